Context: an optimization exercise on an open-source flow, tuned for small area. The choices shown serve that exercise and are no tape-out recipe.
In this exercise RTL edits were held to simulation tests only and were not proved equivalent to the original.
Order is by start time. A run may have started before the one above it ended, and the first run may already hold edits.
Some runs may be left out. An edit can pass the tests and still lose a function that they never use.
Power figures rest on the tool's default switching activity, not on a simulated workload.

===== flow/config.mk =====
export PLATFORM = sky130hd
export DESIGN_NAME = dmem_host_port
export DESIGN_NICKNAME = dmem_host_port
export VERILOG_FILES = /design/flow/design.v
export SDC_FILE = /design/flow/constraint.sdc
export NUM_CORES = 4
export LEC_CHECK = 0
export CAP_MARGIN = 20
export CORE_MARGIN = 2
export CORE_UTILIZATION = 50
export PLACE_DENSITY = 0.6
export SLEW_MARGIN = 20
export SYNTH_HIERARCHICAL = 1
export SYNTH_MINIMUM_KEEP_SIZE = 0

===== flow/design.v =====
module dhp_wcell (input logic we, input logic wen, input logic wd, input logic q,
                  output logic d);
  assign d = (we & wd) | (wen & q);
endmodule
module dhp_rsel3 (input logic s0, input logic d0, input logic s1, input logic d1,
                  input logic s2, input logic d2, output logic y);
  assign y = ~((s0 & d0) | (s1 & d1) | (s2 & d2));
endmodule
module dhp_nand2 (input logic a, input logic b, output logic y);
  assign y = ~(a & b);
endmodule
module dhp_nor2 (input logic a, input logic b, output logic y);
  assign y = ~(a | b);
endmodule
module dhp_inv (input logic a, output logic y);
  assign y = ~a;
endmodule
module dhp_rdbit (input logic [255:0] sel, input logic [255:0] d, output logic y);
  logic [85:0] t;    
  for (genvar k = 0; k < 85; k++) begin : g_t
    dhp_rsel3 u_t (.s0(sel[3*k]), .d0(d[3*k]), .s1(sel[3*k+1]), .d1(d[3*k+1]),
                   .s2(sel[3*k+2]), .d2(d[3*k+2]), .y(t[k]));
  end
  dhp_nand2 u_t85 (.a(sel[255]), .b(d[255]), .y(t[85]));
  assign y = ~(&t);
endmodule
module dmem_host_port #(
  parameter int DEPTH      = 256,
  parameter int MAX_CYCLES = 7000
) (
  input  logic        CLK,
  input  logic        RSTN,
  input  logic [15:0] dmem_addr,
  input  logic [15:0] dmem_wdata,
  input  logic        dmem_write,
  output logic [15:0] dmem_rdata,
  input  logic        load_req,
  input  logic        dump_req,
  input  logic        run_req,
  input  logic        halt_req,
  input  logic        host_wvalid,
  input  logic [15:0] host_wdata,
  output logic        host_wready,
  output logic        host_rvalid,
  output logic [15:0] host_rdata,
  input  logic        host_rready,
  output logic        start,
  output logic        stop,
  output logic [1:0]  state,
  output logic        err
);
  localparam logic [1:0] S_IDLE = 2'd0, S_LOAD = 2'd1, S_RUN = 2'd2, S_DUMP = 2'd3;
  logic [1:0]  state_q, state_d;
  logic        start_q, stop_q, err_q;
  logic [12:0] c_q, c_d;
  logic        s_idle, s_load, s_run, s_dump;
  assign s_idle = (state_q == S_IDLE);
  assign s_load = (state_q == S_LOAD);
  assign s_run  = (state_q == S_RUN);
  assign s_dump = (state_q == S_DUMP);
  logic in_range;
  assign in_range = (dmem_addr[15:8] == 8'd0);
  logic last;       
  assign last = &c_q[7:0];
  logic wd_hit;     
  assign wd_hit = (c_q == 13'(MAX_CYCLES - 1));
  logic h_step;     
  assign h_step = (s_load & host_wvalid) | (s_dump & host_rready);
  always_comb begin
    state_d = state_q;
    unique case (state_q)
      S_IDLE: begin
        if (load_req)      state_d = S_LOAD;
        else if (dump_req) state_d = S_DUMP;
        else if (run_req)  state_d = S_RUN;
      end
      S_RUN:   if (halt_req || wd_hit) state_d = S_IDLE;
      default: if (h_step && last) state_d = S_IDLE;
    endcase
  end
  assign c_d = s_idle ? 13'd0 : (c_q + 13'((s_run | h_step) ? 1 : 0));
  always_ff @(posedge CLK or negedge RSTN) begin
    if (!RSTN) begin
      state_q <= S_IDLE;
      start_q <= 1'b0;
      stop_q  <= 1'b0;
      err_q   <= 1'b0;
    end else begin
      state_q <= state_d;
      start_q <= s_idle & ~load_req & ~dump_req & run_req;
      stop_q  <= s_run & (halt_req | wd_hit);
      err_q   <= err_q | (s_run & dmem_write & ~in_range);
    end
  end
  always_ff @(posedge CLK) c_q <= c_d;
  logic [7:0]  addr;
  logic [15:0] wdata;
  logic        we;
  assign addr  = s_run ? dmem_addr[7:0] : c_q[7:0];
  assign wdata = s_run ? dmem_wdata : host_wdata;
  assign we    = s_run ? (dmem_write & in_range) : (s_load & host_wvalid);
  logic [15:0] hi_n, hiw_n, lo_n;
  always_comb begin
    for (int i = 0; i < 16; i++) begin
      hi_n[i]  = ~(addr[7:4] == 4'(i));
      hiw_n[i] = ~((addr[7:4] == 4'(i)) & we);
      lo_n[i]  = ~(addr[3:0] == 4'(i));
    end
  end
  logic [255:0]  rsel, wsel, wsel_n;
  logic [4095:0] mem_q, mem_d;    
  for (genvar i = 0; i < 256; i++) begin : g_word
    dhp_nor2 u_rsel (.a(hi_n[i/16]),  .b(lo_n[i%16]), .y(rsel[i]));
    dhp_nor2 u_wsel (.a(hiw_n[i/16]), .b(lo_n[i%16]), .y(wsel[i]));
    dhp_inv  u_wseln (.a(wsel[i]), .y(wsel_n[i]));
    for (genvar b = 0; b < 16; b++) begin : g_bit
      dhp_wcell u_w (.we(wsel[i]), .wen(wsel_n[i]), .wd(wdata[b]), .q(mem_q[16*i+b]),
                     .d(mem_d[16*i+b]));
    end
  end
  always_ff @(posedge CLK) mem_q <= mem_d;
  logic [15:0] rd;
  for (genvar b = 0; b < 16; b++) begin : g_rd
    logic [255:0] col;
    for (genvar i = 0; i < 256; i++) begin : g_col
      assign col[i] = mem_q[16*i+b];
    end
    dhp_rdbit u_rd (.sel(rsel), .d(col), .y(rd[b]));
  end
  assign dmem_rdata  = in_range ? rd : 16'h0000;
  assign host_rdata  = rd;
  assign host_wready = s_load;
  assign host_rvalid = s_dump;
  assign start       = start_q;
  assign stop        = stop_q;
  assign state       = state_q;
  assign err         = err_q;
endmodule

===== flow/constraint.sdc =====
create_clock -name core_clock -period 12.0 [get_ports {CLK}]
set_input_delay 2.4000 -clock core_clock [delete_from_list [all_inputs] [get_ports {CLK}]]
set_output_delay 2.4000 -clock core_clock [all_outputs]
set_load 0.01 [all_outputs]

===== flow/run.sh =====
#!/bin/bash
# synth_recipe.tcl (not shown) runs the flow's synth.tcl, then flattens the netlist and writes it again
# the make line also repeats each setting of config.mk as NAME=value (left out here)
make -C /OpenROAD-flow-scripts/flow DESIGN_CONFIG=/design/flow/config.mk WORK_HOME=/design/flow/orfs CLKGATE_MAP_FILE= SYNTH_SCRIPT=/design/flow/synth_recipe.tcl finish

==> run notes, run 1 <==
| Parameter | Reported | Unit |
| --- | --- | --- |
| Run status | timing/DRC/antenna clean | - |
| Mean Syn Cell Area | 12.6 | µm² |
| Met1 capacity usage during global routing | 0.512 | - |
| Worst endpoint required time | 9.60 | ns |
| Minimum clock period | 11.34 | ns |
| Estimated wirelength of the detail-placed design | 340,000 | µm |
| CP Data Arrival Time | 8.94 | ns |
| # nets final | 12,195 | - |
| Distinct cell type count after synthesis | 49 | - |
| Simple logic cell fraction of the synthesized area | 0.0422 | - |
| DR pass1 iterations | 13 | - |
| Setup total negative slack | 0 | ns |
| # setup viols final | 0 | - |
| Initial Utilization | 0.503 | - |
| Met3 global-route usage | 0.0771 | - |
| Core area | 277,000 | µm² |
| Utilization after layout | 0.591 | - |
| DIE HEIGHT | 532 | µm |
| Post-synthesis compound-gate area fraction | 0.357 | - |
| Ratio of total power to cell area | 196 | nW/µm² |
| Reg2Reg Launch Point | state_q[1] | - |
| Post-synthesis sequential area ratio | 0.592 | - |
| Largest net degree at the start of global routing | 159 | - |
| Initial antenna violation count | 29 | - |
| Max Transition Viols Final | 0 | - |
| Yosys warning count | 7 | - |
| Total wire length after detailed routing | 553,000 | µm |
| Number of clock sinks | 4,114 | - |
| Top fanout value on the critical path | 16 | - |
| Count of hold-fix buffers inserted at cts | 0 | - |
| Min-delay worst type | flip-flop to flip-flop | - |
| P_leak | 61.6 | nW |
| Global route total overflow | 0 | - |
| Synthesized cell area | 139,000 | µm² |
| I/O pin count | 96 | - |
| Routed len/inst | 34.1 | µm |
| Die outline area | 283,000 | µm² |
| Vias in the first global route | 112,543 | - |
| Antenna-violating nets left | 0 | - |
| Achievable Freq | 88.2 | MHz |
| Clock latency reported for the late side of the worst-skew pair | 0.97 | ns |
| Maximum clock skew at final layout | 0.0275 | ns |
| Setup repair after global routing missed its margin | false | - |
| Worst Setup SP | dmem_addr[5] | - |
| Global placer's final weighted congestion | 0.992 | - |
| Clock transition time at the flip-flop clock pins of the worst setup and hold paths | 0.06 | ns |
| Worst hold start | mem_q[3820] | - |
| Kind of start point of the critical path | input pin | - |
| H-tree Lvls | 5 | - |
| Max-slew headroom | 0.111 | - |
| Vias | 119,476 | - |
| Final Total Pwr | 0.0320 | W |
| CTS tree | done | - |
| Number of synthesized register bits | 4,114 | - |
| Gate Count Post-Synth | 11,068 | - |
| Post-synthesis adder-cell area fraction | 0.000180 | - |
| Final cycle utilization of the critical path | 0.945 | - |
| Root Buffer | clkbuf_16 | - |
| CTS buffer count | 411 | - |
| Post_cts resized | 0 | - |
| Post-CTS Repair Setup Buffers | 0 | - |
| Slew of the pin with the lowest slew margin | 1.33 | ns |
| Starting DRT DRC Count | 21,378 | - |
| Dominant combinational cell family by area after synthesis | compound AO/OA/AOI/OAI gates | - |
| Final count of hold timing violations | 0 | - |
| Rows | 193 | - |
| Type of element capturing the critical path | primary output | - |
| Overall track demand over capacity in global routing | 0.368 | - |
| Number of max-cap violations | 0 | - |
| Synthesized-area fraction occupied by xor and xnor cells | 0.000566 | - |
| Number of port buffers | 95 | - |
| Synthesis-to-finish area growth | 17.6 | % |
| Category of the critical setup timing path | input pin to primary output | - |
| Share of final-layout standard cells stronger than drive strength 1 | 0.114 | - |
| Met2 track utilization from global routing | 0.536 | - |
| Peak supply drop | 0.125 | mV |
| Syn nets | 11,127 | - |
| Proportion of synthesized area in mux cells | 0.0000719 | - |
| DRC violations left | 0 | - |
| Global-route wire length before repair | 796,000 | µm |
| Maximum number of buffers from clock root to sink | 4 | - |
| Via density per instance | 7.38 | - |
| X dimension of the die | 532 | µm |
| Grt peak-use layer | met2 | - |
| Worst-case register-to-register setup slack | 7.02 | ns |
logic make-up (layout without fill, tap and decap cells):
kind of cell	Yosys count	after routing
fa+ha+maj	2	2
other cells	0	18
xor+xnor	9	9
buf+inv	276	1673
simple gates	1180	1180
flops	4114	4114
mux	1	1
compound gates	5486	5486
registers in the layout, summed over array words and instances, names as in the netlist:
register  count
c_q          13
err_q         1
mem_q      4096
start_q       1
state_q       2
stop_q        1
Yosys stat by module (local to each module, per instance):
module	cells	times used	flip-flops and latches	area, µm²
dhp_rsel3	1	1360	0	10.0
dhp_rdbit	29	16	0	181
dhp_wcell	1	4096	0	8.76
dhp_nor2	1	512	0	3.75
dmem_host_port	4364	1	4114	83800
dhp_nand2	1	16	0	3.75
dhp_inv	1	256	0	3.75
placed cells by master (no fill, tap or decap), drive strengths merged, types with 22 or more instances in the layout:
cell and instances:
a22o 4096, clkinv 79, inv 270, bufinv 22, dfxtp 4109, clkdlybuf4s50 94, nand2 141, a222oi 1360
clkbuf 624, nor4 71, nand4 353, buf 573, or4 32, nor2 527
metrics by stage:
stage / setup WS (ns) / hold slack [ns] / cell area, µm² / std cells
2_1_floorplan: 4.27 / 0.438 / 139000 / 11068
3_3_place_gp: 0.464 / 0.450 / 149000 / 15409
3_5_place_dp: 0.437 / 0.451 / 150000 / 15420
4_1_cts: 0.424 / 0.471 / 163000 / 16162
5_1_grt: 0.790 / 0.476 / 164000 / 16186
6_report: 0.662 / 0.468 / 164000 / 16188
final timing paths:
| check | to | cells after the start |
|---|---|---|
| setup / recovery | dmem_rdata[9] | 15 |
| hold / removal | mem_q[3820] | 1 |
| setup reg to reg | mem_q[3525] | 9 |
| hold reg to reg | mem_q[3820] | 1 |
| max in group asynchronous | err_q | 1 |
| min in group asynchronous | start_q | 1 |
layout make-up:
class                      count  area, µm²
fill                       22363     113000
sequential                  4114      82400
multi-input combinational   6678      56400
clock buffer                 623      12500
timing repair buffer         668       5460
tap                         3705       4640
clock inverter               119       1280
inverter                     263        987
antenna                       18       45.0
cell usage after synthesis, drive strengths merged:
cell type	count	area share
buf	7	0.00029
o31ai	4	0.00025
inv	263	0.0071
or3	9	0.00045
a2bb2oi	1	0.000063
mux2i	1	0.000072
nand3	8	0.00029
nand3b	11	0.00059
or4	32	0.0017
or2b	1	0.000063
nor2	527	0.014
nor4	71	0.0036
a22o	4096	0.26
nand2	141	0.0038
ha	2	0.00018
xnor2	7	0.00044
a41oi	1	0.00020
clkbuf	6	0.00031
a31o	1	0.000063
nor2b	3	0.00019
nand2b	5	0.00033
nand4	353	0.016
o21ai	10	0.00041
a21oi	9	0.00035
a211oi	3	0.00027
o21a	1	0.000054
and3	17	0.00082
xor2	2	0.00013
nor3	1	0.000036
dfxtp	4109	0.59
and3b	1	0.000063
dfrtp	5	0.00090
a222oi	1360	0.098
where the power goes:
group	switching (W)	internal, W
clock	0.00549	0.00762
combinational	0.00264	0.00117
sequential	0.000529	0.0146
total	0.00866	0.0234
per-layer routing:
metal | wire, µm | part of all wire
met4 | 31900 | 0.058
met3 | 59800 | 0.11
met5 | 176 | 0.00032
met1 | 225000 | 0.41
met2 | 236000 | 0.43
worst max-delay path, cell delays in order:
cell             delay (ns)
clkdlybuf4s50_1        0.62
or3_1                  0.19
nand2_1                0.16
nand2_1                0.88
buf_4                  0.35
nor2_1                 0.05
buf_4                  0.21
a222oi_1               0.47
nand4_1                0.59
nor4_2                 0.74
buf_4                  0.28
nand4_1                0.45
or4_1                  0.83
and3_1                 0.21
clkdlybuf4s50_1        0.47
==> run 2, diff against run 1 <==
==> flow/flow/run.sh (new file) <==
#!/bin/bash
# Own flow: the standard layout (standard.sh, unchanged synthesis), with
#  - a clock tree of clkbuf_16 with sink clusters of up to 30 flip-flops within
#    70 um, buffers every 80 um on the upper tree, and no dummy loads,
#  - port buffers of the smallest buffer (every port still gets one).
set -euo pipefail
here=$(pwd)
bash standard.sh \
  "CTS_ARGS=-sink_clustering_enable -repair_clock_nets -dont_use_dummy_load -root_buf sky130_fd_sc_hd__clkbuf_16 -tree_buf sky130_fd_sc_hd__clkbuf_16 -buf_list sky130_fd_sc_hd__clkbuf_16 -sink_clustering_size 30 -sink_clustering_max_diameter 70 -distance_between_buffers 80" \
  "BUFFER_PORTS_ARGS=-buffer_cell sky130_fd_sc_hd__buf_1" \
  finish > "$here/standard_flow.log" 2>&1
==> flow/standard.sh (new file) <==
#!/bin/bash
# synth_recipe.tcl (not shown) runs the flow's synth.tcl, then flattens the netlist and writes it again
# the make line also repeats each setting of config.mk as NAME=value (left out here)
make -C /OpenROAD-flow-scripts/flow DESIGN_CONFIG=/design/flow/config.mk WORK_HOME=/design/flow/orfs CLKGATE_MAP_FILE= SYNTH_SCRIPT=/design/flow/synth_recipe.tcl "${@:-finish}"
--- a/flow/config.mk
+++ b/flow/config.mk
@@ -5,10 +5,10 @@
 export SDC_FILE = /design/flow/constraint.sdc
 export NUM_CORES = 4
 export LEC_CHECK = 0
-export CAP_MARGIN = 20
+export CAP_MARGIN = 10
 export CORE_MARGIN = 2
 export CORE_UTILIZATION = 50
 export PLACE_DENSITY = 0.6
-export SLEW_MARGIN = 20
+export SLEW_MARGIN = 10
 export SYNTH_HIERARCHICAL = 1
 export SYNTH_MINIMUM_KEEP_SIZE = 0
removed: flow/run.sh
==> run 2 against run 1 <==
  * Maximum frequency is 0.55% higher
  * Cell count is 3.3% lower
  * Area after synthesis stayed put
  * Largest cell class unchanged
  * Highest routed layer unchanged
==> run notes, run 2 <==
| Parameter | Reported | Unit | Delta |
| --- | --- | --- | --- |
| # setup viols final | 0 | - | unchanged |
| Syn nets | 11,127 | - | unchanged |
| Number of synthesized flops with an enable pin | 0 | - | unchanged |
| Library cell with the largest summed area after synthesis | dfxtp_1 | - |  |
| Peak supply drop | 0.141 | mV | +13% |
| DRC violations left | 0 | - | unchanged |
| Most common cell after layout, fill and taps aside | dfxtp_1 | - |  |
| H-tree Lvls | 4 | - | -1 |
| Via density per instance | 7.51 | - | +1.7% |
| Overall track demand over capacity in global routing | 0.359 | - | -0.00927 |
| Post-synthesis sequential area ratio | 0.592 | - | unchanged |
| CP Data Arrival Time | 8.88 | ns | -0.06 ns |
| Global route total overflow | 0 | - | unchanged |
| Routed len/inst | 34.5 | µm | +1.1% |
| Sum of met3 wire segment lengths after detailed routing | 57,900 | µm | -3.2% |
| # nets final | 12,002 | - | -1.6% |
| Initial antenna violation count | 32 | - | +10% |
| Vias | 117,533 | - | -1.6% |
| Maximum number of buffers from clock root to sink | 7 | - | +3 |
| Length of routed met2 wiring | 232,000 | µm | -1.7% |
| Kind of start point of the critical path | input pin | - |  |
| Yosys warning count | 7 | - | unchanged |
| Worst R2R Path Depth | 9 | - | unchanged |
| Clk network pwr share | 0.283 | - | -0.126 |
| Clock transition time at the flip-flop clock pins of the worst setup and hold paths | 0.07 | ns | about the same |
| Combinational cell fraction of total power | 0.142 | - | +0.023 |
| Internal power summed over all cells | 0.0187 | W | -20% |
| Maximum clock skew at final layout | 0.0696 | ns | +0.0421 ns |
| Hold Path Cell Cnt | 1 | - | unchanged |
| Top routing layer in use | met5 | - |  |
| Largest net degree at the start of global routing | 150 | - | -5.7% |
| Synth top area cells | dfxtp_1 59%, a22o_1 26%, a222oi_1 9.8% | - |  |
| Sum of routed wire segments on met1 | 222,000 | µm | -1.0% |
| Number of port buffers | 95 | - | unchanged |
| Largest registers | mem_q (4096), c_q (13), state_q (2) | - |  |
| Most frequent cells after synthesis | 4,109 x dfxtp_1, 4,096 x a22o_1, 1,360 x a222oi_1 | - |  |
| Initial Utilization | 0.503 | - | unchanged |
| Estimated wirelength of the detail-placed design | 336,000 | µm | -1.1% |
| Final cycle utilization of the critical path | 0.940 | - | -0.00518 |
| Max Transition Viols Final | 0 | - | unchanged |
| Fill cell total of the finished layout | 23,270 | - | +4.1% |
| Ratio of total power to cell area | 170 | nW/µm² | -13% |
| Mean Syn Cell Area | 12.6 | µm² | unchanged |
| Synthesis-to-finish area growth | 10.9 | % |  |
| Fraction of registers with async set/reset | 0.00122 | - | unchanged |
| Root Buffer | clkbuf_16 | - |  |
| Global placer's final weighted congestion | 0.938 | - | -5.4% |
| Achievable Freq | 88.7 | MHz | +0.55% |
| CTS buffer count | 208 | - | -49% |
| Type of element capturing the critical path | primary output | - |  |
| Count of hold-fix buffers inserted at cts | 0 | - | unchanged |
| Minimum clock period | 11.28 | ns | -0.0622 ns |
| Max-slew headroom | 0.0604 | - | -0.0506 |
| Register with the most flip-flops | mem_q | - |  |
| P_leak | 57.1 | nW | -7.3% |
| Number of max-cap violations | 0 | - | unchanged |
| CTS tree | done | - |  |
| Global-route wire length before repair | 779,000 | µm | -2.2% |
| X dimension of the die | 532 | µm | unchanged |
| Top fanout value on the critical path | 16 | - | unchanged |
| Vias in the first global route | 109,325 | - | -2.9% |
| Starting DRT DRC Count | 21,958 | - | +2.7% |
| Antenna-violating nets left | 0 | - | unchanged |
| Share of final-layout standard cells stronger than drive strength 1 | 0.0760 | - | -0.0385 |
| Core area | 277,000 | µm² | unchanged |
| Main synth FF type | dfxtp_1 | - |  |
| Net switching power | 0.00760 | W | -12% |
| Switching power share of the total | 0.289 | - | +0.0182 |
| Category of the critical setup timing path | input pin to primary output | - |  |
| Die outline area | 283,000 | µm² | unchanged |
| Part of the total power dissipated in sequential elements | 0.574 | - | +0.102 |
| Post-CTS Repair Setup Buffers | 0 | - | unchanged |
| Distinct cell type count after synthesis | 49 | - | unchanged |
| Synthesized cell area | 139,000 | µm² | unchanged |
| Worst endpoint required time | 9.60 | ns | about the same |
| Most frequently used cell type in the post-synthesis netlist | dfxtp_1 | - |  |
| Clock latency reported for the late side of the worst-skew pair | 1.20 | ns | +0.23 ns |
| Gate Count Post-Synth | 11,068 | - | unchanged |
| I/O pin count | 96 | - | unchanged |
| Slew of the pin with the lowest slew margin | 1.41 | ns | +0.0725 ns |
| Setup repair after global routing missed its margin | false | - |  |
| Max reg flops | 4,096 | - | unchanged |
| Rows | 193 | - | unchanged |
| Yosys top cell area share | 0.591 | - | unchanged |
| Number of synthesized register bits | 4,114 | - | unchanged |
| Min-delay worst type | flip-flop to flip-flop | - |  |
| Post_cts resized | 0 | - | unchanged |
| Total wire length after detailed routing | 540,000 | µm | -2.2% |
| DIE HEIGHT | 532 | µm | unchanged |
| Number of clock sinks | 4,114 | - | unchanged |
| Highest-count cells in the layout ignoring fill and taps | 4,109 x dfxtp_1, 4,096 x a22o_1, 1,360 x a222oi_1, 564 x buf_4, 498 x nor2_1 | - |  |
| Final Total Pwr | 0.0263 | W | -18% |
| Run status | timing/DRC/antenna clean | - |  |
| DR pass1 iterations | 13 | - | unchanged |
| Final count of hold timing violations | 0 | - | unchanged |
| Setup total negative slack | 0 | ns | unchanged |
==> run 2: cell counts after synthesis <==
No cell type changed its count.
==> run 2: final timing paths <==
kind                               from             to  slack (ns)
max                        dmem_addr[5]  dmem_rdata[8]        0.72
min                         mem_q[3333]    mem_q[3333]        0.47
max reg2reg                  state_q[1]     mem_q[547]        6.72
min reg2reg                 mem_q[3333]    mem_q[3333]        0.47
max in group asynchronous          RSTN          err_q       10.33
min in group asynchronous          RSTN        start_q        1.22
==> run 2: area by class of cell <==
cell class / count / area [µm²] / share of cell area
sequential: 4114 / 82400 / 0.534
tap: 3705 / 4640 / 0.0300
clock buffer: 208 / 5200 / 0.0337
antenna: 12 / 30.0 / 0.000195
timing repair buffer: 678 / 4920 / 0.0319
inverter: 263 / 987 / 0.00640
multi-input combinational: 6678 / 56100 / 0.364
==> run 2: per-module statistics from Yosys, one instance, submodules excluded <==
module          cell area [µm²]  cells  flops+latches
dhp_inv                    3.75      1              0
dhp_wcell                  8.76      1              0
dhp_rsel3                  10.0      1              0
dhp_nor2                   3.75      1              0
dmem_host_port            83800   4364           4114
dhp_rdbit                   181     29              0
dhp_nand2                  3.75      1              0
==> run 2: power by group through the flow <==
stage	Sequential [W]	Clock [W]	Combinational (W)
finish	0.0151	0.00745	0.00374
global route	0.0152	0.00798	0.00378
CTS	0.0151	0.00753	0.00361
detailed placement	0.0154	0	0.00361
global placement	0.0154	0	0.00354
floorplan	0.0152	0	0.00168
==> run 2: metrics by stage <==
step / util / worst slack [ns] / hold slack, ns / area (µm²) / cells
2_1_floorplan: - / 4.27 / 0.438 / 139000 / 11068
3_3_place_gp: 0.538 / 1.10 / 0.447 / 149000 / 15421
3_5_place_dp: 0.538 / 1.03 / 0.451 / 149000 / 15426
4_1_cts: 0.557 / 1.01 / 0.475 / 154000 / 15634
5_1_grt: 0.557 / 0.865 / 0.483 / 154000 / 15647
6_report: 0.558 / 0.725 / 0.473 / 154000 / 15658
==> run 2: critical path: stages <==
cell and delay [ns]:
buf_1 0.27, inv_1 0.10, a21oi_1 0.25, a21oi_1 0.17, nand2_1 1.08, nor2_1 0.64
a222oi_1 1.10, nand4_1 0.46, nor4_1 0.52, buf_4 0.26, nand4_1 0.41, or4_1 0.83
and3_1 0.21, buf_1 0.13
==> run 2: layer usage <==
layer,GRT usage,vias up
li1,-,49661
met1,0.509,59297
met2,0.528,7550
met3,0.0668,1007
met4,0.162,18
met5,0,-
==> run 2: logic make-up after synthesis <==
group	count (synthesis)	synth area share
compound gates	5486	0.357
flops	4114	0.592
simple gates	1180	0.0422
buf+inv	276	0.00769
xor+xnor	9	0.000567
fa+ha+maj	2	0.000180
mux	1	0.0000719
==> run 3, diff against run 2 <==
--- a/flow/config.mk
+++ b/flow/config.mk
@@ -5,10 +5,10 @@
 export SDC_FILE = /design/flow/constraint.sdc
 export NUM_CORES = 4
 export LEC_CHECK = 0
-export CAP_MARGIN = 10
+export CAP_MARGIN = 20
 export CORE_MARGIN = 2
 export CORE_UTILIZATION = 50
 export PLACE_DENSITY = 0.6
-export SLEW_MARGIN = 10
+export SLEW_MARGIN = 20
 export SYNTH_HIERARCHICAL = 1
 export SYNTH_MINIMUM_KEEP_SIZE = 0
==> run 3 against run 2 <==
  * Design area is essentially flat
  * Hold slack lost 0.0046 ns
  * Core utilization is essentially flat
  * Maximum frequency grew 3.1%
  * Cell count is essentially flat
  * Worst setup slack gained 0.33 ns
  * Global-route usage is essentially flat
  * Critical path depth shrank 1
  * Combinational power is essentially flat
  * Die area is the same
  * Synthesized cell count is the same
==> run notes, run 3 <==
| Parameter | Reported | Unit | Delta |
| --- | --- | --- | --- |
| Largest net degree at the start of global routing | 150 | - | unchanged |
| Final count of hold timing violations | 0 | - | unchanged |
| Count of hold-fix buffers inserted at cts | 0 | - | unchanged |
| Minimum clock period | 10.94 | ns | -0.334 ns |
| CTS tree | done | - |  |
| Instance area after placement | 149,000 | µm² | about the same |
| Register with the most flip-flops | mem_q | - |  |
| DIE HEIGHT | 532 | µm | unchanged |
| X dimension of the die | 532 | µm | unchanged |
| Bufs and invs on worst path | 3 | - | -1 |
| Root Buffer | clkbuf_16 | - |  |
| Syn nets | 11,127 | - | unchanged |
| Global-route wire length before repair | 778,000 | µm | about the same |
| Simple logic cell fraction of the synthesized area | 0.0422 | - | unchanged |
| Achievable Freq | 91.4 | MHz | +3.1% |
| Most frequent cells after synthesis | 4,109 x dfxtp_1, 4,096 x a22o_1, 1,360 x a222oi_1 | - |  |
| Most frequently used cell type in the post-synthesis netlist | dfxtp_1 | - |  |
| Main synth FF type | dfxtp_1 | - |  |
| Hold Path Cell Cnt | 1 | - | unchanged |
| Worst hold start | mem_q[3333] | - |  |
| Max-slew headroom | 0.135 | - | +0.0745 |
| Vias in the first global route | 109,443 | - | +0.11% |
| Largest registers | mem_q (4096), c_q (13), state_q (2) | - |  |
| Slew of the pin with the lowest slew margin | 1.30 | ns | -0.108 ns |
| Clock transition time at the flip-flop clock pins of the worst setup and hold paths | 0.05 | ns | -0.02 ns |
| Clock latency reported for the late side of the worst-skew pair | 1.20 | ns | about the same |
| Overall track demand over capacity in global routing | 0.359 | - | about the same |
| Yosys warning count | 7 | - | unchanged |
| Die outline area | 283,000 | µm² | unchanged |
| Highest-count cells in the layout ignoring fill and taps | 4,109 x dfxtp_1, 4,096 x a22o_1, 1,360 x a222oi_1, 560 x buf_4, 429 x nor2_1 | - |  |
| Synth top area cells | dfxtp_1 59%, a22o_1 26%, a222oi_1 9.8% | - |  |
| Peak supply drop | 0.151 | mV | +7.4% |
| Largest incremental delay on the critical path | 0.95 | ns | -0.15 ns |
| Initial Utilization | 0.503 | - | unchanged |
| Category of the critical setup timing path | input pin to primary output | - |  |
| # setup viols final | 0 | - | unchanged |
| Number of synthesized flops with an enable pin | 0 | - | unchanged |
| Endpoint of the lowest-slack register-to-register path | mem_q[813] | - |  |
| Delay-heaviest family, CP | simple AND/OR/NAND/NOR gates | - |  |
| Synthesized cell area | 139,000 | µm² | unchanged |
| Max Transition Viols Final | 0 | - | unchanged |
| Mean Syn Cell Area | 12.6 | µm² | unchanged |
| I/O pin count | 96 | - | unchanged |
| Min-delay worst type | flip-flop to flip-flop | - |  |
| Rows | 193 | - | unchanged |
| Final cycle utilization of the critical path | 0.912 | - | -0.0279 |
| Library cell with the largest summed area after synthesis | dfxtp_1 | - |  |
| Global placer's final weighted congestion | 0.938 | - | unchanged |
| Antenna-violating nets left | 0 | - | unchanged |
| Number of port buffers | 95 | - | unchanged |
| Total wire length after detailed routing | 540,000 | µm | about the same |
| Number of clock sinks | 4,114 | - | unchanged |
| Via density per instance | 7.52 | - | +0.22% |
| Synthesized-area fraction occupied by xor and xnor cells | 0.000566 | - | unchanged |
| # nets final | 11,991 | - | -0.092% |
| Worst-case register-to-register setup slack | 7.15 | ns | +0.43 ns |
| H-tree Lvls | 4 | - | unchanged |
| Synthesis-to-finish area growth | 10.9 | % | about the same |
| Fraction of registers with async set/reset | 0.00122 | - | unchanged |
| Most common cell after layout, fill and taps aside | dfxtp_1 | - |  |
| Starting DRT DRC Count | 21,139 | - | -3.7% |
| DRC violations left | 0 | - | unchanged |
| Worst R2R Path Depth | 10 | - | +1 |
| Estimated wirelength of the detail-placed design | 337,000 | µm | +0.15% |
| Type of element capturing the critical path | primary output | - |  |
| CTS buffer count | 204 | - | -1.9% |
| Distinct cell type count after synthesis | 49 | - | unchanged |
| Setup repair after global routing missed its margin | false | - |  |
| Core area | 277,000 | µm² | unchanged |
| Proportion of synthesized area in mux cells | 0.0000719 | - | unchanged |
| Post-synthesis sequential area ratio | 0.592 | - | unchanged |
| Standard cell with the maximum stage delay on the critical path | nor4_2 | - |  |
| Setup total negative slack | 0 | ns | unchanged |
| Share of final-layout standard cells stronger than drive strength 1 | 0.0811 | - | +0.00518 |
| Kind of start point of the critical path | input pin | - |  |
| Routed len/inst | 34.5 | µm | about the same |
| Number of synthesized register bits | 4,114 | - | unchanged |
| Global route total overflow | 0 | - | unchanged |
| Ratio of total power to cell area | 170 | nW/µm² | -0.22% |
| DR pass1 iterations | 14 | - | +1 |
| CP Data Arrival Time | 8.54 | ns | -0.34 ns |
| Top fanout value on the critical path | 16 | - | unchanged |
| Dominant combinational cell family by area after synthesis | compound AO/OA/AOI/OAI gates | - |  |
| Gate Count Post-Synth | 11,068 | - | unchanged |
| Summed area of non-filler cells in the final layout | 154,000 | µm² | about the same |
| Post_cts resized | 0 | - | unchanged |
| Yosys top cell area share | 0.591 | - | unchanged |
| Post-synthesis compound-gate area fraction | 0.357 | - | unchanged |
| Maximum number of buffers from clock root to sink | 7 | - | unchanged |
| Reg2Reg Launch Point | state_q[1] | - |  |
| Max reg flops | 4,096 | - | unchanged |
| Post-synthesis adder-cell area fraction | 0.000180 | - | unchanged |
| Hold Crit Endpoint | mem_q[3333] | - |  |
| P_leak | 57.0 | nW | -0.16% |
| Vias | 117,728 | - | +0.17% |
| Run status | timing/DRC/antenna clean | - |  |
| Maximum clock skew at final layout | 0.0777 | ns | +0.00808 ns |
| Number of max-cap violations | 0 | - | unchanged |
| Cells along the critical path | buf_1 > inv_1 > a21oi_1 > a21oi_1 > nand2_1 > nor2_1 > a222oi_1 > nand4_1 > nor4_2 > nand4_1 > or4_1 > and3_1 > buf_1 | - |  |
| Worst endpoint required time | 9.60 | ns | about the same |
| Post-CTS Repair Setup Buffers | 0 | - | unchanged |
| Initial antenna violation count | 26 | - | -19% |
-- run 3: cell counts after synthesis --
Identical to the previous run, type by type.
-- run 3: modules after synthesis (local to each module, per instance) --
| module | flops+latches | copies in the design | cells |
|---|---|---|---|
| dhp_inv | 0 | 256 | 1 |
| dhp_nand2 | 0 | 16 | 1 |
| dhp_nor2 | 0 | 512 | 1 |
| dhp_wcell | 0 | 4096 | 1 |
| dhp_rsel3 | 0 | 1360 | 1 |
| dmem_host_port | 4114 | 1 | 4364 |
| dhp_rdbit | 0 | 16 | 29 |
-- run 3: area by class of cell --
cell class | instances | area [µm²]
Antenna cell | 14 | 35.0
Sequential cell | 4114 | 82400
Multi-Input combinational cell | 6678 | 56300
Clock buffer | 204 | 5100
Inverter | 263 | 987
Tap cell | 3705 | 4640
Timing Repair Buffer | 671 | 4850
Fill cell | 23108 | 122000
-- run 3: cells by family (layout without fill, tap and decap cells) --
| family | after synthesis | count (layout) |
|---|---|---|
| AO/OA/AOI/OAI | 5486 | 5486 |
| flip-flops | 4114 | 4114 |
| adder cells (fa/ha/maj) | 2 | 2 |
| other | 0 | 14 |
| XOR/XNOR | 9 | 9 |
| AND/OR/NAND/NOR | 1180 | 1180 |
| multiplexers | 1 | 1 |
| buffers and inverters | 276 | 1138 |
-- run 3: worst reg2reg max path, stage by stage, from the launching register on --
cell and delay, ns:
dfrtp_1 0.54, nor2b_4 0.52, buf_4 0.39, nand3b_1 0.12, nand2_1 0.25, nand2_4 0.51
buf_4 0.53, nor2_1 0.96, buf_4 0.34, inv_1 0.28, a22o_1 0.30
-- run 3: where the power goes --
group / total (W) / internal, W / switching (W)
Combinational: 0.00377 / 0.00106 / 0.00271
Sequential: 0.0151 / 0.0146 / 0.000549
Clock: 0.00738 / 0.00304 / 0.00434
-- run 3: stage by stage --
stage / instances / hold WS, ns / worst slack, ns / power (W) / util
after floorplan: 11068 / 0.438 / 4.27 / 0.0169 / -
after detailed placement: 15427 / 0.451 / 1.38 / 0.0190 / 0.538
final: 15649 / 0.469 / 1.06 / 0.0262 / 0.558
after global routing: 15637 / 0.482 / 1.18 / 0.0269 / 0.558
after CTS: 15631 / 0.472 / 1.37 / 0.0262 / 0.557
after global placement: 15421 / 0.447 / 1.10 / 0.0189 / 0.538
-- run 3: worst max-delay path by stage --
| stage | startpoint | end | cells past startpoint |
|---|---|---|---|
| after global placement | dmem_addr[5] | dmem_rdata[8] | 14 |
| final | dmem_addr[5] | dmem_rdata[9] | 13 |
| after floorplan | dmem_addr[3] | dmem_rdata[0] | 9 |
| after global routing | dmem_addr[5] | dmem_rdata[9] | 13 |
| after CTS | dmem_addr[4] | dmem_rdata[0] | 14 |
| after detailed placement | dmem_addr[4] | dmem_rdata[0] | 14 |
-- run 3: per-layer routing --
metal | global-route usage | part of all wire
met2 | 0.526 | 0.43
met3 | 0.0655 | 0.11
met4 | 0.165 | 0.054
met5 | 0 | 0.00016
met1 | 0.510 | 0.41
==> run 4, diff against run 3 <==
--- a/flow/design.v
+++ b/flow/design.v
@@ -1,28 +1,26 @@
-module dhp_wcell (input logic we, input logic wen, input logic wd, input logic q,
-                  output logic d);
+module dhp_wcell16 (input logic [15:0] we, input logic [15:0] wen, input logic [15:0] wd,
+                    input logic [15:0] q, output logic [15:0] d);
   assign d = (we & wd) | (wen & q);
 endmodule
-module dhp_rsel3 (input logic s0, input logic d0, input logic s1, input logic d1,
-                  input logic s2, input logic d2, output logic y);
+module dhp_rsel3x16 (input logic [15:0] s0, input logic [15:0] d0, input logic [15:0] s1,
+                     input logic [15:0] d1, input logic [15:0] s2, input logic [15:0] d2,
+                     output logic [15:0] y);
   assign y = ~((s0 & d0) | (s1 & d1) | (s2 & d2));
 endmodule
-module dhp_nand2 (input logic a, input logic b, output logic y);
+module dhp_rsel1x16 (input logic [15:0] s, input logic [15:0] d, output logic [15:0] y);
+  assign y = ~(s & d);
+endmodule
+module dhp_rtree (input logic [85:0] t, output logic y);
+  assign y = ~(&t);
+endmodule
+module dhp_and2x256 (input logic [255:0] a, input logic [255:0] b, output logic [255:0] y);
+  assign y = a & b;
+endmodule
+module dhp_nand2x256 (input logic [255:0] a, input logic [255:0] b, output logic [255:0] y);
   assign y = ~(a & b);
 endmodule
-module dhp_nor2 (input logic a, input logic b, output logic y);
-  assign y = ~(a | b);
-endmodule
-module dhp_inv (input logic a, output logic y);
+module dhp_invx256 (input logic [255:0] a, output logic [255:0] y);
   assign y = ~a;
-endmodule
-module dhp_rdbit (input logic [255:0] sel, input logic [255:0] d, output logic y);
-  logic [85:0] t;    
-  for (genvar k = 0; k < 85; k++) begin : g_t
-    dhp_rsel3 u_t (.s0(sel[3*k]), .d0(d[3*k]), .s1(sel[3*k+1]), .d1(d[3*k+1]),
-                   .s2(sel[3*k+2]), .d2(d[3*k+2]), .y(t[k]));
-  end
-  dhp_nand2 u_t85 (.a(sel[255]), .b(d[255]), .y(t[85]));
-  assign y = ~(&t);
 endmodule
 module dmem_host_port #(
   parameter int DEPTH      = 256,
@@ -99,33 +97,44 @@
   assign addr  = s_run ? dmem_addr[7:0] : c_q[7:0];
   assign wdata = s_run ? dmem_wdata : host_wdata;
   assign we    = s_run ? (dmem_write & in_range) : (s_load & host_wvalid);
-  logic [15:0] hi_n, hiw_n, lo_n;
+  logic [15:0] hi, hiw, lo;
   always_comb begin
     for (int i = 0; i < 16; i++) begin
-      hi_n[i]  = ~(addr[7:4] == 4'(i));
-      hiw_n[i] = ~((addr[7:4] == 4'(i)) & we);
-      lo_n[i]  = ~(addr[3:0] == 4'(i));
+      hi[i]  = (addr[7:4] == 4'(i));
+      hiw[i] = (addr[7:4] == 4'(i)) & we;
+      lo[i]  = (addr[3:0] == 4'(i));
     end
   end
+  logic [255:0]  hi_w, hiw_w, lo_w;
   logic [255:0]  rsel, wsel, wsel_n;
   logic [4095:0] mem_q, mem_d;    
+  for (genvar i = 0; i < 256; i++) begin : g_fan
+    assign hi_w[i]  = hi[i/16];
+    assign hiw_w[i] = hiw[i/16];
+    assign lo_w[i]  = lo[i%16];
+  end
+  dhp_and2x256  u_rsel  (.a(hi_w),  .b(lo_w), .y(rsel));
+  dhp_nand2x256 u_wseln (.a(hiw_w), .b(lo_w), .y(wsel_n));
+  dhp_invx256   u_wsel  (.a(wsel_n), .y(wsel));
   for (genvar i = 0; i < 256; i++) begin : g_word
-    dhp_nor2 u_rsel (.a(hi_n[i/16]),  .b(lo_n[i%16]), .y(rsel[i]));
-    dhp_nor2 u_wsel (.a(hiw_n[i/16]), .b(lo_n[i%16]), .y(wsel[i]));
-    dhp_inv  u_wseln (.a(wsel[i]), .y(wsel_n[i]));
-    for (genvar b = 0; b < 16; b++) begin : g_bit
-      dhp_wcell u_w (.we(wsel[i]), .wen(wsel_n[i]), .wd(wdata[b]), .q(mem_q[16*i+b]),
-                     .d(mem_d[16*i+b]));
-    end
+    dhp_wcell16 u_w (.we({16{wsel[i]}}), .wen({16{wsel_n[i]}}), .wd(wdata),
+                     .q(mem_q[16*i +: 16]), .d(mem_d[16*i +: 16]));
   end
   always_ff @(posedge CLK) mem_q <= mem_d;
+  logic [15:0] t [86];
+  for (genvar k = 0; k < 85; k++) begin : g_t
+    dhp_rsel3x16 u_t (.s0({16{rsel[3*k]}}),   .d0(mem_q[16*(3*k)   +: 16]),
+                      .s1({16{rsel[3*k+1]}}), .d1(mem_q[16*(3*k+1) +: 16]),
+                      .s2({16{rsel[3*k+2]}}), .d2(mem_q[16*(3*k+2) +: 16]), .y(t[k]));
+  end
+  dhp_rsel1x16 u_t85 (.s({16{rsel[255]}}), .d(mem_q[16*255 +: 16]), .y(t[85]));
   logic [15:0] rd;
   for (genvar b = 0; b < 16; b++) begin : g_rd
-    logic [255:0] col;
-    for (genvar i = 0; i < 256; i++) begin : g_col
-      assign col[i] = mem_q[16*i+b];
+    logic [85:0] tb_;
+    for (genvar k = 0; k < 86; k++) begin : g_k
+      assign tb_[k] = t[k][b];
     end
-    dhp_rdbit u_rd (.sel(rsel), .d(col), .y(rd[b]));
+    dhp_rtree u_rd (.t(tb_), .y(rd[b]));
   end
   assign dmem_rdata  = in_range ? rd : 16'h0000;
   assign host_rdata  = rd;
==> run 4 against run 3 <==
  * Non-clock buffer count down 418
  * Register-to-register slack better by 0.19 ns
  * Worst setup slack worse by 0.29 ns
  * Die area rose by 0.32%
  * Sequential share of layout area increased by 0.89 points
  * Critical path type unchanged
  * Critical endpoint is now dmem_rdata[14]
  * Largest cell class unchanged
  * Largest power group unchanged
==> run notes, run 4 <==
| Parameter | Reported | Unit | Delta |
| --- | --- | --- | --- |
| Run status | timing/DRC/antenna clean | - |  |
| X dimension of the die | 532 | µm | +0.16% |
| Distinct cell type count after synthesis | 42 | - | -14% |
| Sequential cell area | 82,400 | µm² | unchanged |
| Final Total Pwr | 0.0269 | W | +2.3% |
| Total wire length after detailed routing | 542,000 | µm | +0.43% |
| Global-route wire length before repair | 779,000 | µm | +0.19% |
| Min-delay worst type | flip-flop to flip-flop | - |  |
| # setup viols final | 0 | - | unchanged |
| Yosys warning count | 8 | - | +1 |
| Peak supply drop | 0.121 | mV | -20% |
| CTS tree | done | - |  |
| Gate Count Post-Synth | 11,065 | - | -0.027% |
| CP Data Arrival Time | 8.83 | ns | +0.29 ns |
| Most frequently used cell type in the post-synthesis netlist | dfxtp_1 | - |  |
| Vias in the first global route | 107,948 | - | -1.4% |
| Standard cell with the maximum stage delay on the critical path | nor4_1 | - |  |
| Cells along the critical path | buf_1 > nor3b_1 > a31oi_1 > nor2_4 > buf_4 > and2_1 > a222oi_1 > nand4_1 > nor4_1 > nand4_1 > or4_1 > and2_1 > buf_1 | - |  |
| Simple logic cell fraction of the synthesized area | 0.0457 | - | +0.00357 |
| Final count of hold timing violations | 0 | - | unchanged |
| Post-synthesis adder-cell area fraction | 0.000179 | - | -0.000000579 |
| Number of max-cap violations | 0 | - | unchanged |
| DRC violations left | 0 | - | unchanged |
| Maximum number of buffers from clock root to sink | 7 | - | unchanged |
| Min Hold Slack | 0.466 | ns | -0.00227 ns |
| Global route total overflow | 0 | - | unchanged |
| Post-layout instance count excluding filler cells | 15,251 | - | -2.5% |
| Slew of the pin with the lowest slew margin | 1.34 | ns | +0.0412 ns |
| Initial Utilization | 0.504 | - | +0.000744 |
| Mean Syn Cell Area | 12.6 | µm² | +0.35% |
| Vias | 117,367 | - | -0.31% |
| Number of clock sinks | 4,114 | - | unchanged |
| Antenna-violating nets left | 0 | - | unchanged |
| Kind of start point of the critical path | input pin | - |  |
| I/O pin count | 96 | - | unchanged |
| Largest registers | mem_q (4096), c_q (13), state_q (2) | - |  |
| Initial antenna violation count | 39 | - | +50% |
| # nets final | 11,572 | - | -3.5% |
| Library cell with the largest summed area after synthesis | dfxtp_1 | - |  |
| Routed len/inst | 35.6 | µm | +3.0% |
| Yosys top cell area share | 0.589 | - | -0.00190 |
| Largest incremental delay on the critical path | 1.19 | ns | +0.24 ns |
| Total area of multi-input combinational cells | 56,800 | µm² | +0.85% |
| Number of port buffers | 95 | - | unchanged |
| Starting DRT DRC Count | 21,484 | - | +1.6% |
| Main synth FF type | dfxtp_1 | - |  |
| Overall track demand over capacity in global routing | 0.360 | - | +0.00104 |
| Syn nets | 11,124 | - | -0.027% |
| Highest-count cells in the layout ignoring fill and taps | 4,109 x dfxtp_1, 4,096 x a22o_1, 1,360 x a222oi_1, 354 x nand4_1, 327 x nand2_1 | - |  |
| Synthesized cell area | 140,000 | µm² | +0.32% |
| Most frequent cells after synthesis | 4,109 x dfxtp_1, 4,096 x a22o_1, 1,360 x a222oi_1 | - |  |
| Category of the critical setup timing path | input pin to primary output | - |  |
| Top fanout value on the critical path | 16 | - | unchanged |
| Minimum clock period | 11.23 | ns | +0.285 ns |
| DIE HEIGHT | 532 | µm | +0.16% |
| Final cycle utilization of the critical path | 0.936 | - | +0.0238 |
| Utilization after layout | 0.547 | - | -0.0101 |
| Setup repair after global routing missed its margin | false | - |  |
| Dominant combinational cell family by area after synthesis | compound AO/OA/AOI/OAI gates | - |  |
| P_leak | 58.0 | nW | +1.7% |
| Synthesized-area fraction occupied by xor and xnor cells | 0.000565 | - | -0.00000182 |
| Global placer's final weighted congestion | 0.969 | - | +3.3% |
| Max-slew headroom | 0.0992 | - | -0.0357 |
| Fill cell total of the finished layout | 23,198 | - | +0.39% |
| Rows | 193 | - | unchanged |
| Post-synthesis compound-gate area fraction | 0.356 | - | -0.00158 |
| H-tree Lvls | 4 | - | unchanged |
| Estimated wirelength of the detail-placed design | 338,000 | µm | +0.34% |
| Core area | 277,000 | µm² | +0.17% |
| Number of synthesized flops with an enable pin | 0 | - | unchanged |
| Share of final-layout standard cells stronger than drive strength 1 | 0.0401 | - | -0.0410 |
| Post-synthesis sequential area ratio | 0.590 | - | -0.00190 |
| Largest net degree at the start of global routing | 143 | - | -4.7% |
| Type of element capturing the critical path | primary output | - |  |
| Worst endpoint required time | 9.60 | ns | about the same |
| Clock latency reported for the late side of the worst-skew pair | 1.21 | ns | about the same |
| Most common cell after layout, fill and taps aside | dfxtp_1 | - |  |
| Count of hold-fix buffers inserted at cts | 0 | - | unchanged |
| Number of cells in the design after placement | 15,010 | - | -2.7% |
| Root Buffer | clkbuf_16 | - |  |
| Max Transition Viols Final | 0 | - | unchanged |
| Achievable Freq | 89.1 | MHz | -2.5% |
| Via density per instance | 7.70 | - | +2.3% |
| DR pass1 iterations | 11 | - | -3 |
| Post_cts resized | 0 | - | unchanged |
| Synthesis-to-finish area growth | 8.72 | % |  |
| Proportion of synthesized area in mux cells | 0.0000717 | - | -0.000000231 |
| Die outline area | 283,000 | µm² | +0.32% |
| Fraction of registers with async set/reset | 0.00122 | - | unchanged |
| Ratio of total power to cell area | 177 | nW/µm² | +4.1% |
| CTS buffer count | 205 | - | +0.49% |
| Post-CTS Repair Setup Buffers | 0 | - | unchanged |
| Number of synthesized register bits | 4,114 | - | unchanged |
| Clock transition time at the flip-flop clock pins of the worst setup and hold paths | 0.04 | ns | about the same |
| Max reg flops | 4,096 | - | unchanged |
| Setup total negative slack | 0 | ns | unchanged |
| Maximum clock skew at final layout | 0.0532 | ns | -0.0245 ns |
| Synth top area cells | dfxtp_1 59%, a22o_1 26%, a222oi_1 9.8% | - |  |
| Register with the most flip-flops | mem_q | - |  |
## run 4: changes by cell type after synthesis, sizes merged, moves of 5 or more
cell,before,now
nor4,71,66
and3,17,2
nor3,1,7
clkbuf,6,1
nand3,8,3
a31oi,0,13
nand2,141,343
and2,0,274
a21oi,9,2
nand3b,11,2
nor3b,0,6
nor2,527,72
or3,9,2
## run 4: per-layer routing
layer | track usage | part of all wire | vias to the layer above
li1 | - | - | 48854
met1 | 0.515 | 0.42 | 59501
met2 | 0.520 | 0.42 | 7934
met3 | 0.0852 | 0.12 | 1054
met4 | 0.143 | 0.045 | 24
met5 | 0 | 0.00026 | -
## run 4: cells by family after synthesis
kind of cell / Yosys count
xor+xnor: 9
flops: 4114
simple gates: 1177
compound gates: 5483
buf+inv: 279
fa+ha+maj: 2
mux: 1
## run 4: stage by stage
stage	area, µm²	setup WS (ns)
after floorplan	140000	4.38
after global placement	146000	1.07
after detailed placement	147000	1.29
after CTS	152000	1.29
after global routing	152000	0.992
final	152000	0.773
## run 4: final timing paths
kind | from | to | cells after the start | slack (ns)
max in group asynchronous | RSTN | stop_q | 1 | 10.65
min | mem_q[3105] | mem_q[3105] | 1 | 0.47
max reg2reg | state_q[0] | mem_q[3540] | 10 | 7.34
max | dmem_addr[1] | dmem_rdata[14] | 13 | 0.77
min in group asynchronous | RSTN | state_q[1] | 1 | 1.08
min reg2reg | mem_q[3105] | mem_q[3105] | 1 | 0.47
## run 4: report_power, final
part,total [W],switching (W),internal (W)
sequential,0.0159,0.000830,0.0150
clock,0.00740,0.00435,0.00305
combinational,0.00360,0.00233,0.00127
total,0.0269,0.00751,0.0194
## run 4: critical path: cells and delay by family
| kind | cells | cell delay, ns |
|---|---|---|
| simple gates | 8 | 4.23 |
| compound gates | 2 | 1.40 |
| buf+inv | 3 | 0.74 |
## run 4: per-module statistics from Yosys (local to each module, per instance)
module,cells,area [µm²]
dhp_invx256,256,961
dmem_host_port,4361,83600
dhp_rsel3x16,16,160
dhp_rsel1x16,16,60.1
dhp_nand2x256,256,961
dhp_rtree,29,181
dhp_wcell16,16,140
dhp_and2x256,256,1600
## run 4: cell type report
class                           count  area share
Antenna cell                       35    0.000577
Clock buffer                      205      0.0338
Inverter                          267     0.00660
Multi-Input combinational cell   6672       0.374
Sequential cell                  4114       0.543
Tap cell                         3705      0.0305
Timing Repair Buffer              253      0.0115
==> run 5, diff against run 4 <==
--- a/flow/config.mk
+++ b/flow/config.mk
@@ -7,8 +7,8 @@
 export LEC_CHECK = 0
 export CAP_MARGIN = 20
 export CORE_MARGIN = 2
-export CORE_UTILIZATION = 50
-export PLACE_DENSITY = 0.6
+export CORE_UTILIZATION = 70
+export PLACE_DENSITY = 0.8
 export SLEW_MARGIN = 20
 export SYNTH_HIERARCHICAL = 1
 export SYNTH_MINIMUM_KEEP_SIZE = 0
==> run 5 against run 4 <==
  * Clock skew rose by 0.0048 ns
  * Clock power shrank 6.8%
  * Power shrank 1.8%
  * Sequential share of layout area increased by 0.81 points
  * Flip-flop and latch count unchanged
  * Non-clock buffer count down 6
  * Synthesized cell count is the same
  * Global-route usage grew 9.5 points
  * Cell count down 7.2%
  * Area after synthesis unchanged
  * Design area down 1.5%
  * Critical endpoint is now dmem_rdata[15]
  * Largest cell class unchanged
==> run notes, run 5 <==
| Parameter | Reported | Unit | Delta |
| --- | --- | --- | --- |
| Run status | timing/DRC/antenna clean | - |  |
| Most frequent cells after synthesis | 4,109 x dfxtp_1, 4,096 x a22o_1, 1,360 x a222oi_1 | - |  |
| Number of port buffers | 95 | - | unchanged |
| Proportion of synthesized area in mux cells | 0.0000717 | - | unchanged |
| Hold Path Cell Cnt | 1 | - | unchanged |
| Register with the most flip-flops | mem_q | - |  |
| Synth top area cells | dfxtp_1 59%, a22o_1 26%, a222oi_1 9.8% | - |  |
| Worst R2R Path Depth | 7 | - | -3 |
| Core area | 198,000 | µm² | -29% |
| Post-CTS Repair Setup Buffers | 0 | - | unchanged |
| Yosys top cell area share | 0.589 | - | unchanged |
| Post-synthesis sequential area ratio | 0.590 | - | unchanged |
| Cells along the critical path | buf_1 > nor3_1 > a31oi_1 > nor2_1 > buf_4 > and2_1 > a222oi_1 > nand4_1 > nor4_1 > buf_4 > nand4_1 > or4_1 > and2_1 > buf_1 | - |  |
| Sum of routed wire segments on met1 | 181,000 | µm | -20% |
| DIE HEIGHT | 451 | µm | -15% |
| Length of routed met2 wiring | 203,000 | µm | -12% |
| Ratio of total power to cell area | 176 | nW/µm² | -0.38% |
| DRC violations left | 0 | - | unchanged |
| Synthesized cell area | 140,000 | µm² | unchanged |
| X dimension of the die | 451 | µm | -15% |
| Clock transition time at the flip-flop clock pins of the worst setup and hold paths | 0.06 | ns | +0.02 ns |
| Top routing layer in use | met5 | - |  |
| Achievable Freq | 91.4 | MHz | +2.6% |
| Distinct cell type count after synthesis | 42 | - | unchanged |
| Worst endpoint required time | 9.60 | ns | about the same |
| Largest net degree at the start of global routing | 167 | - | +17% |
| # setup viols final | 0 | - | unchanged |
| Dominant combinational cell family by area after synthesis | compound AO/OA/AOI/OAI gates | - |  |
| Vias | 119,035 | - | +1.4% |
| Global route total overflow | 0 | - | unchanged |
| Global placer's final weighted congestion | 0.982 | - | +1.3% |
| Number of clock sinks | 4,114 | - | unchanged |
| Most frequently used cell type in the post-synthesis netlist | dfxtp_1 | - |  |
| Post-synthesis adder-cell area fraction | 0.000179 | - | unchanged |
| I/O pin count | 96 | - | unchanged |
| CTS buffer count | 185 | - | -9.8% |
| Routed len/inst | 34.6 | µm | -2.7% |
| Overall track demand over capacity in global routing | 0.455 | - | +0.0949 |
| Antenna-violating nets left | 0 | - | unchanged |
| Fraction of registers with async set/reset | 0.00122 | - | unchanged |
| Summed area of non-filler cells in the final layout | 150,000 | µm² | -1.5% |
| Vias in the first global route | 109,758 | - | +1.7% |
| Syn nets | 11,124 | - | unchanged |
| Max Transition Viols Final | 0 | - | unchanged |
| Max reg flops | 4,096 | - | unchanged |
| Yosys warning count | 8 | - | unchanged |
| Category of the critical setup timing path | input pin to primary output | - |  |
| Setup total negative slack | 0 | ns | unchanged |
| Total wire length after detailed routing | 490,000 | µm | -9.7% |
| Max-slew headroom | 0.172 | - | +0.0732 |
| Estimated wirelength of the detail-placed design | 304,000 | µm | -10% |
| Largest incremental delay on the critical path | 1.03 | ns | -0.16 ns |
| Count of hold-fix buffers inserted at cts | 0 | - | unchanged |
| Number of synthesized register bits | 4,114 | - | unchanged |
| Mean Syn Cell Area | 12.6 | µm² | unchanged |
| Number of synthesized flops with an enable pin | 0 | - | unchanged |
| Fill cell total of the finished layout | 12,997 | - | -44% |
| CP Data Arrival Time | 8.54 | ns | -0.29 ns |
| Library cell with the largest summed area after synthesis | dfxtp_1 | - |  |
| Global-route wire length before repair | 721,000 | µm | -7.5% |
| Peak supply drop | 0.151 | mV | +25% |
| Synthesis-to-finish area growth | 7.13 | % |  |
| Standard cell with the maximum stage delay on the critical path | nor4_1 | - |  |
| Post_cts resized | 0 | - | unchanged |
| Initial Utilization | 0.706 | - | +0.202 |
| Final cycle utilization of the critical path | 0.912 | - | -0.0237 |
| Clock latency reported for the late side of the worst-skew pair | 1.00 | ns | -0.21 ns |
| # nets final | 11,546 | - | -0.22% |
| Main synth FF type | dfxtp_1 | - |  |
| Maximum clock skew at final layout | 0.0580 | ns | +0.00478 ns |
| Slew of the pin with the lowest slew margin | 1.24 | ns | -0.0975 ns |
| Share of final-layout standard cells stronger than drive strength 1 | 0.0347 | - | -0.00539 |
| Kind of start point of the critical path | input pin | - |  |
| CTS tree | done | - |  |
| H-tree Lvls | 4 | - | unchanged |
| Starting DRT DRC Count | 25,378 | - | +18% |
| Via density per instance | 8.41 | - | +9.3% |
| Rows | 163 | - | -16% |
| Largest registers | mem_q (4096), c_q (13), state_q (2) | - |  |
| Minimum clock period | 10.94 | ns | -0.285 ns |
| DR pass1 iterations | 15 | - | +4 |
| Most common cell after layout, fill and taps aside | dfxtp_1 | - |  |
| Maximum number of buffers from clock root to sink | 6 | - | -1 |
| Root Buffer | clkbuf_16 | - |  |
| Min-delay worst type | flip-flop to flip-flop | - |  |
| Highest-count cells in the layout ignoring fill and taps | 4,109 x dfxtp_1, 4,096 x a22o_1, 1,360 x a222oi_1, 354 x nand4_1, 327 x nand2_1 | - |  |
| Number of max-cap violations | 0 | - | unchanged |
| Worst-case register-to-register setup slack | 6.80 | ns | -0.54 ns |
| Setup repair after global routing missed its margin | false | - |  |
| Type of element capturing the critical path | primary output | - |  |
| Initial antenna violation count | 48 | - | +23% |
| Simple logic cell fraction of the synthesized area | 0.0457 | - | unchanged |
| P_leak | 57.7 | nW | -0.64% |
| Synthesized-area fraction occupied by xor and xnor cells | 0.000565 | - | unchanged |
| Gate Count Post-Synth | 11,065 | - | unchanged |
| Instance area after placement | 145,000 | µm² | -1.2% |
| Die outline area | 203,000 | µm² | -28% |
| Post-synthesis compound-gate area fraction | 0.356 | - | unchanged |
| Final count of hold timing violations | 0 | - | unchanged |
| Top fanout value on the critical path | 16 | - | unchanged |
| Sum of met3 wire segment lengths after detailed routing | 74,500 | µm | +19% |
-- run 5: cell count changes in the layout (fill, tap and decap cells not counted) --
cell and change:
a31oi_2 -1, nand2b_2 +1, a31oi_1 +1, nor2_2 -3, buf_12 -7, clkbuf_16 -20, nor4_1 +34, nand2b_1 -1
nor2_1 +3, buf_16 +1, nor4_4 -3, diode_2 -11, nor4_2 -31
-- run 5: cells by family (layout without fill, tap and decap cells) --
| logic type | Yosys count | count (layout) |
|---|---|---|
| flops | 4114 | 4114 |
| buf+inv | 279 | 699 |
| compound gates | 5483 | 5483 |
| fa+ha+maj | 2 | 2 |
| other cells | 0 | 24 |
| xor+xnor | 9 | 9 |
| simple gates | 1177 | 1177 |
| mux | 1 | 1 |
-- run 5: per-stage QoR --
step	hold slack, ns	total power (W)	instances	worst slack, ns	util
after CTS	0.472	0.0261	14124	1.42	0.756
after detailed placement	0.451	0.0195	13939	1.40	0.732
after global routing	0.485	0.0270	14128	1.25	0.756
after global placement	0.450	0.0194	13939	1.38	0.732
after floorplan	0.438	0.0177	11065	4.38	-
final	0.471	0.0264	14149	1.06	0.756
-- run 5: per-module statistics from Yosys, one instance, submodules excluded --
module	cell area [µm²]	flip-flops and latches
dhp_nand2x256	961	0
dhp_rsel3x16	160	0
dhp_and2x256	1600	0
dmem_host_port	83600	4114
dhp_wcell16	140	0
dhp_invx256	961	0
dhp_rsel1x16	60.1	0
dhp_rtree	181	0
-- run 5: layout make-up --
class                   instances  area, µm²  area share
inverters                     267       1000     0.00670
repair buffers                247       1630      0.0109
well taps                    2640       3300      0.0221
clock buffers                 185       4630      0.0310
flip-flops and latches       4114      82400       0.551
multi-input cells            6672      56500       0.378
diodes                         24       60.1    0.000402
-- run 5: metal layers --
metal  vias to the layer above  global-route usage
met2                     10157               0.643
met4                        34               0.244
met3                      1585               0.130
li1                      48782                   -
met1                     58477               0.629
met5                         -                   0
-- run 5: final timing paths --
path	from	endpoint
worst max-delay path	dmem_addr[6]	dmem_rdata[15]
worst min-delay path	mem_q[268]	mem_q[268]
worst max register to register	state_q[0]	mem_q[1475]
worst min register to register	mem_q[268]	mem_q[268]
max in group asynchronous	RSTN	state_q[1]
min in group asynchronous	RSTN	err_q
-- run 5: critical path: cells and delay by family --
kind / cells / cell delay, ns
compound gates: 2 / 1.49
buf+inv: 4 / 1.10
simple gates: 8 / 3.53
-- run 5: report_power, final --
group / switching [W] / leakage (nW) / internal (W)
logic: 0.00232 / 22.1 / 0.00128
clock network: 0.00412 / 2.28 / 0.00278
registers: 0.000840 / 33.3 / 0.0150
==> run 6, diff against run 5 <==
--- a/flow/config.mk
+++ b/flow/config.mk
@@ -7,8 +7,8 @@
 export LEC_CHECK = 0
 export CAP_MARGIN = 20
 export CORE_MARGIN = 2
-export CORE_UTILIZATION = 70
-export PLACE_DENSITY = 0.8
+export CORE_UTILIZATION = 80
+export PLACE_DENSITY = 0.88
 export SLEW_MARGIN = 20
 export SYNTH_HIERARCHICAL = 1
 export SYNTH_MINIMUM_KEEP_SIZE = 0
==> run 6 against run 5 <==
  * Still clean on timing, DRC and antenna
  * Power is 0.15% higher
  * Core utilization is 10 points higher
  * Global-route usage is 8.0 points higher
  * Critical path type unchanged
==> run notes, run 6 <==
| Parameter | Reported | Unit | Delta |
| --- | --- | --- | --- |
| Standard cell with the maximum stage delay on the critical path | nor4_2 | - |  |
| DRC violations left | 0 | - | unchanged |
| Top routing layer in use | met5 | - |  |
| Number of synthesized register bits | 4,114 | - | unchanged |
| Delay-heaviest family, CP | simple AND/OR/NAND/NOR gates | - |  |
| Synthesized cell area | 140,000 | µm² | unchanged |
| Die outline area | 178,000 | µm² | -12% |
| CP Data Arrival Time | 9.28 | ns | +0.74 ns |
| Bufs and invs on worst path | 3 | - | -1 |
| Highest-count cells in the layout ignoring fill and taps | 4,109 x dfxtp_1, 4,096 x a22o_1, 1,360 x a222oi_1, 354 x nand4_1, 327 x nand2_1 | - |  |
| Antenna-violating nets left | 0 | - | unchanged |
| Rows | 153 | - | -6.1% |
| Register with the most flip-flops | mem_q | - |  |
| Number of synthesized flops with an enable pin | 0 | - | unchanged |
| Vias in the first global route | 114,443 | - | +4.3% |
| Max-slew headroom | 0.0646 | - | -0.108 |
| Share of final-layout standard cells stronger than drive strength 1 | 0.0355 | - | +0.000790 |
| X dimension of the die | 422 | µm | -6.4% |
| Library cell with the largest summed area after synthesis | dfxtp_1 | - |  |
| Estimated wirelength of the detail-placed design | 306,000 | µm | +0.64% |
| Total wire length after detailed routing | 503,000 | µm | +2.8% |
| Largest registers | mem_q (4096), c_q (13), state_q (2) | - |  |
| Most frequently used cell type in the post-synthesis netlist | dfxtp_1 | - |  |
| H-tree Lvls | 4 | - | unchanged |
| Maximum number of buffers from clock root to sink | 6 | - | unchanged |
| Kind of start point of the critical path | input pin | - |  |
| Sum of met3 wire segment lengths after detailed routing | 88,100 | µm | +18% |
| Final Total Pwr | 0.0264 | W | +0.15% |
| Core area | 174,000 | µm² | -12% |
| Largest net degree at the start of global routing | 170 | - | +1.8% |
| Overall track demand over capacity in global routing | 0.535 | - | +0.0799 |
| DR pass1 iterations | 17 | - | +2 |
| Syn nets | 11,124 | - | unchanged |
| Number of port buffers | 95 | - | unchanged |
| Top fanout value on the critical path | 17 | - | +1 |
| I/O pin count | 96 | - | unchanged |
| Clock transition time at the flip-flop clock pins of the worst setup and hold paths | 0.08 | ns | +0.02 ns |
| Length of routed met2 wiring | 203,000 | µm | about the same |
| Post_cts resized | 0 | - | unchanged |
| CTS buffer count | 178 | - | -3.8% |
| Number of max-cap violations | 0 | - | unchanged |
| Run status | timing/DRC/antenna clean | - |  |
| Count of hold-fix buffers inserted at cts | 0 | - | unchanged |
| Max reg flops | 4,096 | - | unchanged |
| Initial Utilization | 0.804 | - | +0.0983 |
| Vias | 123,881 | - | +4.1% |
| P_leak | 57.7 | nW | about the same |
| Maximum clock skew at final layout | 0.0815 | ns | +0.0236 ns |
| Achievable Freq | 85.6 | MHz | -6.3% |
| Synth top area cells | dfxtp_1 59%, a22o_1 26%, a222oi_1 9.8% | - |  |
| Setup total negative slack | 0 | ns | unchanged |
| Worst endpoint required time | 9.60 | ns | about the same |
| Most common cell after layout, fill and taps aside | dfxtp_1 | - |  |
| Global route total overflow | 0 | - | unchanged |
| # nets final | 11,544 | - | -0.017% |
| Final count of hold timing violations | 0 | - | unchanged |
| Number of clock sinks | 4,114 | - | unchanged |
| Global placer's final weighted congestion | 1.05 | - | +6.6% |
| # setup viols final | 0 | - | unchanged |
| Largest incremental delay on the critical path | 1.00 | ns | -0.03 ns |
| Most frequent cells after synthesis | 4,109 x dfxtp_1, 4,096 x a22o_1, 1,360 x a222oi_1 | - |  |
| Root Buffer | clkbuf_16 | - |  |
| Main synth FF type | dfxtp_1 | - |  |
| Minimum clock period | 11.68 | ns | +0.740 ns |
| Synthesis-to-finish area growth | 6.89 | % |  |
| Clock latency reported for the late side of the worst-skew pair | 1.02 | ns | +0.02 ns |
| Ratio of total power to cell area | 177 | nW/µm² | +0.37% |
| Final cycle utilization of the critical path | 0.973 | - | +0.0616 |
| Mean Syn Cell Area | 12.6 | µm² | unchanged |
| Gate Count Post-Synth | 11,065 | - | unchanged |
| Type of element capturing the critical path | primary output | - |  |
| Slew of the pin with the lowest slew margin | 1.39 | ns | +0.149 ns |
| Min-delay worst type | flip-flop to flip-flop | - |  |
| Yosys top cell area share | 0.589 | - | unchanged |
| Distinct cell type count after synthesis | 42 | - | unchanged |
| Routed len/inst | 36.3 | µm | +5.0% |
| DIE HEIGHT | 422 | µm | -6.4% |
| Yosys warning count | 8 | - | unchanged |
| Via density per instance | 8.94 | - | +6.3% |
| Initial antenna violation count | 48 | - | unchanged |
| CTS tree | done | - |  |
| Category of the critical setup timing path | input pin to primary output | - |  |
| Cells along the critical path | buf_1 > nor3_1 > a31oi_1 > nor2_4 > buf_4 > and2_1 > a222oi_1 > nand4_1 > nor4_2 > nand4_1 > or4_1 > and2_1 > buf_1 | - |  |
| Starting DRT DRC Count | 31,486 | - | +24% |
| Global-route wire length before repair | 745,000 | µm | +3.3% |
| Post-synthesis sequential area ratio | 0.590 | - | unchanged |
| Setup repair after global routing missed its margin | false | - |  |
| Fraction of registers with async set/reset | 0.00122 | - | unchanged |
| Sum of routed wire segments on met1 | 168,000 | µm | -7.1% |
| Max Transition Viols Final | 0 | - | unchanged |
| Post-CTS Repair Setup Buffers | 0 | - | unchanged |
| Peak supply drop | 0.222 | mV | +47% |
run 6: cell counts after synthesis:
Identical to the previous run, type by type.
run 6: report_power, final:
| part | internal [W] | leakage (nW) | switching, W | total [W] |
|---|---|---|---|---|
| sequential | 0.0150 | 33.3 | 0.000890 | 0.0159 |
| clock | 0.00268 | 2.19 | 0.00411 | 0.00679 |
| combinational | 0.00128 | 22.2 | 0.00241 | 0.00369 |
run 6: area by class of cell:
class | count | area [µm²]
antenna | 48 | 120
clock buffer | 178 | 4450
fill | 8756 | 24400
inverter | 267 | 1000
multi-input combinational | 6672 | 56600
sequential | 4114 | 82400
tap | 2325 | 2910
timing repair buffer | 252 | 1720
run 6: per-stage QoR:
step / setup WS [ns] / std cells / utilization / hold WS (ns) / area [µm²]
after detailed placement: 1.39 / 13627 / 0.833 / 0.451 / 145000
after global routing: 0.560 / 13819 / 0.859 / 0.488 / 149000
after CTS: 1.29 / 13805 / 0.858 / 0.475 / 149000
after floorplan: 4.38 / 11065 / - / 0.438 / 140000
final: 0.318 / 13856 / 0.859 / 0.476 / 149000
after global placement: 0.765 / 13620 / 0.831 / 0.450 / 144000
run 6: per-module statistics from Yosys, one instance, submodules excluded:
module          area, µm²  times used  flip-flops and latches
dhp_rsel3x16          160          85                       0
dhp_rsel1x16         60.1           1                       0
dhp_and2x256         1600           1                       0
dmem_host_port      83600           1                    4114
dhp_invx256           961           1                       0
dhp_rtree             181          16                       0
dhp_wcell16           140         256                       0
dhp_nand2x256         961           1                       0
run 6: logic make-up after synthesis:
kind of cell / Yosys count / synth area share
AOI/OAI and AO/OA: 5483 / 0.356
xor gates and xnor gates: 9 / 0.000565
adders and majority gates: 2 / 0.000179
buffers and inverters: 279 / 0.00761
DFF: 4114 / 0.590
muxes: 1 / 0.0000717
and+or+nand+nor: 1177 / 0.0457
run 6: path summary, 6_finish.rpt:
kind / start / cells after the start / to / slack, ns
setup / recovery: dmem_addr[2] / 13 / dmem_rdata[11] / 0.32
hold / removal: mem_q[90] / 1 / mem_q[90] / 0.48
setup reg to reg: state_q[1] / 11 / mem_q[1649] / 6.70
hold reg to reg: mem_q[90] / 1 / mem_q[90] / 0.48
max in group asynchronous: RSTN / 1 / err_q / 10.52
min in group asynchronous: RSTN / 1 / state_q[0] / 1.26
run 6: layer usage:
metal / track usage / up-vias
met5: 0.00672 / -
met1: 0.706 / 58940
met3: 0.180 / 2755
li1: - / 48839
met4: 0.363 / 34
met2: 0.742 / 13313

[separate check: timing with driven ports]
The flow's constraints put no driver on any port. The routed layouts listed below were extracted and timed again, unchanged, in two steps.
Step 1 sets driving cells, clkbuf_16 on the clock port and buf_2 on the other inputs (assumed; they add their load-dependent delay and slew).
Step 2 times the ports against the registers' clock, not the clock port: input delays grow and output delays shrink by t, the midpoint of the rising clock arrivals with the driver on.
Slacks: ideal ports / drivers / drivers and shift; pairs: ideal ports / drivers.
| run | t, ns | slack for setup (ns) | latest minus earliest clock arrival (ns) | cell pins on the clock port's net |
|---|---|---|---|---|
| run 1 | 1.073 | 0.662 / 0.634 / 0.634 | 0.037 / 0.037 | 1 |
| run 2 | 1.268 | 0.725 / 0.700 / 0.700 | 0.073 / 0.073 | 1 |
| run 3 | 1.251 | 1.059 / 1.031 / 1.031 | 0.096 / 0.096 | 1 |
| run 4 | 1.264 | 0.773 / 0.704 / 0.704 | 0.082 / 0.083 | 1 |
| run 5 | 1.072 | 1.058 / 1.033 / 1.033 | 0.081 / 0.080 | 1 |
| run 6 | 1.081 | 0.318 / 0.246 / 0.292 | 0.086 / 0.086 | 1 |
After both steps every run listed still meets setup and hold. For run 4, which loses most, drivers alone change the setup slack by -0.069 ns; drivers and shift together by -0.069 ns.
